From an optimization exercise on the open Yosys and OpenROAD flow, aimed at small area and a short achievable clock period; shortcuts taken in it are not production practice.
At most, simulation tests tie the RTL to the original design; equivalence was not proved.
The runs stand in the order in which they began. Some may have run side by side, so a run need not build on the results above it, and the first need not be the original design.
The series may have gaps, and a smaller design here may also do less where the tests do not look.
For runs 2 to 5, 7 and 8, only the layout was checked, not whether the RTL still works.

File: flow/design.v
package pe_ctrl_pkg;
    typedef enum logic [3-1:0] {
        REG_KERNEL = 0,
        REG_BIAS   = 1,
        REG_CHAN   = 2,
        REG_CMD    = 3,
        REG_PIXEL  = 4,
        REG_STATUS = 5
    } pe_reg_e;
    localparam int CHAN_FIRST_BIT = 0;
    localparam int CHAN_LAST_BIT  = 1;
    localparam int CMD_LOAD_BIT   = 0;
    localparam int CMD_MID_BIT    = 1;
    localparam int CMD_LAST_BIT   = 2;
    localparam int STAT_READY_BIT = 0;
    localparam int STAT_IDLE_BIT  = 1;
    typedef struct packed {
        logic load_kernel;
        logic mid_row;
        logic last_row;
        logic first_chan;
        logic last_chan;
    } pe_cmd_t;
    typedef struct packed {
        logic wr_kernel;
        logic row_start;
        logic buf_we;
        logic cnt_en;
        logic cnt_rst_n;
        logic add_bias;
        logic stream_valid;
        logic stream_last;
    } pe_ctrl_t;
endpackage
package pe_data_pkg;
    typedef logic signed [8-1:0] pixel_t;
    typedef logic signed [8-1:0] weight_t;
    typedef weight_t [3-1:0] kernel_t;
    typedef logic signed [24-1:0] psum_t;
    typedef struct packed {
        psum_t data;
        logic  last;
    } pe_beat_t;
endpackage
module pe_wb_regs (
    input  logic                      clk,
    input  logic                      rst_n,
    input  logic                      cyc,
    input  logic                      stb,
    input  logic                      we,
    input  logic [3-1:0]  adr,
    input  logic [31:0]               dat_w,
    output logic [31:0]               dat_r,
    output logic                      ack,
    input  logic                      row_active,
    input  logic                      idle,
    input  logic                      ready,
    output pe_ctrl_pkg::pe_cmd_t      cmd,
    output pe_data_pkg::kernel_t      kernel,
    output pe_data_pkg::psum_t        bias,
    output logic                      pixel_valid,
    output pe_data_pkg::pixel_t       pixel
);
    logic pending;
    logic is_pixel;
    logic accept;
    logic wr_acc;
    logic first_chan;
    logic last_chan;
    logic ready_flag;
    assign pending  = cyc && stb && !ack;
    assign is_pixel = we && (adr == pe_ctrl_pkg::REG_PIXEL);
    assign accept   = pending && (!is_pixel || row_active);
    assign wr_acc   = accept && we;
    assign cmd.load_kernel = wr_acc && (adr == pe_ctrl_pkg::REG_CMD) && dat_w[pe_ctrl_pkg::CMD_LOAD_BIT];
    assign cmd.mid_row     = wr_acc && (adr == pe_ctrl_pkg::REG_CMD) && dat_w[pe_ctrl_pkg::CMD_MID_BIT];
    assign cmd.last_row    = wr_acc && (adr == pe_ctrl_pkg::REG_CMD) && dat_w[pe_ctrl_pkg::CMD_LAST_BIT];
    assign cmd.first_chan  = first_chan;
    assign cmd.last_chan   = last_chan;
    assign pixel_valid = accept && is_pixel;
    assign pixel       = dat_w[8-1:0];
    always_ff @(posedge clk) begin
        if (!rst_n) begin
            ack        <= 1'b0;
            first_chan <= 1'b0;
            last_chan  <= 1'b0;
            ready_flag <= 1'b0;
        end else begin
            ack <= accept;
            if (cmd.load_kernel) begin
                ready_flag <= 1'b0;
            end else if (ready) begin
                ready_flag <= 1'b1;
            end
            if (wr_acc && adr == pe_ctrl_pkg::REG_CHAN) begin
                first_chan <= dat_w[pe_ctrl_pkg::CHAN_FIRST_BIT];
                last_chan  <= dat_w[pe_ctrl_pkg::CHAN_LAST_BIT];
            end
        end
    end
    always_ff @(posedge clk) begin
        if (wr_acc && adr == pe_ctrl_pkg::REG_KERNEL) begin
            kernel <= dat_w[3*8-1:0];
        end
        if (wr_acc && adr == pe_ctrl_pkg::REG_BIAS) begin
            bias <= dat_w[24-1:0];
        end
        if (accept && !we) begin
            dat_r <= '0;
            case (adr)
                pe_ctrl_pkg::REG_KERNEL: dat_r <= {{(32-3*8){1'b0}}, kernel};
                pe_ctrl_pkg::REG_BIAS:   dat_r <= {{(32-24){bias[24-1]}}, bias};
                pe_ctrl_pkg::REG_CHAN: begin
                    dat_r[pe_ctrl_pkg::CHAN_FIRST_BIT] <= first_chan;
                    dat_r[pe_ctrl_pkg::CHAN_LAST_BIT]  <= last_chan;
                end
                pe_ctrl_pkg::REG_STATUS: begin
                    dat_r[pe_ctrl_pkg::STAT_READY_BIT] <= ready_flag;
                    dat_r[pe_ctrl_pkg::STAT_IDLE_BIT]  <= idle;
                end
                default: ;
            endcase
        end
    end
endmodule
module pe_buffers_cu (
    input  logic                   clk,
    input  logic                   rst_n,
    input  pe_ctrl_pkg::pe_cmd_t   cmd,
    input  logic                   out_valid,
    input  logic                   row_done,
    output pe_ctrl_pkg::pe_ctrl_t  ctrl,
    output logic                   row_active,
    output logic                   idle,
    output logic                   ready
);
    typedef enum logic [3:0] {
        S_RESET         = 4'd0,
        S_IDLE          = 4'd1,
        S_LOAD          = 4'd2,
        S_READY         = 4'd3,
        S_WAIT_MID      = 4'd4,
        S_WRITE_MID     = 4'd5,
        S_WAIT_LAST     = 4'd6,
        S_WRITE_LAST    = 4'd7,
        S_RST_CNT       = 4'd8,
        S_IDLE_LC       = 4'd9,
        S_READY_LC      = 4'd10,
        S_WAIT_MID_LC   = 4'd11,
        S_WRITE_MID_LC  = 4'd12,
        S_WAIT_LAST_LC  = 4'd13,
        S_WRITE_LAST_LC = 4'd14,
        S_RST_CNT_LC    = 4'd15
    } state_e;
    state_e state;
    always_ff @(posedge clk) begin
        if (!rst_n) begin
            state <= S_RESET;
        end else begin
            case (state)
                S_RESET: state <= S_IDLE;
                S_IDLE: begin
                    if (cmd.load_kernel) begin
                        state <= S_LOAD;
                    end else if (cmd.mid_row) begin
                        state <= S_WAIT_MID;
                    end else if (cmd.last_row) begin
                        state <= S_WAIT_LAST;
                    end else if (cmd.last_chan) begin
                        state <= S_IDLE_LC;
                    end
                end
                S_LOAD:       state <= cmd.last_chan ? S_READY_LC : S_READY;
                S_READY:      state <= S_IDLE;
                S_WAIT_MID:   state <= S_WRITE_MID;
                S_WRITE_MID:  state <= row_done ? S_IDLE : S_WRITE_MID;
                S_WAIT_LAST:  state <= S_WRITE_LAST;
                S_WRITE_LAST: state <= row_done ? S_RST_CNT : S_WRITE_LAST;
                S_RST_CNT:    state <= S_IDLE;
                S_IDLE_LC: begin
                    if (cmd.load_kernel) begin
                        state <= S_LOAD;
                    end else if (cmd.mid_row) begin
                        state <= S_WAIT_MID_LC;
                    end else if (cmd.last_row) begin
                        state <= S_WAIT_LAST_LC;
                    end else if (!cmd.last_chan) begin
                        state <= S_IDLE;
                    end
                end
                S_READY_LC:      state <= S_IDLE_LC;
                S_WAIT_MID_LC:   state <= S_WRITE_MID_LC;
                S_WRITE_MID_LC:  state <= row_done ? S_IDLE_LC : S_WRITE_MID_LC;
                S_WAIT_LAST_LC:  state <= S_WRITE_LAST_LC;
                S_WRITE_LAST_LC: state <= row_done ? S_RST_CNT_LC : S_WRITE_LAST_LC;
                S_RST_CNT_LC:    state <= S_IDLE_LC;
                default:         state <= S_IDLE;
            endcase
        end
    end
    always_comb begin
        ctrl           = '0;
        ctrl.cnt_rst_n = 1'b1;
        row_active = 1'b0;
        idle       = 1'b0;
        ready      = 1'b0;
        case (state)
            S_RESET, S_RST_CNT, S_RST_CNT_LC: ctrl.cnt_rst_n = 1'b0;
            S_IDLE, S_IDLE_LC:                idle = 1'b1;
            S_LOAD:                           ctrl.wr_kernel = 1'b1;
            S_READY, S_READY_LC:              ready = 1'b1;
            S_WAIT_MID, S_WAIT_LAST, S_WAIT_MID_LC, S_WAIT_LAST_LC: begin
                ctrl.row_start = 1'b1;
                row_active     = !row_done;
            end
            S_WRITE_MID, S_WRITE_LAST: begin
                row_active    = !row_done;
                ctrl.buf_we   = out_valid;
                ctrl.cnt_en   = out_valid;
                ctrl.add_bias = cmd.first_chan;
            end
            S_WRITE_MID_LC, S_WRITE_LAST_LC: begin
                row_active        = !row_done;
                ctrl.buf_we       = out_valid;
                ctrl.cnt_en       = out_valid;
                ctrl.add_bias     = cmd.first_chan;
                ctrl.stream_valid = out_valid;
                ctrl.stream_last  = out_valid && (state == S_WRITE_LAST_LC);
            end
            default: ;
        endcase
    end
endmodule
module pe_mac_row (
    input  logic                  clk,
    input  logic                  rst_n,
    input  logic                  wr_kernel,
    input  logic                  row_start,
    input  pe_data_pkg::kernel_t  kernel,
    input  logic                  pixel_valid,
    input  pe_data_pkg::pixel_t   pixel,
    output logic                  out_valid,
    output pe_data_pkg::psum_t    product
);
    localparam int CNT_W = $clog2(3);
    logic [3*8-1:0] kern_q;
    pe_data_pkg::pixel_t           hist [3-1];
    logic [CNT_W-1:0] win_cnt;
    logic             win_full;
    pe_data_pkg::psum_t            tap_sum;
    logic [8-1:0]         tap [3];
    logic [8-1:0]         wgt [3];
    assign win_full = (win_cnt == CNT_W'(3 - 1));
    always_comb begin
        for (int i = 0; i < 3 - 1; i++) begin
            tap[i] = hist[i];
        end
        tap[3-1] = pixel;
        tap_sum = '0;
        for (int i = 0; i < 3; i++) begin
            wgt[i] = kern_q[i*8 +: 8];
            tap_sum = tap_sum
                    + {{(24-8){tap[i][8-1]}}, tap[i]}
                    * {{(24-8){wgt[i][8-1]}}, wgt[i]};
        end
    end
    always_ff @(posedge clk) begin
        if (wr_kernel) begin
            kern_q <= kernel;
        end
        if (pixel_valid) begin
            for (int i = 0; i < 3 - 2; i++) begin
                hist[i] <= hist[i+1];
            end
            hist[3-2] <= pixel;
        end
        if (pixel_valid && win_full) begin
            product <= tap_sum;
        end
    end
    always_ff @(posedge clk) begin
        if (!rst_n) begin
            win_cnt   <= '0;
            out_valid <= 1'b0;
        end else begin
            out_valid <= pixel_valid && win_full;
            if (row_start) begin
                win_cnt <= '0;
            end else if (pixel_valid && !win_full) begin
                win_cnt <= win_cnt + 1'b1;
            end
        end
    end
endmodule
module pe_output_buffer (
    input  logic                   clk,
    input  logic                   rst_n,
    input  pe_ctrl_pkg::pe_ctrl_t  ctrl,
    input  logic                   pixel_valid,
    input  pe_data_pkg::psum_t     product,
    input  pe_data_pkg::psum_t     bias,
    output logic                   row_done,
    output logic                   m_valid,
    output pe_data_pkg::pe_beat_t  m_beat
);
    localparam int DEPTH  = 4 * 8;
    localparam int ADDR_W = $clog2(DEPTH);
    localparam int COL_W  = $clog2(8 + 1);
    pe_data_pkg::psum_t             mem [DEPTH];
    pe_data_pkg::psum_t             rd_q;
    pe_data_pkg::psum_t             wr_data;
    logic [ADDR_W-1:0] wr_addr;
    logic [COL_W-1:0]  col;
    logic              last_col;
    assign row_done = (col == COL_W'(8));
    assign last_col = (col == COL_W'(8 - 1));
    assign wr_data = product + (ctrl.add_bias ? bias : rd_q);
    always_ff @(posedge clk) begin
        if (pixel_valid) begin
            rd_q <= mem[wr_addr];
        end
        if (ctrl.buf_we) begin
            mem[wr_addr] <= wr_data;
        end
        if (ctrl.stream_valid) begin
            m_beat.data <= wr_data;
            m_beat.last <= ctrl.stream_last && last_col;
        end
    end
    always_ff @(posedge clk) begin
        if (!rst_n) begin
            wr_addr <= '0;
            col     <= '0;
            m_valid <= 1'b0;
        end else begin
            m_valid <= ctrl.stream_valid;
            if (!ctrl.cnt_rst_n) begin
                wr_addr <= '0;
            end else if (ctrl.cnt_en) begin
                wr_addr <= wr_addr + 1'b1;
            end
            if (ctrl.row_start) begin
                col <= '0;
            end else if (ctrl.cnt_en) begin
                col <= col + 1'b1;
            end
        end
    end
endmodule
module pe_with_buffers (
    input  logic                      clk,
    input  logic                      rst_n,
    input  logic                      cyc,
    input  logic                      stb,
    input  logic                      we,
    input  logic [3-1:0]  adr,
    input  logic [31:0]               dat_w,
    output logic [31:0]               dat_r,
    output logic                      ack,
    output logic                      m_valid,
    output logic [24:0]       m_beat,
    output logic                      pe_ready,
    output logic                      pe_idle
);
    pe_ctrl_pkg::pe_cmd_t  cmd;
    pe_ctrl_pkg::pe_ctrl_t ctrl;
    pe_data_pkg::kernel_t  kernel;
    pe_data_pkg::psum_t    bias;
    pe_data_pkg::psum_t    product;
    pe_data_pkg::pixel_t   pixel;
    logic                  pixel_valid;
    logic                  out_valid;
    logic                  row_done;
    logic                  row_active;
    pe_data_pkg::pe_beat_t beat;
    assign m_beat = beat;
    pe_wb_regs u_regs (
        .clk(clk), .rst_n(rst_n),
        .cyc(cyc), .stb(stb), .we(we), .adr(adr),
        .dat_w(dat_w), .dat_r(dat_r), .ack(ack),
        .row_active(row_active), .idle(pe_idle), .ready(pe_ready),
        .cmd(cmd), .kernel(kernel), .bias(bias),
        .pixel_valid(pixel_valid), .pixel(pixel)
    );
    pe_buffers_cu u_cu (
        .clk(clk), .rst_n(rst_n), .cmd(cmd),
        .out_valid(out_valid), .row_done(row_done), .ctrl(ctrl),
        .row_active(row_active), .idle(pe_idle), .ready(pe_ready)
    );
    pe_mac_row u_mac (
        .clk(clk), .rst_n(rst_n),
        .wr_kernel(ctrl.wr_kernel), .row_start(ctrl.row_start), .kernel(kernel),
        .pixel_valid(pixel_valid), .pixel(pixel),
        .out_valid(out_valid), .product(product)
    );
    pe_output_buffer u_obuf (
        .clk(clk), .rst_n(rst_n), .ctrl(ctrl),
        .pixel_valid(pixel_valid), .product(product), .bias(bias),
        .row_done(row_done), .m_valid(m_valid), .m_beat(beat)
    );
endmodule
File: flow/run.sh
#!/bin/bash
# synth_recipe.tcl (not shown) runs the flow's synth.tcl, then flattens the netlist and writes it again
# the make line also repeats each setting of config.mk as NAME=value (left out here)
make -C /OpenROAD-flow-scripts/flow DESIGN_CONFIG=/design/flow/config.mk WORK_HOME=/design/flow/orfs CLKGATE_MAP_FILE= SYNTH_SCRIPT=/design/flow/synth_recipe.tcl finish
File: flow/config.mk
export PLATFORM = sky130hd
export DESIGN_NAME = pe_with_buffers
export DESIGN_NICKNAME = pe_with_buffers
export VERILOG_FILES = /design/flow/design.v
export SDC_FILE = /design/flow/constraint.sdc
export NUM_CORES = 4
export LEC_CHECK = 0
export CAP_MARGIN = 20
export CORE_MARGIN = 2
export CORE_UTILIZATION = 40
export PLACE_DENSITY = 0.6
export SLEW_MARGIN = 20
File: flow/constraint.sdc
create_clock -name core_clock -period 10.0 [get_ports {clk}]
set_input_delay 2.0000 -clock core_clock [delete_from_list [all_inputs] [get_ports {clk}]]
set_output_delay 2.0000 -clock core_clock [all_outputs]
set_load 0.01 [all_outputs]
==> results.cfg, run 1 <==
[outcome]
status = no timing/DRC/antenna violations

[logic_synthesis]
synth_xor_area_frac = 0.01738
synthArstFlopShare = 0
yosys_warnings = 7
synth_mux_area_frac = 0.1018
synth_simple_gate_area_share = 0.04987
synthCells = 2743
mappedNetlistArea_um2 = 45860
synth-edff-count = 954
synth_cell_types = 69
syn_area_per_cell_um2 = 16.72
synth_compound_area_frac = 0.04723
ys_seq_elements = 975
syn_nets = 3099
ys_seq_area_frac = 0.6339
synthAdderAreaFrac = 0.1164
yosys.area.top_type_share = 0.6247
synth_comb_area_leader = adder cells
synth_area_leader_cell = edfxtp_1
synthFlopType = edfxtp_1
synth_area_leaders = edfxtp_1, mux4_2, fa_1, ha_1, inv_1

[clock_network]
cts_hold_buf = 0
postCtsSetupBuffers = 0
numCtsBuffers = 98
cts_resized = 0
cts_root_buf = clkbuf_16
cts_sinks = 975
h-tree-depth = 3
clk-insertion-delay-late_ps = 670
clk_pin_slew_worst_paths_ps = 60
clk_path_buf_depth = 3
cts_tree = built

[critical_path]
reg2regPathDepth = 24
path_buf_inv = 6
crit_family = adder cells
max_stage_delay_ps = 760
worst_setup_path_start_kind = primary input
worstSetupEndpointType = flop
path_depth = 25
crit_end = u_mac.product[16]
slowest_stage = clkdlybuf4s50_1
rr_startpoint = u_mac.hist[0][4]
crit_start = dat_w[6]
rrSetupSlack_ps = 3210
worstPathRequired_ps = 10410
critical_path_class = primary input to flop
arrival_ps = 8580
rr_endpoint = u_mac.product[16]
cp_max_fo = 11

[cells_and_area]
syn_to_final_growth_pct = 14.66
fin_util = 0.4611
fin_nets = 3273
drive_above_1_share = 0.1683

[placed_design]
dp_hpwl_um = 73550
port_buffers = 92
gp_congestion = 0.8377

[route]
drtAntennaViolNets = 0
avgRoutedWirePerCell_um = 25.20
drc = 0
num_vias = 24450
finalWirelength_um = 113600
vias_per_cell = 5.424
met2_length_um = 56570
route.top_layer_used = met4
first_pass_iters = 5
wl_met3_um = 7727
met1_length_um = 45080
drt-initial-drc-count = 2287

[floorplan]
dieWidth_um = 342.6
dieArea_um2 = 117400
ios = 101
rows = 124
core_area_um2 = 114000
initial_core_util = 0.4022
die_h_um = 342.6

[grt]
grt_max_degree = 70
grt_use_total = 0.1956
antenna_found_initial = 2
grt_pass1_vias = 25840
gr-total-overflow = 0
grt_pass1_wl_um = 168200

[timing]
fin_crit_ps = 8173
clock_skew_ps = 32.11
slew_headroom = 0.2604
fmax_mhz = 122.3
tns_ps = 0
rsz0062_at_grt = no
setup_viol = 0
fin_crit_sh = 0.8173
finalHoldViolCount = 0
slew_viol_final = 0
worst_pin_slew_ps = 1107

[run]
maxCapViolations = 0

[worst_hold_path]
min_from = u_regs.kernel[7]
hold_path_class = flop to flop
-- kinds of logic after synthesis --
family	count (synthesis)
DFF	975
muxes	223
and+or+nand+nor	436
AOI/OAI and AO/OA	307
xor gates and xnor gates	91
buffers and inverters	394
adders and majority gates	317
-- cell type report --
cell class	count	area [um2]
multi-input cells	1374	15640
fillers	9651	61450
repair buffers	169	1592
flip-flops and latches	975	29080
clock inverters	57	673.1
inverters	299	1122
clock buffers	120	2587
well taps	1512	1892
diodes	1	2.502
-- cells in the mapped netlist (7+ instances only) --
master    instances
a21o_1           25
a21oi_1          73
a22o_1           21
a22oi_1          97
and2_1          123
and3_1            7
buf_2            25
buf_4             7
clkbuf_1         57
dfxtp_1          21
edfxtp_1        954
fa_1            183
ha_1            133
inv_1           297
mux2_1           20
mux4_2          192
nand2_1          87
nand2b_1         17
nand3_1          18
nand4_1          30
nor2_1           95
nor2b_1          21
nor3_1           10
o21a_1            7
o21ai_0          20
o21ai_1          14
o21bai_1          8
xnor2_1          62
xor2_1           29
-- per-layer routing --
layer | vias to the layer above | global-route usage
li1 | 10640 | -
met1 | 12790 | 0.2541
met2 | 822 | 0.3301
met3 | 192 | 0.03324
met4 | 0 | 0.07273
met5 | - | 0
-- per-stage QoR --
step / instance area [um2] / setup WS, ps / instances / hold WS (ps)
6_report: 52580 / 1827 / 4507 / 451.9
5_1_grt: 52580 / 1354 / 4506 / 463.4
4_1_cts: 52460 / 1757 / 4501 / 451.2
3_5_place_dp: 49190 / 1096 / 4324 / 437.9
3_3_place_gp: 49150 / 1112 / 4323 / 434.0
2_1_floorplan: 45860 / 2528 / 2743 / 426.7
-- worst min-delay path by stage --
stage	to	slack, ps	cells past startpoint
after CTS	u_mac.kern_q[7]	450	0
after detailed placement	u_mac.kern_q[5]	440	0
after global placement	u_mac.kern_q[10]	430	0
after floorplan	u_mac.kern_q[0]	430	0
after global routing	u_mac.kern_q[6]	460	0
final	u_mac.kern_q[7]	450	0
-- registers in the layout, summed over array words and instances, names as in the netlist --
| signal | count |
|---|---|
| u_cu.state | 4 |
| u_regs.ready_flag | 1 |
| u_regs.first_chan | 1 |
| u_regs.kernel | 24 |
| u_obuf.wr_addr | 5 |
| u_obuf.col | 4 |
| u_mac.kern_q | 24 |
| u_regs.dat_r | 25 |
| u_mac.out_valid | 1 |
| u_regs.bias | 24 |
| u_mac.product | 24 |
| u_obuf.m_beat | 25 |
| u_obuf.rd_q | 24 |
| u_regs.last_chan | 1 |
| u_obuf.m_valid | 1 |
| u_regs.ack | 1 |
| u_mac.win_cnt | 2 |
| u_obuf.mem | 768 |
| u_mac.hist | 16 |
-- placed cells by master, fill, tap and decap left out, types with 49 or more instances in the layout --
master | Yosys | layout
edfxtp_1 | 954 | 954
inv_1 | 297 | 296
mux4_2 | 192 | 192
fa_1 | 183 | 182
ha_1 | 133 | 132
and2_1 | 123 | 121
clkbuf_16 | 0 | 100
a22oi_1 | 97 | 97
clkdlybuf4s50_1 | 0 | 92
nand2_1 | 87 | 87
a21oi_1 | 73 | 73
buf_4 | 7 | 71
nor2_1 | 95 | 58
xnor2_1 | 62 | 49
Power of run 1 is not shown: the default activity estimate is doubtful for this run.
==> inputs of run 2 (changes only) <==
==> flow/design.v (replaced) <==
module pe_with_buffers (
    input  logic        clk,
    input  logic        rst_n,
    input  logic        cyc,
    input  logic        stb,
    input  logic        we,
    input  logic [2:0]  adr,
    input  logic [31:0] dat_w,
    output logic [31:0] dat_r,
    output logic        ack,
    output logic        m_valid,
    output logic [24:0] m_beat,
    output logic        pe_ready,
    output logic        pe_idle
);
    localparam logic [3:0] S_RESET         = 4'd0;
    localparam logic [3:0] S_IDLE          = 4'd1;
    localparam logic [3:0] S_LOAD          = 4'd2;
    localparam logic [3:0] S_READY         = 4'd3;
    localparam logic [3:0] S_WAIT_MID      = 4'd4;
    localparam logic [3:0] S_WRITE_MID     = 4'd5;
    localparam logic [3:0] S_WAIT_LAST     = 4'd6;
    localparam logic [3:0] S_WRITE_LAST    = 4'd7;
    localparam logic [3:0] S_RST_CNT       = 4'd8;
    localparam logic [3:0] S_IDLE_LC       = 4'd9;
    localparam logic [3:0] S_READY_LC      = 4'd10;
    localparam logic [3:0] S_WAIT_MID_LC   = 4'd11;
    localparam logic [3:0] S_WRITE_MID_LC  = 4'd12;
    localparam logic [3:0] S_WAIT_LAST_LC  = 4'd13;
    localparam logic [3:0] S_WRITE_LAST_LC = 4'd14;
    localparam logic [3:0] S_RST_CNT_LC    = 4'd15;
    logic [3:0]  state, state_d;
    logic        first_chan, last_chan, ready_flag;
    logic [23:0] kernel;
    logic [23:0] bias;
    logic [23:0] kern_q;
    logic [1:0]  win_cnt;
    logic        out_valid;
    logic [4:0]  wr_addr;
    logic        row_done;
    logic pending, is_pixel, accept, wr_acc, is_cmd;
    logic load_kernel, mid_row, last_row, pixel_valid;
    logic row_active, in_row;
    assign in_row      = (state == S_WAIT_MID) || (state == S_WRITE_MID) ||
                         (state == S_WAIT_LAST) || (state == S_WRITE_LAST) ||
                         (state == S_WAIT_MID_LC) || (state == S_WRITE_MID_LC) ||
                         (state == S_WAIT_LAST_LC) || (state == S_WRITE_LAST_LC);
    assign row_active  = in_row && !row_done;
    assign pending     = cyc && stb && !ack;
    assign is_pixel    = we && (adr == 3'd4);
    assign accept      = pending && (!is_pixel || row_active);
    assign wr_acc      = accept && we;
    assign is_cmd      = wr_acc && (adr == 3'd3);
    assign load_kernel = is_cmd && dat_w[0];
    assign mid_row     = is_cmd && dat_w[1];
    assign last_row    = is_cmd && dat_w[2];
    assign pixel_valid = accept && is_pixel;
    always_ff @(posedge clk) begin
        if (!rst_n) begin
            ack        <= 1'b0;
            first_chan <= 1'b0;
            last_chan  <= 1'b0;
            ready_flag <= 1'b0;
        end else begin
            ack <= accept;
            if (load_kernel) begin
                ready_flag <= 1'b0;
            end else if (pe_ready) begin
                ready_flag <= 1'b1;
            end
            if (wr_acc && adr == 3'd2) begin
                first_chan <= dat_w[0];
                last_chan  <= dat_w[1];
            end
        end
    end
    always_ff @(posedge clk) begin
        if (wr_acc && adr == 3'd0) kernel <= dat_w[23:0];
        if (wr_acc && adr == 3'd1) bias   <= dat_w[23:0];
    end
    logic [23:0] rd_lo;
    logic        rd_hi;
    always_comb begin
        rd_lo = '0;
        rd_hi = 1'b0;
        case (adr)
            3'd0: rd_lo = kernel;
            3'd1: begin
                rd_lo = bias;
                rd_hi = bias[23];
            end
            3'd2: rd_lo[1:0] = {last_chan, first_chan};
            3'd5: rd_lo[1:0] = {pe_idle, ready_flag};
            default: ;
        endcase
    end
    logic [23:0] dat_r_lo;
    logic        dat_r_hi;
    always_ff @(posedge clk) begin
        dat_r_lo <= rd_lo;
        dat_r_hi <= rd_hi;
    end
    assign dat_r = {{8{dat_r_hi}}, dat_r_lo};
    always_comb begin
        state_d = state;
        case (state)
            S_RESET: state_d = S_IDLE;
            S_IDLE: begin
                if (load_kernel)    state_d = S_LOAD;
                else if (mid_row)   state_d = S_WAIT_MID;
                else if (last_row)  state_d = S_WAIT_LAST;
                else if (last_chan) state_d = S_IDLE_LC;
            end
            S_LOAD:       state_d = last_chan ? S_READY_LC : S_READY;
            S_READY:      state_d = S_IDLE;
            S_WAIT_MID:   state_d = S_WRITE_MID;
            S_WRITE_MID:  state_d = row_done ? S_IDLE : S_WRITE_MID;
            S_WAIT_LAST:  state_d = S_WRITE_LAST;
            S_WRITE_LAST: state_d = row_done ? S_RST_CNT : S_WRITE_LAST;
            S_RST_CNT:    state_d = S_IDLE;
            S_IDLE_LC: begin
                if (load_kernel)     state_d = S_LOAD;
                else if (mid_row)    state_d = S_WAIT_MID_LC;
                else if (last_row)   state_d = S_WAIT_LAST_LC;
                else if (!last_chan) state_d = S_IDLE;
            end
            S_READY_LC:      state_d = S_IDLE_LC;
            S_WAIT_MID_LC:   state_d = S_WRITE_MID_LC;
            S_WRITE_MID_LC:  state_d = row_done ? S_IDLE_LC : S_WRITE_MID_LC;
            S_WAIT_LAST_LC:  state_d = S_WRITE_LAST_LC;
            S_WRITE_LAST_LC: state_d = row_done ? S_RST_CNT_LC : S_WRITE_LAST_LC;
            S_RST_CNT_LC:    state_d = S_IDLE_LC;
            default:         state_d = S_IDLE;
        endcase
    end
    always_ff @(posedge clk) begin
        if (!rst_n) begin
            state    <= S_RESET;
            pe_idle  <= 1'b0;
            pe_ready <= 1'b0;
        end else begin
            state    <= state_d;
            pe_idle  <= (state_d == S_IDLE) || (state_d == S_IDLE_LC);
            pe_ready <= (state_d == S_READY) || (state_d == S_READY_LC);
        end
    end
    logic row_start, wr_kernel, cnt_rst, in_lc_write;
    assign row_start   = (state == S_WAIT_MID) || (state == S_WAIT_LAST) ||
                         (state == S_WAIT_MID_LC) || (state == S_WAIT_LAST_LC);
    assign wr_kernel   = (state == S_LOAD);
    assign cnt_rst     = (state == S_RESET) || (state == S_RST_CNT) || (state == S_RST_CNT_LC);
    assign in_lc_write = (state == S_WRITE_MID_LC) || (state == S_WRITE_LAST_LC);
    logic        win_full;
    logic [7:0]  pix_q;       
    logic        pv_q;        
    logic        pv_q2;       
    logic [7:0]  prev_pix;    
    logic [16:0] part_q;      
    logic [15:0] w0p_q;       
    logic [23:0] sum_q;       
    assign win_full = (win_cnt == 2'd2);
    always_ff @(posedge clk) begin
        if (wr_kernel) kern_q <= kernel;
    end
    always_ff @(posedge clk) begin
        if (!rst_n) begin
            win_cnt   <= '0;
            out_valid <= 1'b0;
        end else begin
            out_valid <= pixel_valid && win_full;
            if (row_start) begin
                win_cnt <= '0;
            end else if (pixel_valid && !win_full) begin
                win_cnt <= win_cnt + 1'b1;
            end
        end
    end
    logic signed [7:0]  sh_a, sh_b;
    logic signed [15:0] sh_p;
    logic signed [15:0] w2p;
    assign sh_a = pv_q ? pix_q : prev_pix;
    assign sh_b = pv_q ? kern_q[15:8] : kern_q[7:0];
    assign sh_p = sh_a * sh_b;
    assign w2p  = $signed(pix_q) * $signed(kern_q[23:16]);
    always_ff @(posedge clk) begin
        pix_q <= dat_w[7:0];
        pv_q  <= pixel_valid;
        pv_q2 <= pv_q;
        if (pv_q) begin
            prev_pix <= pix_q;
            part_q   <= {sh_p[15], sh_p} + {w0p_q[15], w0p_q};
        end
        if (pv_q2) begin
            w0p_q <= sh_p;
        end
    end
    logic [23:0] ring [4][8];
    logic [2:0]  rot  [4];
    logic [23:0] head;
    logic [23:0] base;
    logic [23:0] wr_data;
    assign head = ring[wr_addr[4:3]][0];
    assign base = first_chan ? bias : head;
    always_ff @(posedge clk) begin
        sum_q <= base + {{7{part_q[16]}}, part_q};
    end
    assign wr_data = sum_q + {{8{w2p[15]}}, w2p};
    for (genvar r = 0; r < 4; r++) begin : g_row
        logic       wr_r, shift_r;
        logic [2:0] home;
        assign home    = (wr_addr[4:3] == 2'(r)) ? wr_addr[2:0] : 3'd0;
        assign wr_r    = out_valid && (wr_addr[4:3] == 2'(r));
        assign shift_r = wr_r || (rot[r] != home);
        always_ff @(posedge clk) begin
            if (shift_r) begin
                for (int s = 0; s < 7; s++) ring[r][s] <= ring[r][s+1];
                ring[r][7] <= wr_r ? wr_data : ring[r][0];
                rot[r]     <= rot[r] + 3'd1;
            end
        end
    end
    always_ff @(posedge clk) begin
        if (!rst_n) begin
            wr_addr  <= '0;
            row_done <= 1'b0;
            m_valid  <= 1'b0;
        end else begin
            m_valid <= out_valid && in_lc_write;
            if (cnt_rst) begin
                wr_addr <= '0;
            end else if (out_valid) begin
                wr_addr <= wr_addr + 1'b1;
            end
            if (row_start) begin
                row_done <= 1'b0;
            end else if (out_valid && wr_addr[2:0] == 3'd7) begin
                row_done <= 1'b1;
            end
        end
    end
    always_ff @(posedge clk) begin
        m_beat[24:1] <= wr_data;
        m_beat[0]    <= out_valid && (state == S_WRITE_LAST_LC) && (wr_addr[2:0] == 3'd7);
    end
endmodule
==> results.cfg, run 2 <==
[critical_path]
worst_setup_path_start_kind = flop
arrival_ps = 7770
rrSetupSlack_ps = 2620
worstPathRequired_ps = 10380
cp_max_fo = 8
critical_path_class = flop to flop
worstSetupEndpointType = flop

[timing]
slew_viol_final = 0
rsz0062_at_grt = no
slew_headroom = 0.1688
setup_viol = 0
finalHoldViolCount = 0
fmax_mhz = 135.4
fin_crit_ps = 7384
fin_crit_sh = 0.7384
worst_pin_slew_ps = 1247
clock_skew_ps = 28.36

[placed_design]
dp_hpwl_um = 51850
port_buffers = 92
dp_cells = 3833
gp_congestion = 0.8391

[route]
avgRoutedWirePerCell_um = 20.22
drt-initial-drc-count = 1819
finalWirelength_um = 81260
num_vias = 20330
vias_per_cell = 5.059
drtAntennaViolNets = 0
drc = 0
first_pass_iters = 5

[clock_network]
cts_sinks = 997
cts_tree = built
cts_resized = 0
h-tree-depth = 3
postCtsSetupBuffers = 0
clk_path_buf_depth = 3
numCtsBuffers = 100
cts_hold_buf = 0
cts_root_buf = clkbuf_16
clk-insertion-delay-late_ps = 670
clk_pin_slew_worst_paths_ps = 60

[logic_synthesis]
synth-edff-count = 885
yosysMostFrequentCell = edfxtp_1
syn_area_per_cell_um2 = 16.21
synthCells = 2474
syn_nets = 2756
synth_cell_types = 70
yosys_warnings = 3
mappedNetlistArea_um2 = 40100
synth_area_leader_cell = edfxtp_1
synth_area_leaders = edfxtp_1, fa_1, dfxtp_1, ha_1, inv_1
synthArstFlopShare = 0
ys_seq_area_frac = 0.7186
synthFlopType = edfxtp_1
synth_commonest_cells = edfxtp_1, inv_1, nand2_1, ha_1, o21ai_0
yosys.area.top_type_share = 0.6627
ys_seq_elements = 997

[outcome]
status = no timing/DRC/antenna violations

[grt]
gr-usage-met3 = 0.02261
gr-total-overflow = 0
grt_use_met2 = 0.2424
grt_max_degree = 164
grt_pass1_wl_um = 125400
globalRouteMet1Util = 0.2349
grt_use_total = 0.1591
grt_busiest_layer = met2
antenna_found_initial = 1
grt_pass1_vias = 20750

[floorplan]
die_h_um = 320.6
initial_core_util = 0.4022
core_area_um2 = 99710
ios = 101
rows = 116
dieWidth_um = 320.6
dieArea_um2 = 102800

[cells_and_area]
final_cell_mix = edfxtp_1, inv_1, nand2_1
regMostFlops = ring
layout_commonest_cell = edfxtp_1
largest_register_ffs = 768
fin_nets = 2920
fin_cells = 4018
largestRegisters = ring x768, m_beat x25
fillers = 8503
syn_to_final_growth_pct = 14.20
drive_above_1_share = 0.09308

[worst_hold_path]
hold_path_class = flop to flop

[run]
maxCapViolations = 0
run 2: path summary, 6_finish.rpt:
kind,depth (start not counted),start,end
hold / removal,0,ring[11][14],ring[10][14]
setup reg to reg,25,kern_q[20],ring[15][23]
setup / recovery,25,kern_q[20],ring[15][23]
hold reg to reg,0,ring[11][14],ring[10][14]
run 2: layer usage:
layer	wire length, um	vias to the layer above	part of all wire
li1	-	9379	-
met1	38940	10340	0.48
met2	36640	478	0.45
met3	3392	131	0.042
met4	2286	0	0.028
met5	0	-	0
run 2: final cells by class:
type                    count  area [um2]  area share
diodes                      2       5.005   0.0001093
clock buffers             131        2700     0.05896
clock inverters            51       390.4    0.008524
inverters                 224       840.8     0.01836
multi-input cells        1201       10300      0.2249
flip-flops and latches    997       28820      0.6294
well taps                1298        1624     0.03546
repair buffers            114        1111     0.02426
run 2: through the flow:
stage	setup TNS (ps)	area (um2)	hold WS, ps	setup slack, ps	utilization
6_report	0	45800	408.4	2616	0.4593
5_1_grt	0	45790	420.0	2231	0.4592
4_1_cts	0	45770	404.0	2565	0.4590
3_5_place_dp	0	42680	404.5	2679	0.4280
3_3_place_gp	0	42660	401.5	2679	0.4278
2_1_floorplan	-252600	40130	400.3	-672.0	-
run 2: cells by family (layout without fill, tap and decap cells):
kind of cell | Yosys count | count (layout) | synth area share
compound gates | 354 | 354 | 0.05757
xor+xnor | 94 | 94 | 0.02053
fa+ha+maj | 242 | 242 | 0.09666
buf+inv | 276 | 520 | 0.02671
flops | 997 | 997 | 0.7186
mux | 86 | 86 | 0.03008
other cells | 0 | 2 | 0
simple gates | 425 | 425 | 0.04983
run 2: critical path: stages (launching register included):
cell and delay [ps]:
edfxtp_1 540, and2_1 250, fa_1 540, inv_1 50
fa_1 490, inv_1 60, fa_1 530, inv_1 60
fa_1 530, inv_1 40, ha_1 320, a21oi_1 210
o21bai_1 100, a21oi_1 250, o21bai_1 100, a21oi_1 260
mux2i_1 130, a2111o_1 460, ha_1 380, and4_1 300
o2111ai_1 130, o21ai_1 400, o21a_1 220, o211ai_1 130
xnor2_1 440, o21ai_1 160
Power of run 2 is not shown: the default activity estimate is doubtful for this run.
==> inputs of run 3 (changes only) <==
--- a/flow/config.mk
+++ b/flow/config.mk
@@ -5,8 +5,9 @@
 export SDC_FILE = /design/flow/constraint.sdc
 export NUM_CORES = 4
 export LEC_CHECK = 0
+export ABC_CLOCK_PERIOD_IN_PS = 2500
 export CAP_MARGIN = 20
 export CORE_MARGIN = 2
-export CORE_UTILIZATION = 40
-export PLACE_DENSITY = 0.6
+export CORE_UTILIZATION = 60
+export PLACE_DENSITY = 0.7
 export SLEW_MARGIN = 20
==> results.cfg, run 3 <==
[cells_and_area]
largest_register_ffs = 768
syn_to_final_growth_pct = 13.19
regMostFlops = ring
layout_commonest_cell = edfxtp_1
fin_nets = 2918
antenna_cells = 0
final_cell_mix = edfxtp_1, inv_1, nand2_1
fin_area_um2 = 45390
largestRegisters = ring x768, m_beat x25
drive_above_1_share = 0.09893

[logic_synthesis]
synthCells = 2474
synth_commonest_cells = edfxtp_1, inv_1, nand2_1, ha_1, o21ai_0
synth-edff-count = 885
synth_compound_area_frac = 0.05757
synthArstFlopShare = 0
synth_mux_area_frac = 0.03008
synth_cell_types = 70
yosys_warnings = 3
ys_seq_elements = 997
synth_xor_area_frac = 0.02053
mappedNetlistArea_um2 = 40100
synthFlopType = edfxtp_1
synthAdderAreaFrac = 0.09666
syn_area_per_cell_um2 = 16.21
synth_area_leader_cell = edfxtp_1
ys_seq_area_frac = 0.7186
yosysMostFrequentCell = edfxtp_1
synth_comb_area_leader = adder cells
synth_simple_gate_area_share = 0.04983
yosys.area.top_type_share = 0.6627
synth_area_leaders = edfxtp_1, fa_1, dfxtp_1, ha_1, inv_1
syn_nets = 2756

[timing]
fmax_mhz = 128.6
rsz0062_at_grt = no
clock_skew_ps = 36.81
setup_viol = 0
finalHoldViolCount = 0
worst_pin_slew_ps = 1111
fin_crit_ps = 7776
fin_crit_sh = 0.7776
fin_hold_ws_ps = 405.7
slew_viol_final = 0
slew_headroom = 0.2596
timing.final.ws_setup_ps = 2224

[floorplan]
dieWidth_um = 262.5
core_area_um2 = 65980
die_h_um = 262.5
initial_core_util = 0.6078
rows = 94
dieArea_um2 = 68920
ios = 101

[critical_path]
cp_max_fo = 10
rrSetupSlack_ps = 2220
path_buf_inv = 4
max_stage_delay_ps = 800
path_cells = and2_1 > ha_1 > inv_1 > fa_1 > inv_1 > fa_1 > inv_1 > fa_1 > inv_1 > ha_1 > or3_1 > o211a_1 > a41oi_1 > a21oi_1 > xnor2_1 > ha_1 > and3_1 > a221o_1 > nor3b_1 > o21ai_1 > o2111ai_1 > o211ai_1 > xnor2_1 > o21ai_1
rr_startpoint = kern_q[16]
reg2regPathDepth = 24
worst_setup_path_start_kind = flop
crit_family = adder cells
worstSetupEndpointType = flop
rr_endpoint = ring[7][23]
arrival_ps = 8160
slowest_stage = xnor2_1
critical_path_class = flop to flop
worstPathRequired_ps = 10380
crit_top_cell = inv_1

[clock_network]
numCtsBuffers = 96
cts_root_buf = clkbuf_16
cts_tree = built
postCtsSetupBuffers = 0
clk_path_buf_depth = 3
clk-insertion-delay-late_ps = 660
clk_pin_slew_worst_paths_ps = 60
cts_sinks = 997
h-tree-depth = 3
cts_hold_buf = 0
cts_resized = 0

[route]
vias_per_cell = 5.666
drt-initial-drc-count = 1823
drtAntennaViolNets = 0
finalWirelength_um = 77230
avgRoutedWirePerCell_um = 21.56
drc = 0
num_vias = 20300
first_pass_iters = 5

[placed_design]
gp_congestion = 0.8577
place_worst_setup_slack_ps = 2180
postPlaceCellArea_um2 = 42130
dp_hpwl_um = 49510
port_buffers = 92

[worst_hold_path]
min_from = ring[31][5]
min_to = ring[30][5]
hold_path_class = flop to flop
hold_depth = 0

[run]
maxCapViolations = 0

[grt]
grt_use_total = 0.2265
grt_max_degree = 171
grt_pass1_wl_um = 119700
antenna_found_initial = 1
gr-total-overflow = 0
grt_pass1_vias = 20500

[outcome]
status = no timing/DRC/antenna violations
-- run 3: cell type report --
type / instances / area, um2
Fill cell: 4313 / 20590
Sequential cell: 997 / 28820
Clock inverter: 70 / 739.5
Tap cell: 864 / 1081
Inverter: 224 / 840.8
Timing Repair Buffer: 116 / 1137
Multi-Input combinational cell: 1201 / 10280
Clock buffer: 111 / 2490
-- run 3: logic make-up (layout without fill, tap and decap cells) --
family,after synthesis,count (layout)
xor+xnor,94,94
compound gates,354,354
mux,86,86
buf+inv,276,521
simple gates,425,425
flops,997,997
fa+ha+maj,242,242
-- run 3: per-stage QoR --
stage	std cells	util	TNS (ps)
final	3583	0.6879	0
after global routing	3583	0.6879	0
after CTS	3582	0.6874	0
after detailed placement	3401	0.6385	0
after global placement	3401	0.6385	0
after floorplan	2474	-	-252600
-- run 3: worst max path at each step --
stage                        end  cells past startpoint  slack [ps]  startpoint
floorplan            ring[16][0]                      4        -670  wr_addr[4]
global placement    ring[31][23]                     24        2400  kern_q[16]
detailed placement  ring[23][23]                     24        2180  kern_q[16]
CTS                  ring[7][23]                     24        2160  kern_q[16]
global route         ring[7][23]                     24        1660  kern_q[16]
finish               ring[7][23]                     24        2220  kern_q[16]
-- run 3: worst register-to-register path: cells and delay by family (launching register included) --
kind	cells	cell delay, ps
flip-flops	1	520
XOR/XNOR	2	1230
AND/OR/NAND/NOR	4	990
buffers and inverters	4	320
adder cells (fa/ha/maj)	6	2850
AO/OA/AOI/OAI	8	1620
-- run 3: metal layers --
metal  global-route usage  share of wire  vias up
met1               0.3507           0.48    10240
met3              0.03027          0.051      107
li1                     -              -     9357
met4              0.05980          0.020        0
met2               0.3441           0.45      596
met5                    0              0        -
Power of run 3 is not shown: the default activity estimate is doubtful for this run.
==> inputs of run 4 (changes only) <==
--- a/flow/design.v
+++ b/flow/design.v
@@ -74,9 +74,14 @@
             end
         end
     end
-    always_ff @(posedge clk) begin
-        if (wr_acc && adr == 3'd0) kernel <= dat_w[23:0];
-        if (wr_acc && adr == 3'd1) bias   <= dat_w[23:0];
+    logic [23:0] wdat_q;
+    logic        wr_kern_q, wr_bias_q;
+    always_ff @(posedge clk) begin
+        wdat_q    <= dat_w[23:0];
+        wr_kern_q <= wr_acc && adr == 3'd0;
+        wr_bias_q <= wr_acc && adr == 3'd1;
+        if (wr_kern_q) kernel <= wdat_q;
+        if (wr_bias_q) bias   <= wdat_q;
     end
     logic [23:0] rd_lo;
     logic        rd_hi;
@@ -150,13 +155,50 @@
     assign wr_kernel   = (state == S_LOAD);
     assign cnt_rst     = (state == S_RESET) || (state == S_RST_CNT) || (state == S_RST_CNT_LC);
     assign in_lc_write = (state == S_WRITE_MID_LC) || (state == S_WRITE_LAST_LC);
+    localparam logic [23:0] PROD_OFS = 24'd43520;
+    function automatic logic [11:0] booth_enc(input logic [7:0] x);
+        logic [8:0] xe;
+        xe = {x, 1'b0};
+        for (int i = 0; i < 4; i++) begin
+            booth_enc[3*i]   = xe[2*i+1] ^ xe[2*i];
+            booth_enc[3*i+1] = (xe[2*i+2] & ~xe[2*i+1] & ~xe[2*i]) |
+                               (~xe[2*i+2] & xe[2*i+1] & xe[2*i]);
+            booth_enc[3*i+2] = xe[2*i+2] & ~(xe[2*i+1] & xe[2*i]);
+        end
+    endfunction
+    function automatic logic [9:0] booth_pp(input logic [2:0] d,
+                                            input logic [9:0] wp,
+                                            input logic [9:0] wn);
+        logic [9:0] pp;
+        pp = d[0] ? (d[2] ? wn : wp) :
+             d[1] ? (d[2] ? {wn[8:0], 1'b0} : {wp[8:0], 1'b0}) : 10'd0;
+        booth_pp = {~pp[9], pp[8:0]};
+    endfunction
+    function automatic logic [33:0] booth_rows(input logic [11:0] d,
+                                               input logic [9:0] wp,
+                                               input logic [9:0] wn);
+        logic [16:0] r0, r1, r2, r3;
+        logic [16:0] s1, c1, s2, c2;
+        r0 = {7'd0, booth_pp(d[2:0],  wp, wn)};
+        r1 = {5'd0, booth_pp(d[5:3],  wp, wn), 2'd0};
+        r2 = {3'd0, booth_pp(d[8:6],  wp, wn), 4'd0};
+        r3 = {1'd0, booth_pp(d[11:9], wp, wn), 6'd0};
+        s1 = r0 ^ r1 ^ r2;
+        c1 = ((r0 & r1) | (r0 & r2) | (r1 & r2)) << 1;
+        s2 = s1 ^ c1 ^ r3;
+        c2 = ((s1 & c1) | (s1 & r3) | (c1 & r3)) << 1;
+        booth_rows = {c2, s2};
+    endfunction
     logic        win_full;
-    logic [7:0]  pix_q;       
+    logic [11:0] dig_in;      
+    logic [11:0] dig_q;       
+    logic [11:0] pdig_q;      
     logic        pv_q;        
     logic        pv_q2;       
-    logic [7:0]  prev_pix;    
-    logic [16:0] part_q;      
-    logic [15:0] w0p_q;       
+    logic [16:0] ps_q, pc_q;  
+    logic [16:0] m1_q;        
+    logic [16:0] m0_q;        
+    logic [16:0] n0_q;        
     logic [23:0] sum_q;       
     assign win_full = (win_cnt == 2'd2);
     always_ff @(posedge clk) begin
@@ -175,23 +217,33 @@
             end
         end
     end
-    logic signed [7:0]  sh_a, sh_b;
-    logic signed [15:0] sh_p;
-    logic signed [15:0] w2p;
-    assign sh_a = pv_q ? pix_q : prev_pix;
-    assign sh_b = pv_q ? kern_q[15:8] : kern_q[7:0];
-    assign sh_p = sh_a * sh_b;
-    assign w2p  = $signed(pix_q) * $signed(kern_q[23:16]);
-    always_ff @(posedge clk) begin
-        pix_q <= dat_w[7:0];
+    logic [9:0] w0p, w1p, w2p, w0n, w1n, w2n;
+    assign w0p = {{2{kern_q[7]}},  kern_q[7:0]};
+    assign w1p = {{2{kern_q[15]}}, kern_q[15:8]};
+    assign w2p = {{2{kern_q[23]}}, kern_q[23:16]};
+    assign w0n = 10'd0 - w0p;
+    assign w1n = 10'd0 - w1p;
+    assign w2n = 10'd0 - w2p;
+    logic [33:0] rows_in;
+    assign dig_in  = booth_enc(dat_w[7:0]);
+    assign rows_in = booth_rows(dig_in, w2p, w2n);
+    logic [33:0] rows_sh;
+    logic [16:0] prod_sh;
+    assign rows_sh = pv_q ? booth_rows(dig_q, w1p, w1n) : booth_rows(pdig_q, w0p, w0n);
+    assign prod_sh = rows_sh[16:0] + rows_sh[33:17];
+    always_ff @(posedge clk) begin
+        dig_q <= dig_in;
+        ps_q  <= rows_in[16:0];
+        pc_q  <= rows_in[33:17];
         pv_q  <= pixel_valid;
         pv_q2 <= pv_q;
         if (pv_q) begin
-            prev_pix <= pix_q;
-            part_q   <= {sh_p[15], sh_p} + {w0p_q[15], w0p_q};
+            pdig_q <= dig_q;
+            m1_q   <= prod_sh;
+            m0_q   <= n0_q;
         end
         if (pv_q2) begin
-            w0p_q <= sh_p;
+            n0_q <= prod_sh;
         end
     end
     logic [23:0] ring [4][8];
@@ -201,15 +253,28 @@
     logic [23:0] wr_data;
     assign head = ring[wr_addr[4:3]][0];
     assign base = first_chan ? bias : head;
-    always_ff @(posedge clk) begin
-        sum_q <= base + {{7{part_q[16]}}, part_q};
-    end
-    assign wr_data = sum_q + {{8{w2p[15]}}, w2p};
+    logic [23:0] sa, sb, sc, sd;
+    localparam logic [23:0] SUM_K = 24'd0 - 3 * PROD_OFS;
+    always_comb begin
+        sa = base ^ {7'd0, m1_q} ^ {7'd0, m0_q};
+        sb = ((base & {7'd0, m1_q}) | (base & {7'd0, m0_q}) | ({7'd0, m1_q} & {7'd0, m0_q})) << 1;
+        sc = sa ^ sb ^ SUM_K;
+        sd = ((sa & sb) | (sa & SUM_K) | (sb & SUM_K)) << 1;
+    end
+    always_ff @(posedge clk) begin
+        sum_q <= sc + sd;
+    end
+    logic [23:0] oa, ob;
+    always_comb begin
+        oa = sum_q ^ {7'd0, ps_q} ^ {7'd0, pc_q};
+        ob = ((sum_q & {7'd0, ps_q}) | (sum_q & {7'd0, pc_q}) | ({7'd0, ps_q} & {7'd0, pc_q})) << 1;
+    end
+    assign wr_data = oa + ob;
     for (genvar r = 0; r < 4; r++) begin : g_row
         logic       wr_r, shift_r;
         logic [2:0] home;
-        assign home    = (wr_addr[4:3] == 2'(r)) ? wr_addr[2:0] : 3'd0;
-        assign wr_r    = out_valid && (wr_addr[4:3] == 2'(r));
+        assign home    = (wr_addr[4:3] == r) ? wr_addr[2:0] : 3'd0;
+        assign wr_r    = out_valid && (wr_addr[4:3] == r);
         assign shift_r = wr_r || (rot[r] != home);
         always_ff @(posedge clk) begin
             if (shift_r) begin
==> flow/config.mk (replaced) <==
export PLATFORM = sky130hd
export DESIGN_NAME = pe_with_buffers
export DESIGN_NICKNAME = pe_with_buffers
export VERILOG_FILES = /design/flow/design.v
export SDC_FILE = /design/flow/constraint.sdc
export NUM_CORES = 4
export LEC_CHECK = 0
export ABC_CLOCK_PERIOD_IN_PS = 3000
export CAP_MARGIN = 20
export CORE_MARGIN = 2
export CORE_UTILIZATION = 40
export PLACE_DENSITY = 0.6
export SETUP_SLACK_MARGIN = 5
export SLEW_MARGIN = 20
==> results.cfg, run 4 <==
[grt]
antenna_found_initial = 5
gr-total-overflow = 0
grt_pass1_vias = 22150
grt_max_degree = 127
grt_pass1_wl_um = 138000
grt_use_total = 0.1684

[logic_synthesis]
synthArstFlopShare = 0
synth-edff-count = 915
yosys.area.top_type_share = 0.6521
synthCells = 2693
yosysMostFrequentCell = edfxtp_1
synth_commonest_cells = edfxtp_1, nand2_1, o21ai_0, dfxtp_1, inv_1
syn_nets = 2910
synth_cell_types = 78
mappedNetlistArea_um2 = 42130
syn_area_per_cell_um2 = 15.65
synth_area_leaders = edfxtp_1, dfxtp_1, fa_1, ha_1, o21ai_0
ys_seq_elements = 1074
synthFlopType = edfxtp_1
synth_area_leader_cell = edfxtp_1
yosys_warnings = 3
ys_seq_area_frac = 0.7277

[cells_and_area]
drive_above_1_share = 0.1159
layout_commonest_cell = edfxtp_1
fillers = 9068
fin_nets = 3042
largestRegisters = ring x768, m_beat x25
multi_input_area_um2 = 10770
final_cell_mix = edfxtp_1, nand2_1, o21ai_0
regMostFlops = ring
largest_register_ffs = 768
seqCellArea_um2 = 30670
syn_to_final_growth_pct = 15.07
antenna_cells = 0

[clock_network]
clk_pin_slew_worst_paths_ps = 60
numCtsBuffers = 106
clk_path_buf_depth = 3
clk-insertion-delay-late_ps = 710
cts_hold_buf = 0
cts_sinks = 1074
cts_root_buf = clkbuf_16
h-tree-depth = 3
cts_tree = built

[critical_path]
worstSetupEndpointType = flop
critical_path_class = flop to flop
crit_family = adder cells
max_stage_delay_ps = 540
worstPathRequired_ps = 10440
path_cells = inv_2 > ha_4 > or3b_4 > or3_4 > nand2_2 > xnor2_2 > a22o_1 > fa_1 > fa_1 > mux2_4 > ha_4 > nor2b_1 > o21a_1 > o211ai_1 > nand3_1 > a2111o_1 > o211ai_1
cp_max_fo = 5
rrSetupSlack_ps = 4980
arrival_ps = 5460
worst_setup_path_start_kind = flop
path_buf_inv = 1
slowest_stage = fa_1

[timing]
fin_crit_ps = 5020
worst_pin_slew_ps = 1075
clock_skew_ps = 54.72
tns_ps = 0
setup_viol = 0
slew_headroom = 0.2835
finalHoldViolCount = 0
fin_crit_sh = 0.5020
slew_viol_final = 0
rsz0062_at_grt = yes
fmax_mhz = 199.2

[placed_design]
gp_congestion = 0.8876
port_buffers = 92
dp_hpwl_um = 60910

[route]
avgRoutedWirePerCell_um = 21.36
num_vias = 22280
vias_per_cell = 5.172
first_pass_iters = 5
drtAntennaViolNets = 0
finalWirelength_um = 92030
drt-initial-drc-count = 1794
drc = 0

[floorplan]
dieArea_um2 = 107900
rows = 119
dieWidth_um = 328.6
initial_core_util = 0.4020
die_h_um = 328.6
ios = 101
core_area_um2 = 104800

[worst_hold_path]
hold_path_class = flop to flop

[outcome]
status = no timing/DRC/antenna violations

[run]
maxCapViolations = 0
## run 4: cell types whose count changed after synthesis, moves of 43 or more
| cell | previous run | this run |
|---|---|---|
| inv_1 | 224 | 152 |
| dfxtp_1 | 112 | 159 |
| fa_1 | 113 | 70 |
| nand2_1 | 161 | 208 |
| clkbuf_1 | 37 | 88 |
## run 4: cells by family after synthesis
group	share of synthesized area
flops	0.7277
simple gates	0.05405
compound gates	0.07240
buf+inv	0.02465
fa+ha+maj	0.06503
xor+xnor	0.02619
mux	0.03002
## run 4: through the flow
step | util | hold slack (ps) | area [um2] | cells | setup slack [ps]
floorplan | - | 400.3 | 42140 | 2693 | 5025
CTS | 0.4606 | 358.8 | 48280 | 4297 | 4976
global route | 0.4625 | 392.1 | 48480 | 4308 | 4824
finish | 0.4625 | 376.1 | 48480 | 4308 | 4980
detailed placement | 0.4255 | 404.5 | 44610 | 4088 | 4432
global placement | 0.4255 | 400.2 | 44610 | 4088 | 4427
## run 4: metal layers
metal	part of all wire	wire length, um	GRT usage	up-vias
li1	-	-	-	10250
met1	0.47	43000	0.2431	11320
met2	0.47	42930	0.2658	569
met3	0.041	3815	0.02521	145
met4	0.025	2278	0.04795	0
met5	0	0	0	-
## run 4: worst paths after layout
path                       end         start  depth (start not counted)
hold / removal    ring[28][16]  ring[29][16]                          0
setup / recovery      m1_q[14]     kern_q[0]                         17
setup reg to reg      m1_q[14]     kern_q[0]                         17
hold reg to reg   ring[28][16]  ring[29][16]                          0
## run 4: final cells by class
type,instances,area share
Inverter,154,0.01192
Timing Repair Buffer,135,0.02588
Clock buffer,150,0.06248
Multi-Input combinational cell,1354,0.2220
Sequential cell,1074,0.6325
Clock inverter,50,0.009265
Tap cell,1391,0.03590
## run 4: repair_timing
item	in CTS	in global routing
setup endpoints to repair	18	12
endpoints found under the hold margin	0	0
setup buffers	9	11
gates resized for setup	27	29
pin swaps	11	20
Power of run 4 is not shown: the default activity estimate is doubtful for this run.
==> inputs of run 5 (changes only) <==
--- a/flow/config.mk
+++ b/flow/config.mk
@@ -8,7 +8,7 @@
 export ABC_CLOCK_PERIOD_IN_PS = 3000
 export CAP_MARGIN = 20
 export CORE_MARGIN = 2
-export CORE_UTILIZATION = 40
-export PLACE_DENSITY = 0.6
+export CORE_UTILIZATION = 65
+export PLACE_DENSITY = 0.75
 export SETUP_SLACK_MARGIN = 5
 export SLEW_MARGIN = 20
==> results.cfg, run 5 <==
[cells_and_area]
regMostFlops = ring
syn_to_final_growth_pct = 13.83
drive_above_1_share = 0.1143
fillers = 3684
largest_register_ffs = 768
fin_nets = 3036
final_cell_mix = edfxtp_1, nand2_1, o21ai_0
largestRegisters = ring x768, m_beat x25
layout_commonest_cell = edfxtp_1

[logic_synthesis]
mappedNetlistArea_um2 = 42130
ys_seq_elements = 1074
synth-edff-count = 915
yosys_warnings = 3
synth_commonest_cells = edfxtp_1, nand2_1, o21ai_0, dfxtp_1, inv_1
ys_seq_area_frac = 0.7277
yosys.area.top_type_share = 0.6521
syn_nets = 2910
yosysMostFrequentCell = edfxtp_1
syn_area_per_cell_um2 = 15.65
synth_area_leaders = edfxtp_1, dfxtp_1, fa_1, ha_1, o21ai_0
synthFlopType = edfxtp_1
synthArstFlopShare = 0
synthCells = 2693
synth_cell_types = 78
synth_area_leader_cell = edfxtp_1

[clock_network]
cts_tree = built
cts_root_buf = clkbuf_16
clk_pin_slew_worst_paths_ps = 60
cts_sinks = 1074
clk-insertion-delay-late_ps = 690
clk_path_buf_depth = 3
h-tree-depth = 3
numCtsBuffers = 101

[timing]
worst_pin_slew_ps = 1150
fin_crit_ps = 5024
clock_skew_ps = 53.05
fin_hold_ws_ps = 412.2
setup_viol = 0
rsz0062_at_grt = yes
slew_headroom = 0.2324
tns_ps = 0
slew_viol_final = 0
fmax_mhz = 199.1
finalHoldViolCount = 0
fin_crit_sh = 0.5024

[route]
met1_length_um = 40040
avgRoutedWirePerCell_um = 25.48
finalWirelength_um = 95820
first_pass_iters = 6
met2_length_um = 47120
drc = 0
wl_met3_um = 5896
drtAntennaViolNets = 0
route.top_layer_used = met4
vias_per_cell = 6.116
num_vias = 23000
drt-initial-drc-count = 2442

[critical_path]
crit_start = kern_q[0]
cp_max_fo = 4
arrival_ps = 5430
worstSetupEndpointType = flop
worstPathRequired_ps = 10400
worst_setup_path_start_kind = flop
rr_startpoint = kern_q[0]
critical_path_class = flop to flop

[grt]
grt_pass1_wl_um = 143400
grt_use_total = 0.2889
grt_max_degree = 129
gr-total-overflow = 0
grt_pass1_vias = 23030
antenna_found_initial = 0

[placed_design]
gp_congestion = 0.8935
dp_hpwl_um = 58280
port_buffers = 92

[floorplan]
initial_core_util = 0.6560
ios = 101
dieArea_um2 = 66870
die_h_um = 258.6
rows = 93
core_area_um2 = 64230
dieWidth_um = 258.6

[worst_hold_path]
min_from = ring[9][16]
hold_path_class = flop to flop

[run]
maxCapViolations = 0

[outcome]
status = no timing/DRC/antenna violations
## run 5: cell counts after synthesis
Identical to the previous run, type by type.
## run 5: repair_timing
| item | CTS | global route |
|---|---|---|
| endpoints found under the setup margin | 20 | 16 |
| pin swaps | 12 | 15 |
| hold buffers | 0 | 0 |
| setup buffers | 14 | 13 |
| gates resized for setup | 30 | 29 |
## run 5: path summary, 6_finish.rpt
kind                                    end  cells after the start  slack [ps]
worst min-delay path            ring[8][16]                      0         410
worst max-delay path               m1_q[15]                     18        4980
worst min register to register  ring[8][16]                      0         410
worst max register to register     m1_q[15]                     18        4980
## run 5: per-layer routing
metal	track usage	vias up
met2	0.4701	968
met5	0	-
li1	-	10220
met4	0.09875	0
met1	0.4105	11660
met3	0.03756	155
## run 5: kinds of logic (layout without fill, tap and decap cells)
kind of cell,count (synthesis),count (layout),synth area share
compound gates,470,470,0.07240
xor+xnor,126,126,0.02619
fa+ha+maj,177,177,0.06503
buf+inv,265,477,0.02465
flops,1074,1074,0.7277
mux,92,92,0.03002
other cells,0,1,0
simple gates,489,489,0.05405
## run 5: critical path, stage by stage (launching register included)
cell and delay, ps:
edfxtp_1 440, inv_2 110, ha_4 140, or3b_4 400
or3_4 410, nand2_4 100, xnor2_4 80, a22o_1 240
fa_1 500, fa_1 510, mux2_4 320, ha_4 230
buf_4 130, o21ai_2 180, o21ai_2 110, a21o_1 190
a31o_2 240, o221ai_2 190, and4b_1 260
## run 5: area by class of cell
class / instances / area [um2] / area share
sequential: 1074 / 30670 / 0.6394
inverter: 154 / 578.1 / 0.01205
multi-input combinational: 1354 / 10790 / 0.2249
tap: 855 / 1070 / 0.02231
clock buffer: 126 / 2726 / 0.05685
timing repair buffer: 134 / 1266 / 0.02640
clock inverter: 63 / 864.6 / 0.01803
antenna: 1 / 2.502 / 0.00005218
## run 5: metrics by stage
step	setup WS, ps	cell area, um2	instances	utilization
2_1_floorplan	5025	42140	2693	-
3_3_place_gp	4455	43870	3544	0.6831
3_5_place_dp	4405	43870	3544	0.6831
4_1_cts	5005	47690	3747	0.7425
5_1_grt	4827	47960	3760	0.7467
6_report	4976	47960	3761	0.7467
Power of run 5 is not shown: the default activity estimate is doubtful for this run.
==> inputs of run 6 (changes only) <==
--- a/flow/design.v
+++ b/flow/design.v
@@ -201,8 +201,14 @@
     logic [16:0] n0_q;        
     logic [23:0] sum_q;       
     assign win_full = (win_cnt == 2'd2);
+    logic [26:0] kneg_q;
     always_ff @(posedge clk) begin
-        if (wr_kernel) kern_q <= kernel;
+        if (wr_kernel) begin
+            kern_q <= kernel;
+            kneg_q <= {9'd0 - {kernel[23], kernel[23:16]},
+                       9'd0 - {kernel[15], kernel[15:8]},
+                       9'd0 - {kernel[7], kernel[7:0]}};
+        end
     end
     always_ff @(posedge clk) begin
         if (!rst_n) begin
@@ -221,15 +227,20 @@
     assign w0p = {{2{kern_q[7]}},  kern_q[7:0]};
     assign w1p = {{2{kern_q[15]}}, kern_q[15:8]};
     assign w2p = {{2{kern_q[23]}}, kern_q[23:16]};
-    assign w0n = 10'd0 - w0p;
-    assign w1n = 10'd0 - w1p;
-    assign w2n = 10'd0 - w2p;
+    assign w0n = {kneg_q[8],  kneg_q[8:0]};
+    assign w1n = {kneg_q[17], kneg_q[17:9]};
+    assign w2n = {kneg_q[26], kneg_q[26:18]};
     logic [33:0] rows_in;
     assign dig_in  = booth_enc(dat_w[7:0]);
     assign rows_in = booth_rows(dig_in, w2p, w2n);
     logic [33:0] rows_sh;
     logic [16:0] prod_sh;
-    assign rows_sh = pv_q ? booth_rows(dig_q, w1p, w1n) : booth_rows(pdig_q, w0p, w0n);
+    logic [11:0] dig_sh;
+    logic [9:0]  wp_sh, wn_sh;
+    assign dig_sh  = pv_q ? dig_q : pdig_q;
+    assign wp_sh   = pv_q ? w1p : w0p;
+    assign wn_sh   = pv_q ? w1n : w0n;
+    assign rows_sh = booth_rows(dig_sh, wp_sh, wn_sh);
     assign prod_sh = rows_sh[16:0] + rows_sh[33:17];
     always_ff @(posedge clk) begin
         dig_q <= dig_in;
==> flow/config.mk (replaced) <==
export PLATFORM = sky130hd
export DESIGN_NAME = pe_with_buffers
export DESIGN_NICKNAME = pe_with_buffers
export VERILOG_FILES = /design/flow/design.v
export SDC_FILE = /design/flow/constraint.sdc
export NUM_CORES = 4
export LEC_CHECK = 0
export CAP_MARGIN = 20
export CORE_MARGIN = 2
export CORE_UTILIZATION = 40
export PLACE_DENSITY = 0.6
export SETUP_SLACK_MARGIN = 5
export SLEW_MARGIN = 20
==> results.cfg, run 6 <==
[timing]
tns_ps = 0
finalHoldViolCount = 0
worst_pin_slew_ps = 1120
slew_viol_final = 0
fmax_mhz = 205.6
fin_crit_ps = 4863
slew_headroom = 0.2535
fin_hold_ws_ps = 393.9
rsz0062_at_grt = yes
setup_viol = 0
clock_skew_ps = 37.00
fin_crit_sh = 0.4863

[route]
route.top_layer_used = met5
met2_length_um = 39740
drt-initial-drc-count = 1973
met1_length_um = 41130
num_vias = 21020
avgRoutedWirePerCell_um = 21.02
vias_per_cell = 5.077
drc = 0
finalWirelength_um = 87040
wl_met3_um = 4205
first_pass_iters = 6
drtAntennaViolNets = 0

[cells_and_area]
largestRegisters = ring x768, kneg_q x27, m_beat x25
largest_register_ffs = 768
seqCellArea_um2 = 31270
multi_input_area_um2 = 9460
final_cell_mix = edfxtp_1, dfxtp_1, nand2_1
fin_nets = 2871
regMostFlops = ring
drive_above_1_share = 0.1303
layout_commonest_cell = edfxtp_1
syn_to_final_growth_pct = 16.48
fin_util = 0.4713
fillers = 8733

[placed_design]
port_buffers = 92
dp_hpwl_um = 55790
gp_congestion = 0.8798

[critical_path]
rr_startpoint = wr_addr[4]
cp_max_fo = 9
critical_path_class = flop to flop
crit_top_cell = ha_1
arrival_ps = 5480
slowest_stage = mux4_2
max_stage_delay_ps = 600
worst_setup_path_start_kind = flop
worstSetupEndpointType = flop
path_cells = buf_12 > buf_16 > mux4_2 > mux2_2 > fa_1 > ha_1 > ha_1 > fa_2 > a21o_1 > a21oi_2 > nand2b_4 > a21oi_1 > a221oi_2 > buf_4 > a21oi_4 > a2111oi_4 > nor2_2 > o311ai_1
worstPathRequired_ps = 10610
rrSetupSlack_ps = 5140
crit_start = wr_addr[4]
path_depth = 18
crit_family = compound AO/OA/AOI/OAI gates
path_buf_inv = 3
rr_endpoint = sum_q[22]
reg2regPathDepth = 18

[logic_synthesis]
syn_area_per_cell_um2 = 16.56
ys_seq_elements = 1098
syn_nets = 2693
synth-edff-count = 927
yosys_warnings = 3
ys_seq_area_frac = 0.7560
synthCells = 2497
synth_commonest_cells = edfxtp_1, dfxtp_1, nand2_1, inv_1, o21ai_0
synth_cell_types = 73
synthFlopType = edfxtp_1
yosys.area.top_type_share = 0.6732
synthArstFlopShare = 0
mappedNetlistArea_um2 = 41350
yosysMostFrequentCell = edfxtp_1
synth_area_leader_cell = edfxtp_1
synth_area_leaders = edfxtp_1, dfxtp_1, ha_1, fa_1, mux2i_1

[worst_hold_path]
min_from = ring[5][1]
hold_depth = 0
hold_path_class = flop to flop
min_to = ring[4][1]

[floorplan]
core_area_um2 = 102200
die_h_um = 325.5
initial_core_util = 0.4047
ios = 101
rows = 117
dieWidth_um = 325.5
dieArea_um2 = 106000

[grt]
gr-total-overflow = 0
grt_use_total = 0.1618
grt_pass1_vias = 21020
grt_pass1_wl_um = 131100
antenna_found_initial = 4
grt_max_degree = 130

[outcome]
status = no timing/DRC/antenna violations

[clock_network]
clk-insertion-delay-late_ps = 710
cts_sinks = 1098
clk_pin_slew_worst_paths_ps = 60
h-tree-depth = 3
cts_hold_buf = 0
cts_root_buf = clkbuf_16
clk_path_buf_depth = 3
numCtsBuffers = 111
cts_tree = built

[run]
maxCapViolations = 0
## run 6: area by class of cell
| cell class | instances | area share |
|---|---|---|
| clock inverters | 67 | 0.01585 |
| diodes | 2 | 0.0001039 |
| clock buffers | 142 | 0.06134 |
| multi-input cells | 1177 | 0.1964 |
| inverters | 139 | 0.01083 |
| flip-flops and latches | 1098 | 0.6493 |
| well taps | 1368 | 0.03554 |
| repair buffers | 148 | 0.03060 |
## run 6: worst register-to-register path, stage by stage, from the launching register on
cell,delay [ps]
dfxtp_2,340
buf_12,160
buf_16,150
mux4_2,600
mux2_2,320
fa_1,370
ha_1,210
ha_1,240
fa_2,420
a21o_1,210
a21oi_2,170
nand2b_4,150
a21oi_1,120
a221oi_2,260
buf_4,170
a21oi_4,90
a2111oi_4,450
nor2_2,100
o311ai_1,240
## run 6: worst max path at each step
stage / end / slack (ps)
4_1_cts: n0_q[14] / 5010
5_1_grt: sum_q[22] / 4970
3_3_place_gp: m1_q[15] / 4090
6_report: sum_q[22] / 5140
3_5_place_dp: n0_q[14] / 3980
2_1_floorplan: m1_q[15] / 5020
## run 6: logic make-up (layout without fill, tap and decap cells)
kind of cell | after synthesis | after routing | synth area share
AO/OA/AOI/OAI | 373 | 373 | 0.05616
XOR/XNOR | 77 | 77 | 0.01704
adder cells (fa/ha/maj) | 156 | 156 | 0.05755
buffers and inverters | 222 | 496 | 0.02091
flip-flops | 1098 | 1098 | 0.7560
multiplexers | 158 | 158 | 0.04739
other | 0 | 2 | 0
AND/OR/NAND/NOR | 413 | 413 | 0.04494
## run 6: routing by layer
metal | vias up | track usage
li1 | 9662 | -
met1 | 10680 | 0.2353
met2 | 566 | 0.2474
met3 | 119 | 0.02817
met4 | 2 | 0.05360
met5 | - | 0
## run 6: what timing repair did
action | 4_1_cts | 5_1_grt
pin swaps | 1 | 5
setup buffers | 9 | 18
gates resized for setup | 23 | 22
cloned | 1 | 0
setup endpoints to repair | 25 | 12
## run 6: metrics by stage
stage / cells / setup WS, ps / cell area [um2]
2_1_floorplan: 2497 / 5018 / 41380
3_3_place_gp: 3901 / 4092 / 43950
3_5_place_dp: 3901 / 3977 / 43950
4_1_cts: 4120 / 5006 / 47900
5_1_grt: 4139 / 4967 / 48160
6_report: 4141 / 5137 / 48160
Power of run 6 is not shown: the default activity estimate is doubtful for this run.
==> inputs of run 7 (changes only) <==
--- a/flow/design.v
+++ b/flow/design.v
@@ -55,6 +55,8 @@
     assign mid_row     = is_cmd && dat_w[1];
     assign last_row    = is_cmd && dat_w[2];
     assign pixel_valid = accept && is_pixel;
+    logic first_chan_d;
+    assign first_chan_d = !rst_n ? 1'b0 : (wr_acc && adr == 3'd2) ? dat_w[0] : first_chan;
     always_ff @(posedge clk) begin
         if (!rst_n) begin
             ack        <= 1'b0;
@@ -68,8 +70,8 @@
             end else if (pe_ready) begin
                 ready_flag <= 1'b1;
             end
+            first_chan <= first_chan_d;
             if (wr_acc && adr == 3'd2) begin
-                first_chan <= dat_w[0];
                 last_chan  <= dat_w[1];
             end
         end
@@ -156,6 +158,7 @@
     assign cnt_rst     = (state == S_RESET) || (state == S_RST_CNT) || (state == S_RST_CNT_LC);
     assign in_lc_write = (state == S_WRITE_MID_LC) || (state == S_WRITE_LAST_LC);
     localparam logic [23:0] PROD_OFS = 24'd43520;
+    localparam logic [17:0] M0_OFS   = 18'd130560;    
     function automatic logic [11:0] booth_enc(input logic [7:0] x);
         logic [8:0] xe;
         xe = {x, 1'b0};
@@ -191,13 +194,12 @@
     endfunction
     logic        win_full;
     logic [11:0] dig_in;      
-    logic [11:0] dig_q;       
-    logic [11:0] pdig_q;      
+    logic [11:0] sdig_q;      
     logic        pv_q;        
     logic        pv_q2;       
     logic [16:0] ps_q, pc_q;  
     logic [16:0] m1_q;        
-    logic [16:0] m0_q;        
+    logic [17:0] m0_q;        
     logic [16:0] n0_q;        
     logic [23:0] sum_q;       
     assign win_full = (win_cnt == 2'd2);
@@ -235,23 +237,22 @@
     assign rows_in = booth_rows(dig_in, w2p, w2n);
     logic [33:0] rows_sh;
     logic [16:0] prod_sh;
-    logic [11:0] dig_sh;
     logic [9:0]  wp_sh, wn_sh;
-    assign dig_sh  = pv_q ? dig_q : pdig_q;
-    assign wp_sh   = pv_q ? w1p : w0p;
-    assign wn_sh   = pv_q ? w1n : w0n;
-    assign rows_sh = booth_rows(dig_sh, wp_sh, wn_sh);
+    assign rows_sh = booth_rows(sdig_q, wp_sh, wn_sh);
     assign prod_sh = rows_sh[16:0] + rows_sh[33:17];
     always_ff @(posedge clk) begin
-        dig_q <= dig_in;
         ps_q  <= rows_in[16:0];
         pc_q  <= rows_in[33:17];
         pv_q  <= pixel_valid;
         pv_q2 <= pv_q;
+        if (pixel_valid) begin
+            sdig_q <= dig_in;
+        end
+        wp_sh <= pixel_valid ? w1p : w0p;
+        wn_sh <= pixel_valid ? w1n : w0n;
         if (pv_q) begin
-            pdig_q <= dig_q;
-            m1_q   <= prod_sh;
-            m0_q   <= n0_q;
+            m1_q <= prod_sh;
+            m0_q <= {1'b0, n0_q} - M0_OFS;
         end
         if (pv_q2) begin
             n0_q <= prod_sh;
@@ -259,18 +260,44 @@
     end
     logic [23:0] ring [4][8];
     logic [2:0]  rot  [4];
-    logic [23:0] head;
     logic [23:0] base;
     logic [23:0] wr_data;
-    assign head = ring[wr_addr[4:3]][0];
-    assign base = first_chan ? bias : head;
-    logic [23:0] sa, sb, sc, sd;
-    localparam logic [23:0] SUM_K = 24'd0 - 3 * PROD_OFS;
+    logic [4:0]  wr_addr_d;
+    logic [2:0]  rot_d [4];
+    logic [3:0]  wr_row, shift_row, mis_d;
+    logic [4:0]  bsel_q;      
+    always_comb begin
+        if (!rst_n || cnt_rst) begin
+            wr_addr_d = '0;
+        end else if (out_valid) begin
+            wr_addr_d = wr_addr + 1'b1;
+        end else begin
+            wr_addr_d = wr_addr;
+        end
+    end
+    for (genvar r = 0; r < 4; r++) begin : g_rot
+        assign wr_row[r]    = out_valid && (wr_addr[4:3] == r);
+        assign shift_row[r] = wr_row[r] ||
+                              (rot[r] != ((wr_addr[4:3] == r) ? wr_addr[2:0] : 3'd0));
+        assign rot_d[r]     = rot[r] + {2'd0, shift_row[r]};
+        assign mis_d[r]     = rot_d[r] != ((wr_addr_d[4:3] == r) ? wr_addr_d[2:0] : 3'd0);
+    end
+    always_ff @(posedge clk) begin
+        if (mis_d[0])          bsel_q <= 5'b00001;
+        else if (mis_d[1])     bsel_q <= 5'b00010;
+        else if (mis_d[2])     bsel_q <= 5'b00100;
+        else if (mis_d[3])     bsel_q <= 5'b01000;
+        else if (first_chan_d) bsel_q <= 5'b10000;
+        else                   bsel_q <= {1'b0, 4'b0001 << wr_addr_d[4:3]};
+    end
+    assign base = ({24{bsel_q[0]}} & ring[0][0]) | ({24{bsel_q[1]}} & ring[1][0]) |
+                  ({24{bsel_q[2]}} & ring[2][0]) | ({24{bsel_q[3]}} & ring[3][0]) |
+                  ({24{bsel_q[4]}} & bias);
+    logic [23:0] sc, sd, m0x;
+    assign m0x = {{6{m0_q[17]}}, m0_q};
     always_comb begin
-        sa = base ^ {7'd0, m1_q} ^ {7'd0, m0_q};
-        sb = ((base & {7'd0, m1_q}) | (base & {7'd0, m0_q}) | ({7'd0, m1_q} & {7'd0, m0_q})) << 1;
-        sc = sa ^ sb ^ SUM_K;
-        sd = ((sa & sb) | (sa & SUM_K) | (sb & SUM_K)) << 1;
+        sc = base ^ {7'd0, m1_q} ^ m0x;
+        sd = ((base & {7'd0, m1_q}) | (base & m0x) | ({7'd0, m1_q} & m0x)) << 1;
     end
     always_ff @(posedge clk) begin
         sum_q <= sc + sd;
@@ -281,18 +308,15 @@
         ob = ((sum_q & {7'd0, ps_q}) | (sum_q & {7'd0, pc_q}) | ({7'd0, ps_q} & {7'd0, pc_q})) << 1;
     end
     assign wr_data = oa + ob;
+    logic [23:0] ring_in;
+    assign ring_in = out_valid ? wr_data : base;
     for (genvar r = 0; r < 4; r++) begin : g_row
-        logic       wr_r, shift_r;
-        logic [2:0] home;
-        assign home    = (wr_addr[4:3] == r) ? wr_addr[2:0] : 3'd0;
-        assign wr_r    = out_valid && (wr_addr[4:3] == r);
-        assign shift_r = wr_r || (rot[r] != home);
         always_ff @(posedge clk) begin
-            if (shift_r) begin
+            if (shift_row[r]) begin
                 for (int s = 0; s < 7; s++) ring[r][s] <= ring[r][s+1];
-                ring[r][7] <= wr_r ? wr_data : ring[r][0];
-                rot[r]     <= rot[r] + 3'd1;
+                ring[r][7] <= ring_in;
             end
+            rot[r] <= rot_d[r];
         end
     end
     always_ff @(posedge clk) begin
@@ -302,11 +326,7 @@
             m_valid  <= 1'b0;
         end else begin
             m_valid <= out_valid && in_lc_write;
-            if (cnt_rst) begin
-                wr_addr <= '0;
-            end else if (out_valid) begin
-                wr_addr <= wr_addr + 1'b1;
-            end
+            wr_addr <= wr_addr_d;
             if (row_start) begin
                 row_done <= 1'b0;
             end else if (out_valid && wr_addr[2:0] == 3'd7) begin
==> flow/flow/run.sh (new file) <==
#!/bin/bash
# The standard layout (standard.sh, unchanged synthesis), with timing repair
# aimed below the clock period and plain buffers on the ports.
set -euo pipefail
cd "$(dirname "${BASH_SOURCE[0]}")/.."
bash standard.sh SETUP_SLACK_MARGIN=6.7 TNS_END_PERCENT=100 \
    "BUFFER_PORTS_ARGS=-buffer_cell sky130_fd_sc_hd__buf_2" finish > flow_make.log 2>&1
==> flow/standard.sh (new file) <==
#!/bin/bash
# synth_recipe.tcl (not shown) runs the flow's synth.tcl, then flattens the netlist and writes it again
# the make line also repeats each setting of config.mk as NAME=value (left out here)
make -C /OpenROAD-flow-scripts/flow DESIGN_CONFIG=/design/flow/config.mk WORK_HOME=/design/flow/orfs CLKGATE_MAP_FILE= SYNTH_SCRIPT=/design/flow/synth_recipe.tcl "${@:-finish}"
--- a/flow/config.mk
+++ b/flow/config.mk
@@ -9,5 +9,4 @@
 export CORE_MARGIN = 2
 export CORE_UTILIZATION = 40
 export PLACE_DENSITY = 0.6
-export SETUP_SLACK_MARGIN = 5
 export SLEW_MARGIN = 20
removed: flow/run.sh
==> results.cfg, run 7 <==
[outcome]
status = no timing/DRC/antenna violations

[logic_synthesis]
yosysMostFrequentCell = edfxtp_1
yosys_warnings = 4
syn_area_per_cell_um2 = 17.00
synth_mux_area_frac = 0.02041
syn_nets = 2582
synth_cell_types = 76
ys_seq_elements = 1110
synth_simple_gate_area_share = 0.05202
synthArstFlopShare = 0
synth-edff-count = 928
synth_comb_area_leader = adder cells
synthAdderAreaFrac = 0.05701
synth_commonest_cells = edfxtp_1, dfxtp_1, nand2_1, inv_1, nor2_1
ys_seq_area_frac = 0.7752
mappedNetlistArea_um2 = 40650
yosys.area.top_type_share = 0.6856
synthCells = 2391
synthFlopType = edfxtp_1
synth_area_leader_cell = edfxtp_1
synth_area_leaders = edfxtp_1, dfxtp_1, ha_1, fa_1, nand2_1
synth_compound_area_frac = 0.05602
synth_xor_area_frac = 0.02109

[critical_path]
cp_max_fo = 4
critical_path_class = flop to flop
worstSetupEndpointType = flop
reg2regPathDepth = 18
worst_setup_path_start_kind = flop
arrival_ps = 4510
worstPathRequired_ps = 10470

[clock_network]
numCtsBuffers = 110
cts_sinks = 1110
clk-insertion-delay-late_ps = 730
h-tree-depth = 3
clk_pin_slew_worst_paths_ps = 70
cts_root_buf = clkbuf_16
clk_path_buf_depth = 3
cts_tree = built

[timing]
fmax_mhz = 247.6
tns_ps = 0
fin_crit_sh = 0.4039
slew_headroom = 0.2475
rsz0062_at_grt = yes
slew_viol_final = 0
fin_crit_ps = 4039
setup_viol = 0
clock_skew_ps = 76.01
finalHoldViolCount = 0
worst_pin_slew_ps = 1129
fin_hold_ws_ps = 366.6

[worst_hold_path]
hold_path_class = flop to flop
hold_depth = 0

[cells_and_area]
layout_commonest_cell = edfxtp_1
multi_input_area_um2 = 9808
regMostFlops = ring
fin_area_um2 = 48950
seqCellArea_um2 = 31550
largestRegisters = ring x768, kneg_q x27, m_beat x25
fillers = 8417
fin_util = 0.4874
syn_to_final_growth_pct = 20.42
fin_nets = 2851
largest_register_ffs = 768
final_cell_mix = edfxtp_1, dfxtp_1, nand2_1
drive_above_1_share = 0.2377

[route]
vias_per_cell = 5.020
avgRoutedWirePerCell_um = 21.75
wl_met3_um = 5013
route.top_layer_used = met4
num_vias = 20650
finalWirelength_um = 89490
drtAntennaViolNets = 0
met1_length_um = 39380
drc = 0
drt-initial-drc-count = 1728
first_pass_iters = 5
met2_length_um = 41480

[placed_design]
postPlaceCellArea_um2 = 42920
gp_congestion = 0.8553
dp_hpwl_um = 54570
port_buffers = 92

[grt]
gr-total-overflow = 0
grt_pass1_wl_um = 131800
grt_pass1_vias = 21100
grt_use_total = 0.1719
grt_max_degree = 141
antenna_found_initial = 2

[floorplan]
dieArea_um2 = 104200
ios = 101
die_h_um = 322.8
dieWidth_um = 322.8
core_area_um2 = 100400
initial_core_util = 0.4047
rows = 116

[run]
maxCapViolations = 0
[run 7: area by class of cell]
type / count / share of cell area
antenna: 2 / 0.0001022
clock buffer: 134 / 0.05997
timing repair buffer: 215 / 0.03484
sequential: 1110 / 0.6445
tap: 1357 / 0.03469
inverter: 122 / 0.009509
clock inverter: 73 / 0.01598
multi-input combinational: 1101 / 0.2004
[run 7: cells by family after synthesis]
| group | Yosys count |
|---|---|
| AO/OA/AOI/OAI | 324 |
| XOR/XNOR | 97 |
| adder cells (fa/ha/maj) | 151 |
| buffers and inverters | 186 |
| flip-flops | 1110 |
| multiplexers | 77 |
| AND/OR/NAND/NOR | 446 |
[run 7: per-stage QoR]
step / worst slack (ps) / instances
after floorplan: 4327 / 2391
after global placement: 5147 / 3795
after detailed placement: 5210 / 3795
after CTS: 6082 / 4077
after global routing: 5863 / 4112
final: 5961 / 4114
[run 7: repair_timing]
action,in CTS,in global routing
cloned,8,0
endpoints found under the setup margin,377,176
endpoints found under the hold margin,0,0
pin swaps,68,68
hold buffers,0,0
resized for setup,189,111
setup buffers,67,35
[run 7: worst paths after layout]
| check | slack (ps) | startpoint | to |
|---|---|---|---|
| worst max-delay path | 5960 | sdig_q[5] | m1_q[16] |
| worst min-delay path | 370 | ring[13][7] | ring[12][7] |
| worst max register to register | 5960 | sdig_q[5] | m1_q[16] |
| worst min register to register | 370 | ring[13][7] | ring[12][7] |
[run 7: metal layers]
layer | global-route usage | vias up
li1 | - | 9513
met1 | 0.2322 | 10480
met2 | 0.2677 | 503
met3 | 0.03585 | 162
met4 | 0.07886 | 0
met5 | 0 | -
[run 7: worst max-delay path: stages (launching register included)]
cell and delay [ps]:
edfxtp_1 420, buf_6 160, buf_6 120, mux2_4 300
nand2_2 70, o21ai_2 60, fa_1 460, ha_1 300
ha_2 190, fa_2 350, a21o_1 200, a21oi_2 150
o21bai_1 100, a21oi_2 160, o21a_1 200, nor3_4 70
a211oi_2 250, nor3_2 60, buf_4 160
Power of run 7 is not shown: the default activity estimate is doubtful for this run.
==> inputs of run 8 (changes only) <==
--- a/flow/config.mk
+++ b/flow/config.mk
@@ -7,6 +7,6 @@
 export LEC_CHECK = 0
 export CAP_MARGIN = 20
 export CORE_MARGIN = 2
-export CORE_UTILIZATION = 40
-export PLACE_DENSITY = 0.6
+export CORE_UTILIZATION = 60
+export PLACE_DENSITY = 0.72
 export SLEW_MARGIN = 20
==> results.cfg, run 8 <==
[timing]
fin_hold_ws_ps = 383.2
setup_viol = 0
fmax_mhz = 247.3
finalHoldViolCount = 0
slew_viol_final = 0
tns_ps = 0
clock_skew_ps = 48.80
fin_crit_sh = 0.4044
slew_headroom = 0.3028
worst_pin_slew_ps = 1046
fin_crit_ps = 4044
rsz0062_at_grt = yes

[logic_synthesis]
synth_simple_gate_area_share = 0.05202
synth_area_leaders = edfxtp_1, dfxtp_1, ha_1, fa_1, nand2_1
ys_seq_area_frac = 0.7752
synth_commonest_cells = edfxtp_1, dfxtp_1, nand2_1, inv_1, nor2_1
yosys_warnings = 4
synthArstFlopShare = 0
syn_nets = 2582
ys_seq_elements = 1110
synthCells = 2391
synth_compound_area_frac = 0.05602
yosysMostFrequentCell = edfxtp_1
synthAdderAreaFrac = 0.05701
mappedNetlistArea_um2 = 40650
yosys.area.top_type_share = 0.6856
synth_cell_types = 76
synth-edff-count = 928
syn_area_per_cell_um2 = 17.00
synth_comb_area_leader = adder cells
synth_mux_area_frac = 0.02041
synth_xor_area_frac = 0.02109
synthFlopType = edfxtp_1
synth_area_leader_cell = edfxtp_1

[route]
drt-initial-drc-count = 2019
drtAntennaViolNets = 0
avgRoutedWirePerCell_um = 23.95
drc = 0
num_vias = 20800
finalWirelength_um = 86700
vias_per_cell = 5.745
first_pass_iters = 7

[grt]
grt_max_degree = 79
grt_use_total = 0.2473
grt_pass1_vias = 20990
gr-total-overflow = 0
grt_pass1_wl_um = 127300
antenna_found_initial = 3

[critical_path]
path_buf_inv = 2
path_cells = buf_6 > mux2_4 > nand2_2 > o21ai_2 > fa_1 > ha_4 > ha_4 > fa_2 > a21o_1 > a21oi_2 > o21bai_1 > a21oi_2 > o21a_1 > nor3_4 > a211oi_2 > nor3_2 > buf_4
arrival_ps = 4480
worstPathRequired_ps = 10430
slowest_stage = fa_1
critical_path_class = flop to flop
max_stage_delay_ps = 580
worstSetupEndpointType = flop
cp_max_fo = 6
worst_setup_path_start_kind = flop
rrSetupSlack_ps = 5960
crit_family = adder cells

[placed_design]
port_buffers = 92
dp_hpwl_um = 50780
gp_congestion = 0.8725

[cells_and_area]
syn_to_final_growth_pct = 18.05
fin_nets = 2844
largestRegisters = ring x768, kneg_q x27, m_beat x25
fillers = 4035
final_cell_mix = edfxtp_1, dfxtp_1, nand2_1
largest_register_ffs = 768
layout_commonest_cell = edfxtp_1
drive_above_1_share = 0.2309
regMostFlops = ring

[floorplan]
ios = 101
dieArea_um2 = 69840
die_h_um = 264.3
core_area_um2 = 67160
dieWidth_um = 264.3
initial_core_util = 0.6053
rows = 95

[run]
maxCapViolations = 0

[clock_network]
numCtsBuffers = 105
cts_root_buf = clkbuf_16
clk_pin_slew_worst_paths_ps = 60
h-tree-depth = 3
cts_tree = built
clk_path_buf_depth = 3
cts_sinks = 1110
clk-insertion-delay-late_ps = 690

[outcome]
status = no timing/DRC/antenna violations

[worst_hold_path]
hold_path_class = flop to flop
-- run 8: cell types whose count changed in the layout (fill, tap and decap cells not counted), sizes merged --
| cell | before | now |
|---|---|---|
| clkinv | 50 | 47 |
| buf | 212 | 207 |
| clkbuf | 135 | 141 |
| clkinvlp | 11 | 5 |
| diode | 2 | 1 |
| bufinv | 11 | 7 |
| inv | 123 | 124 |
| nand2 | 178 | 180 |
-- run 8: layout make-up --
cell class / count / area (um2) / share of cell area
clock buffers: 139 / 2867 / 0.05974
clock inverters: 61 / 614.3 / 0.01280
flip-flops and latches: 1110 / 31540 / 0.6573
repair buffers: 211 / 1685 / 0.03512
multi-input cells: 1103 / 9722 / 0.2026
inverters: 122 / 460.4 / 0.009596
diodes: 1 / 2.502 / 0.00005215
well taps: 873 / 1092 / 0.02276
-- run 8: cell families after synthesis --
kind of cell	count (synthesis)
flip-flops	1110
AO/OA/AOI/OAI	324
buffers and inverters	186
adder cells (fa/ha/maj)	151
AND/OR/NAND/NOR	446
multiplexers	77
XOR/XNOR	97
-- run 8: what timing repair did --
action | 4_1_cts | 5_1_grt
gates resized for setup | 188 | 92
setup buffers | 65 | 31
gates cloned | 10 | 1
endpoints found under the setup margin | 412 | 253
hold buffers | 0 | 0
pin swaps | 75 | 67
-- run 8: final timing paths --
check	from	endpoint	cells past startpoint
worst min register to register	ring[26][12]	ring[25][12]	0
worst min-delay path	ring[26][12]	ring[25][12]	0
worst max-delay path	sdig_q[5]	m1_q[16]	17
worst max register to register	sdig_q[5]	m1_q[16]	17
-- run 8: metrics by stage --
step,instance area (um2),cells,setup slack [ps],util
detailed placement,42310,3312,5225,0.6299
global placement,42310,3312,5215,0.6299
finish,47980,3620,5956,0.7145
CTS,47310,3587,6107,0.7045
global route,47980,3619,5885,0.7145
floorplan,40940,2391,4327,-
-- run 8: layer usage --
layer | wire (um) | track usage
met4 | 3124 | 0.08876
met3 | 4967 | 0.04157
met5 | 13 | 0
met1 | 36410 | 0.3352
met2 | 42180 | 0.4095
Power of run 8 is not shown: the default activity estimate is doubtful for this run.
==> inputs of run 9 (changes only) <==
--- a/flow/design.v
+++ b/flow/design.v
@@ -203,14 +203,8 @@
     logic [16:0] n0_q;        
     logic [23:0] sum_q;       
     assign win_full = (win_cnt == 2'd2);
-    logic [26:0] kneg_q;
     always_ff @(posedge clk) begin
-        if (wr_kernel) begin
-            kern_q <= kernel;
-            kneg_q <= {9'd0 - {kernel[23], kernel[23:16]},
-                       9'd0 - {kernel[15], kernel[15:8]},
-                       9'd0 - {kernel[7], kernel[7:0]}};
-        end
+        if (wr_kernel) kern_q <= kernel;
     end
     always_ff @(posedge clk) begin
         if (!rst_n) begin
@@ -229,9 +223,9 @@
     assign w0p = {{2{kern_q[7]}},  kern_q[7:0]};
     assign w1p = {{2{kern_q[15]}}, kern_q[15:8]};
     assign w2p = {{2{kern_q[23]}}, kern_q[23:16]};
-    assign w0n = {kneg_q[8],  kneg_q[8:0]};
-    assign w1n = {kneg_q[17], kneg_q[17:9]};
-    assign w2n = {kneg_q[26], kneg_q[26:18]};
+    assign w0n = 10'd0 - w0p;
+    assign w1n = 10'd0 - w1p;
+    assign w2n = 10'd0 - w2p;
     logic [33:0] rows_in;
     assign dig_in  = booth_enc(dat_w[7:0]);
     assign rows_in = booth_rows(dig_in, w2p, w2n);
==> results.cfg, run 9 <==
[floorplan]
dieWidth_um = 262.6
dieArea_um2 = 68960
die_h_um = 262.6
rows = 94
ios = 101
core_area_um2 = 65980
initial_core_util = 0.6081

[critical_path]
critical_path_class = flop to flop
worstPathRequired_ps = 10440
reg2regPathDepth = 14
worstSetupEndpointType = flop
max_stage_delay_ps = 580
crit_family = adder cells
crit_end = m1_q[15]
arrival_ps = 4520
rrSetupSlack_ps = 5910
rr_startpoint = sdig_q[2]
path_depth = 14
path_cells = buf_4 > mux2_2 > o21ai_2 > fa_1 > fa_1 > ha_2 > nor2_1 > inv_1 > o311a_1 > o21a_1 > o21a_1 > o41a_1 > xnor2_2 > buf_6
worst_setup_path_start_kind = flop
cp_max_fo = 6
slowest_stage = fa_1
path_buf_inv = 3
rr_endpoint = m1_q[15]
crit_start = sdig_q[2]

[route]
num_vias = 20960
drt-initial-drc-count = 2016
first_pass_iters = 6
avgRoutedWirePerCell_um = 24.55
drc = 0
vias_per_cell = 5.796
finalWirelength_um = 88770
drtAntennaViolNets = 0

[clock_network]
h-tree-depth = 3
clk-insertion-delay-late_ps = 690
numCtsBuffers = 103
clk_path_buf_depth = 3
cts_sinks = 1086
cts_root_buf = clkbuf_16
clk_pin_slew_worst_paths_ps = 60
cts_tree = built

[cells_and_area]
fin_nets = 2854
final_cell_mix = edfxtp_1, dfxtp_1, inv_1
largest_register_ffs = 768
layout_commonest_cell = edfxtp_1
fillers = 3913
drive_above_1_share = 0.2611
fin_util = 0.7312
syn_to_final_growth_pct = 20.23
largestRegisters = ring x768, m_beat x25
regMostFlops = ring

[placed_design]
dp_hpwl_um = 51540
gp_congestion = 0.8683
port_buffers = 92

[logic_synthesis]
synthArstFlopShare = 0
ys_seq_elements = 1086
synth_area_leaders = edfxtp_1, dfxtp_1, ha_1, fa_1, xnor2_1
yosys_warnings = 4
yosysMostFrequentCell = edfxtp_1
mappedNetlistArea_um2 = 40130
synth_cell_types = 91
ys_seq_area_frac = 0.7673
synth-edff-count = 904
synth_area_leader_cell = edfxtp_1
synthCells = 2394
synth_commonest_cells = edfxtp_1, dfxtp_1, inv_1, nand2_1, nor2_1
synthFlopType = edfxtp_1
yosys.area.top_type_share = 0.6765
syn_area_per_cell_um2 = 16.76
syn_nets = 2584

[run]
maxCapViolations = 0

[timing]
fin_crit_sh = 0.4086
slew_viol_final = 0
fin_hold_ws_ps = 407.5
tns_ps = 0
fmax_mhz = 244.7
worst_pin_slew_ps = 920.3
fin_crit_ps = 4086
rsz0062_at_grt = yes
setup_viol = 0
finalHoldViolCount = 0
slew_headroom = 0.3857
clock_skew_ps = 48.96

[grt]
grt_max_degree = 80
grt_use_total = 0.2537
grt_pass1_vias = 20820
antenna_found_initial = 2
grt_pass1_wl_um = 129300
gr-total-overflow = 0

[worst_hold_path]
hold_path_class = flop to flop
hold_depth = 0

[outcome]
status = no timing/DRC/antenna violations
run 9: changes by cell type after synthesis, sizes merged, moves of 8 or more:
cell    delta
nand2     -45
edfxtp    -24
nor2      +24
o21ai     +13
a21oi     -12
nand3     +12
inv       +10
nor4      +10
o22ai     +10
mux2       -9
a22oi      -8
o211ai     +8
run 9: repair_timing:
| action | CTS | global route |
|---|---|---|
| setup buffers | 83 | 34 |
| resized for setup | 192 | 154 |
| cloned | 7 | 2 |
| hold buffers | 0 | 0 |
| setup endpoints to repair | 412 | 179 |
| pin swaps | 69 | 102 |
run 9: how the worst min path moves through the flow:
stage / from / to / slack [ps]
floorplan: n0_q[0] / m0_q[0] / 400
global placement: ring[11][18] / ring[10][18] / 400
detailed placement: ring[1][10] / ring[0][10] / 400
CTS: ring[7][4] / ring[6][4] / 400
global route: ring[1][8] / ring[0][8] / 400
finish: ring[26][1] / ring[25][1] / 410
run 9: area by class of cell:
class                      count  area, um2  area share
multi-input combinational   1109      10260      0.2127
timing repair buffer         231       1863     0.03862
clock buffer                 137       2858     0.05924
clock inverter                54      808.3     0.01675
tap                          864       1081     0.02241
inverter                     133      535.5     0.01110
sequential                  1086      30830      0.6391
antenna                        2      5.005   0.0001037
run 9: worst reg2reg max path, cell delays in order, from the launching register on:
cell and delay (ps):
edfxtp_1 520, buf_4 210, mux2_2 220, o21ai_2 70, fa_1 580, fa_1 440
ha_2 230, nor2_1 130, inv_1 70, o311a_1 350, o21a_1 190, o21a_1 190
o41a_1 350, xnor2_2 150, buf_6 150
run 9: layer usage:
metal	GRT usage	share of wire	routed length, um
met5	0	0.00012	11
met3	0.04217	0.056	5008
met1	0.3563	0.43	37790
met2	0.4030	0.48	42290
met4	0.09910	0.041	3673
run 9: cell families (layout without fill, tap and decap cells):
| group | count (synthesis) | count (layout) | synth area share |
|---|---|---|---|
| compound gates | 350 | 350 | 0.06056 |
| other cells | 0 | 2 | 0 |
| simple gates | 436 | 443 | 0.05307 |
| mux | 65 | 65 | 0.01749 |
| xor+xnor | 101 | 101 | 0.02279 |
| flops | 1086 | 1086 | 0.7673 |
| fa+ha+maj | 150 | 150 | 0.05744 |
| buf+inv | 206 | 555 | 0.02133 |
run 9: stage by stage:
| step | instance area [um2] | worst slack (ps) | std cells |
|---|---|---|---|
| 3_3_place_gp | 42000 | 5283 | 3297 |
| 6_report | 48240 | 5914 | 3616 |
| 2_1_floorplan | 40780 | 6075 | 2394 |
| 5_1_grt | 48240 | 5803 | 3614 |
| 3_5_place_dp | 42000 | 5311 | 3297 |
| 4_1_cts | 47250 | 5917 | 3578 |
Power of run 9 is not shown: the default activity estimate is doubtful for this run.
==> inputs of run 10 (changes only) <==
--- a/flow/design.v
+++ b/flow/design.v
@@ -257,8 +257,7 @@
     logic [23:0] base;
     logic [23:0] wr_data;
     logic [4:0]  wr_addr_d;
-    logic [2:0]  rot_d [4];
-    logic [3:0]  wr_row, shift_row, mis_d;
+    logic [3:0]  wr_row, mis, shift_row;
     logic [4:0]  bsel_q;      
     always_comb begin
         if (!rst_n || cnt_rst) begin
@@ -271,18 +270,12 @@
     end
     for (genvar r = 0; r < 4; r++) begin : g_rot
         assign wr_row[r]    = out_valid && (wr_addr[4:3] == r);
-        assign shift_row[r] = wr_row[r] ||
-                              (rot[r] != ((wr_addr[4:3] == r) ? wr_addr[2:0] : 3'd0));
-        assign rot_d[r]     = rot[r] + {2'd0, shift_row[r]};
-        assign mis_d[r]     = rot_d[r] != ((wr_addr_d[4:3] == r) ? wr_addr_d[2:0] : 3'd0);
+        assign mis[r]       = rot[r] != ((wr_addr[4:3] == r) ? wr_addr[2:0] : 3'd0);
+        assign shift_row[r] = wr_row[r] || mis[r];
     end
     always_ff @(posedge clk) begin
-        if (mis_d[0])          bsel_q <= 5'b00001;
-        else if (mis_d[1])     bsel_q <= 5'b00010;
-        else if (mis_d[2])     bsel_q <= 5'b00100;
-        else if (mis_d[3])     bsel_q <= 5'b01000;
-        else if (first_chan_d) bsel_q <= 5'b10000;
-        else                   bsel_q <= {1'b0, 4'b0001 << wr_addr_d[4:3]};
+        if (first_chan_d) bsel_q <= 5'b10000;
+        else              bsel_q <= {1'b0, 4'b0001 << wr_addr_d[4:3]};
     end
     assign base = ({24{bsel_q[0]}} & ring[0][0]) | ({24{bsel_q[1]}} & ring[1][0]) |
                   ({24{bsel_q[2]}} & ring[2][0]) | ({24{bsel_q[3]}} & ring[3][0]) |
@@ -302,15 +295,17 @@
         ob = ((sum_q & {7'd0, ps_q}) | (sum_q & {7'd0, pc_q}) | ({7'd0, ps_q} & {7'd0, pc_q})) << 1;
     end
     assign wr_data = oa + ob;
-    logic [23:0] ring_in;
-    assign ring_in = out_valid ? wr_data : base;
+    logic [23:0] ring_in, recirc;
+    assign recirc  = ({24{mis[0]}} & ring[0][0]) | ({24{mis[1]}} & ring[1][0]) |
+                     ({24{mis[2]}} & ring[2][0]) | ({24{mis[3]}} & ring[3][0]);
+    assign ring_in = out_valid ? wr_data : recirc;
     for (genvar r = 0; r < 4; r++) begin : g_row
         always_ff @(posedge clk) begin
             if (shift_row[r]) begin
                 for (int s = 0; s < 7; s++) ring[r][s] <= ring[r][s+1];
                 ring[r][7] <= ring_in;
             end
-            rot[r] <= rot_d[r];
+            rot[r] <= rot[r] + {2'd0, shift_row[r]};
         end
     end
     always_ff @(posedge clk) begin
==> results.cfg, run 10 <==
[critical_path]
worstSetupEndpointType = flop
rr_startpoint = sdig_q[5]
cp_max_fo = 3
critical_path_class = flop to flop
rr_endpoint = n0_q[16]
rrSetupSlack_ps = 6090
worstPathRequired_ps = 10430
arrival_ps = 4340
crit_end = n0_q[16]
crit_start = sdig_q[5]
worst_setup_path_start_kind = flop
reg2regPathDepth = 15

[logic_synthesis]
yosys_warnings = 3
ys_seq_area_frac = 0.7701
yosysMostFrequentCell = edfxtp_1
synth_area_leaders = edfxtp_1, dfxtp_1, ha_1, fa_1, inv_1
mappedNetlistArea_um2 = 39980
synth_xor_area_frac = 0.02081
synth-edff-count = 904
synthAdderAreaFrac = 0.05764
synth_cell_types = 67
syn_nets = 2564
yosys.area.top_type_share = 0.6789
synth_comb_area_leader = compound AO/OA/AOI/OAI gates
syn_area_per_cell_um2 = 16.84
synth_area_leader_cell = edfxtp_1
synthFlopType = edfxtp_1
ys_seq_elements = 1086
synthCells = 2374
synth_mux_area_frac = 0.01659
synth_commonest_cells = edfxtp_1, dfxtp_1, inv_1, nor2_1, nand2_1
synth_simple_gate_area_share = 0.04231
synth_compound_area_frac = 0.07085
synthArstFlopShare = 0

[cells_and_area]
fin_nets = 2797
largest_register_ffs = 768
layout_commonest_cell = edfxtp_1
final_cell_mix = edfxtp_1, dfxtp_1, inv_1
fin_cells = 3560
antenna_cells = 0
drive_above_1_share = 0.2389
seqCellArea_um2 = 30800
regMostFlops = ring
multi_input_area_um2 = 9921
syn_to_final_growth_pct = 18.67
fillers = 3994
largestRegisters = ring x768, m_beat x25

[timing]
fmax_mhz = 255.9
setup_viol = 0
slew_headroom = 0.2433
fin_crit_sh = 0.3908
rsz0062_at_grt = yes
finalHoldViolCount = 0
slew_viol_final = 0
worst_pin_slew_ps = 1135
clock_skew_ps = 48.83
fin_crit_ps = 3908

[floorplan]
dieArea_um2 = 68720
initial_core_util = 0.6071
ios = 101
core_area_um2 = 65860
rows = 94
die_h_um = 262.1
dieWidth_um = 262.1

[placed_design]
dp_cells = 3266
dp_hpwl_um = 51710
port_buffers = 92
gp_congestion = 0.8937

[route]
drc = 0
drt-initial-drc-count = 2043
drtAntennaViolNets = 0
num_vias = 20770
avgRoutedWirePerCell_um = 24.19
first_pass_iters = 6
vias_per_cell = 5.835
finalWirelength_um = 86120

[grt]
gr-total-overflow = 0
antenna_found_initial = 1
grt_pass1_vias = 21010
grt_pass1_wl_um = 128100
grt_use_total = 0.2516
grt_max_degree = 171

[clock_network]
clk_pin_slew_worst_paths_ps = 60
clk_path_buf_depth = 3
h-tree-depth = 3
cts_hold_buf = 0
clk-insertion-delay-late_ps = 660
cts_sinks = 1086
numCtsBuffers = 102
cts_tree = built
cts_root_buf = clkbuf_16

[worst_hold_path]
hold_path_class = flop to flop
min_from = ring[6][13]

[run]
maxCapViolations = 0

[outcome]
status = no timing/DRC/antenna violations
## run 10: changes by cell type in the layout (fill, tap and decap cells not counted), sizes merged, moves of 10 or more
cell,change
a22oi,+51
inv,+12
buf,-20
and3,-13
nand2,-39
a221oi,+15
nor2,-20
a31oi,+10
nor4,-10
clkbuf,-12
clkinv,+10
## run 10: final cells by class
cell class,instances,area share
sequential,1086,0.6492
multi-input combinational,1067,0.2091
clock buffer,125,0.05775
timing repair buffer,210,0.03565
tap,864,0.02278
clock inverter,68,0.01408
inverter,140,0.01147
## run 10: metrics by stage
stage / util / setup slack, ps / setup TNS, ps / hold slack (ps) / cell area (um2)
floorplan: - / -1230 / -290820 / 400.3 / 40030
global placement: 0.6288 / 5129 / 0 / 400.2 / 41410
detailed placement: 0.6288 / 5103 / 0 / 404.5 / 41410
CTS: 0.7089 / 6168 / 0 / 395.1 / 46690
global route: 0.7204 / 6020 / 0 / 399.4 / 47450
finish: 0.7204 / 6092 / 0 / 397.3 / 47450
## run 10: logic make-up after synthesis
logic type | after synthesis
buf+inv | 221
flops | 1086
mux | 62
xor+xnor | 95
simple gates | 356
compound gates | 404
fa+ha+maj | 150
## run 10: repair_timing
item,4_1_cts,5_1_grt
endpoints found under the setup margin,125,281
setup buffers,76,21
gates cloned,3,1
pin swaps,124,64
gates resized for setup,246,112
## run 10: metal layers
layer | track usage | up-vias | routed length (um)
met5 | 0 | - | 0
met4 | 0.09636 | 0 | 3106
met3 | 0.03395 | 176 | 5175
met2 | 0.3904 | 794 | 40230
met1 | 0.3684 | 10360 | 37610
li1 | - | 9446 | -
## run 10: how the worst min path moves through the flow
stage	endpoint	slack, ps	cells past startpoint
global placement	ring[12][16]	400	0
finish	ring[5][13]	400	0
detailed placement	ring[10][1]	400	0
CTS	ring[17][6]	400	0
floorplan	m0_q[0]	400	0
global route	ring[9][13]	400	0
## run 10: worst max-delay path, cell delays in order (launching register included)
cell	delay [ps]
edfxtp_1	490
buf_6	170
mux2_4	300
a22oi_2	200
fa_1	480
fa_1	520
inv_2	50
ha_4	290
a21o_1	140
a21oi_2	60
o21bai_1	170
a21oi_2	80
o21a_1	190
nor3_2	200
a211oi_2	120
nor3_2	250
Power of run 10 is not shown: the default activity estimate is doubtful for this run.
==> inputs of run 11 (changes only) <==
--- a/flow/design.v
+++ b/flow/design.v
@@ -76,14 +76,9 @@
             end
         end
     end
-    logic [23:0] wdat_q;
-    logic        wr_kern_q, wr_bias_q;
     always_ff @(posedge clk) begin
-        wdat_q    <= dat_w[23:0];
-        wr_kern_q <= wr_acc && adr == 3'd0;
-        wr_bias_q <= wr_acc && adr == 3'd1;
-        if (wr_kern_q) kernel <= wdat_q;
-        if (wr_bias_q) bias   <= wdat_q;
+        if (wr_acc && adr == 3'd0) kernel <= dat_w[23:0];
+        if (wr_acc && adr == 3'd1) bias   <= dat_w[23:0];
     end
     logic [23:0] rd_lo;
     logic        rd_hi;
--- a/flow/config.mk
+++ b/flow/config.mk
@@ -5,8 +5,11 @@
 export SDC_FILE = /design/flow/constraint.sdc
 export NUM_CORES = 4
 export LEC_CHECK = 0
+export ABC_AREA = 1
 export CAP_MARGIN = 20
 export CORE_MARGIN = 2
-export CORE_UTILIZATION = 60
-export PLACE_DENSITY = 0.72
+export CORE_UTILIZATION = 50
+export CTS_CLUSTER_DIAMETER = 60
+export CTS_CLUSTER_SIZE = 25
+export PLACE_DENSITY = 0.65
 export SLEW_MARGIN = 20
==> results.cfg, run 11 <==
[route]
wl_met3_um = 4831
met2_length_um = 39180
vias_per_cell = 5.422
route.top_layer_used = met4
met1_length_um = 37500
drtAntennaViolNets = 0
avgRoutedWirePerCell_um = 21.65
drt-initial-drc-count = 1799
first_pass_iters = 6
finalWirelength_um = 84710
drc = 0
num_vias = 21220

[timing]
clock_skew_ps = 41.86
slew_headroom = 0.3026
fin_crit_sh = 0.3482
rsz0062_at_grt = yes
setup_viol = 0
finalHoldViolCount = 0
slew_viol_final = 0
tns_ps = 0
worst_pin_slew_ps = 1046
fmax_mhz = 287.2
timing.final.ws_setup_ps = 6518
fin_crit_ps = 3482

[logic_synthesis]
synth_commonest_cells = edfxtp_1, nand2_1, inv_1, dfxtp_1, o21ai_0
syn_area_per_cell_um2 = 15.15
synthFlopType = edfxtp_1
mappedNetlistArea_um2 = 39390
yosysMostFrequentCell = edfxtp_1
synth_cell_types = 55
ys_seq_area_frac = 0.7685
synthCells = 2600
synth-edff-count = 904
syn_nets = 2790
synth_area_leaders = edfxtp_1, dfxtp_1, nand2_1, ha_1, fa_1
synthArstFlopShare = 0
ys_seq_elements = 1060
yosys_warnings = 3
synth_area_leader_cell = edfxtp_1
yosys.area.top_type_share = 0.6892

[outcome]
status = no timing/DRC/antenna violations

[grt]
grt_use_total = 0.2065
gr-total-overflow = 0
grt_pass1_wl_um = 126300
grt_max_degree = 146
grt_pass1_vias = 21000
antenna_found_initial = 0

[cells_and_area]
fin_nets = 3008
drive_above_1_share = 0.1919
fin_cells = 3913
largestRegisters = ring x768, m_beat x25
fin_area_um2 = 45660
multi_input_area_um2 = 9214
syn_to_final_growth_pct = 15.93
fillers = 5876
final_cell_mix = edfxtp_1, nand2_1, inv_1
layout_commonest_cell = edfxtp_1
regMostFlops = ring
largest_register_ffs = 768
seqCellArea_um2 = 30280

[placed_design]
dp_hpwl_um = 55790
dp_cells = 3702
postPlaceCellArea_um2 = 41400
gp_congestion = 0.9071
place_worst_setup_slack_ps = 5454
port_buffers = 92

[clock_network]
cts_hold_buf = 0
numCtsBuffers = 71
cts_root_buf = clkbuf_16
cts_sinks = 1060
clk_path_buf_depth = 3
clk-insertion-delay-late_ps = 630
clk_pin_slew_worst_paths_ps = 90
h-tree-depth = 3
cts_tree = built

[floorplan]
core_area_um2 = 77720
ios = 101
die_h_um = 284.7
rows = 102
dieArea_um2 = 81030
dieWidth_um = 284.7
initial_core_util = 0.5068

[run]
maxCapViolations = 0

[critical_path]
critical_path_class = flop to flop
worstSetupEndpointType = flop
worstPathRequired_ps = 10450
arrival_ps = 3930
cp_max_fo = 12
worst_setup_path_start_kind = flop

[worst_hold_path]
hold_path_class = flop to flop
==> run 11: changes by cell type after synthesis, moves of 42 or more <==
cell	delta
o21ai_0	+62
nand3_1	+69
o22ai_1	+42
nand2_1	+275
a22oi_1	-61
inv_1	+84
a21oi_1	+43
==> run 11: worst max-delay path, stage by stage, from the launching register on <==
cell and delay [ps]:
edfxtp_1 380, buf_6 160, nand2_1 80, o21ai_2 70, o22ai_1 170, inv_1 80
fa_1 530, inv_1 50, fa_1 480, ha_4 320, inv_1 70, nor3_2 180
nand2_1 70, o211ai_1 140, nand3_1 130, nand2_2 110, a21oi_1 80, nor2_2 170
==> run 11: layout make-up <==
cell class                 count  area share
tap                         1040     0.02850
timing repair buffer         196     0.03406
multi-input combinational   1260      0.2018
antenna                        1  0.00005481
clock buffer                  80     0.04151
sequential                  1060      0.6631
inverter                     229     0.01970
clock inverter                47     0.01126
==> run 11: what timing repair did <==
item,CTS,global route
setup buffers,33,43
endpoints found under the setup margin,419,350
gates resized for setup,146,130
pin swaps,34,54
cloned,3,3
==> run 11: final timing paths <==
check	endpoint	from	slack, ps	depth (start not counted)
worst max-delay path	n0_q[16]	sdig_q[8]	6520	17
worst min-delay path	ring[17][20]	ring[18][20]	400	0
worst max register to register	n0_q[16]	sdig_q[8]	6520	17
worst min register to register	ring[17][20]	ring[18][20]	400	0
==> run 11: cells by family after synthesis <==
group / share of synthesized area
flops: 0.7685
simple gates: 0.06690
compound gates: 0.05883
buf+inv: 0.02846
fa+ha+maj: 0.05852
xor+xnor: 0.01801
mux: 0.0007624
==> run 11: through the flow <==
step / hold WS (ps) / utilization
floorplan: 400.3 / -
global placement: 400.1 / 0.5326
detailed placement: 404.5 / 0.5326
CTS: 404.5 / 0.5749
global route: 397.8 / 0.5874
finish: 400.9 / 0.5875
==> run 11: routing by layer <==
metal	vias to the layer above	track usage
met3	179	0.02576
met2	626	0.3257
li1	9806	-
met4	0	0.07368
met5	-	0
met1	10610	0.2982
Power of run 11 is not shown: the default activity estimate is doubtful for this run.
==> inputs of run 12 (changes only) <==
--- a/flow/design.v
+++ b/flow/design.v
@@ -80,29 +80,27 @@
         if (wr_acc && adr == 3'd0) kernel <= dat_w[23:0];
         if (wr_acc && adr == 3'd1) bias   <= dat_w[23:0];
     end
-    logic [23:0] rd_lo;
-    logic        rd_hi;
+    logic [1:0] rd_lo;
     always_comb begin
         rd_lo = '0;
-        rd_hi = 1'b0;
         case (adr)
-            3'd0: rd_lo = kernel;
-            3'd1: begin
-                rd_lo = bias;
-                rd_hi = bias[23];
-            end
-            3'd2: rd_lo[1:0] = {last_chan, first_chan};
-            3'd5: rd_lo[1:0] = {pe_idle, ready_flag};
+            3'd0: rd_lo = kernel[1:0];
+            3'd1: rd_lo = bias[1:0];
+            3'd2: rd_lo = {last_chan, first_chan};
+            3'd5: rd_lo = {pe_idle, ready_flag};
             default: ;
         endcase
     end
-    logic [23:0] dat_r_lo;
-    logic        dat_r_hi;
+    logic [1:0] dat_r_lo;
+    logic       rd_kern_q, rd_bias_q;
     always_ff @(posedge clk) begin
-        dat_r_lo <= rd_lo;
-        dat_r_hi <= rd_hi;
+        dat_r_lo  <= rd_lo;
+        rd_kern_q <= (adr == 3'd0);
+        rd_bias_q <= (adr == 3'd1);
     end
-    assign dat_r = {{8{dat_r_hi}}, dat_r_lo};
+    assign dat_r[1:0]   = dat_r_lo;
+    assign dat_r[23:2]  = ({22{rd_kern_q}} & kernel[23:2]) | ({22{rd_bias_q}} & bias[23:2]);
+    assign dat_r[31:24] = {8{rd_bias_q & bias[23]}};
     always_comb begin
         state_d = state;
         case (state)
--- a/flow/config.mk
+++ b/flow/config.mk
@@ -8,8 +8,8 @@
 export ABC_AREA = 1
 export CAP_MARGIN = 20
 export CORE_MARGIN = 2
-export CORE_UTILIZATION = 50
+export CORE_UTILIZATION = 62
 export CTS_CLUSTER_DIAMETER = 60
 export CTS_CLUSTER_SIZE = 25
-export PLACE_DENSITY = 0.65
+export PLACE_DENSITY = 0.74
 export SLEW_MARGIN = 20
==> results.cfg, run 12 <==
[floorplan]
ios = 101
initial_core_util = 0.6294
dieArea_um2 = 64910
core_area_um2 = 61940
die_h_um = 254.8
dieWidth_um = 254.8
rows = 91

[cells_and_area]
drive_above_1_share = 0.1784
fin_area_um2 = 44630
largestRegisters = ring x768, m_beat x25
regMostFlops = ring
largest_register_ffs = 768
layout_commonest_cell = edfxtp_1
final_cell_mix = edfxtp_1, nand2_1, inv_1
fillers = 3848
multi_input_area_um2 = 9092
seqCellArea_um2 = 29870
fin_cells = 3679
fin_util = 0.7205
syn_to_final_growth_pct = 14.47
antenna_cells = 0
fin_nets = 2986

[critical_path]
critical_path_class = flop to output pin
crit_end = dat_r[2]
arrival_ps = 1590
slowest_stage = dfxtp_4
cp_max_fo = 6
max_stage_delay_ps = 410
worst_setup_path_start_kind = flop
rr_startpoint = sdig_q[2]
rrSetupSlack_ps = 6450
crit_start = rd_bias_q
path_cells = buf_6 > a22o_1 > buf_2
worstPathRequired_ps = 8000
rr_endpoint = n0_q[15]
reg2regPathDepth = 17
worstSetupEndpointType = output pin

[clock_network]
clk-insertion-delay-late_ps = 650
clk_pin_slew_worst_paths_ps = 100
numCtsBuffers = 55
clk_path_buf_depth = 3
cts_tree = built
cts_hold_buf = 0
h-tree-depth = 2
cts_sinks = 1039
cts_root_buf = clkbuf_16

[logic_synthesis]
synth_area_leader_cell = edfxtp_1
ys_seq_elements = 1039
synthArstFlopShare = 0
yosysMostFrequentCell = edfxtp_1
synth_cell_types = 58
syn_nets = 2767
synthFlopType = edfxtp_1
synth_commonest_cells = edfxtp_1, nand2_1, inv_1, dfxtp_1, o21ai_0
ys_seq_area_frac = 0.7656
synth-edff-count = 904
yosys_warnings = 3
syn_area_per_cell_um2 = 15.13
synth_area_leaders = edfxtp_1, dfxtp_1, nand2_1, ha_1, fa_1
mappedNetlistArea_um2 = 38990
synthCells = 2577
yosys.area.top_type_share = 0.6963

[timing]
fmax_mhz = 278.2
slew_viol_final = 0
setup_viol = 0
clock_skew_ps = 33.65
timing.final.ws_setup_ps = 6406
worst_pin_slew_ps = 1044
slew_headroom = 0.3035
finalHoldViolCount = 0
fin_crit_sh = 0.3595
fin_crit_ps = 3595
rsz0062_at_grt = yes

[route]
met2_length_um = 43720
drc = 0
route.top_layer_used = met4
drt-initial-drc-count = 2263
wl_met3_um = 6465
vias_per_cell = 5.864
first_pass_iters = 7
met1_length_um = 38090
finalWirelength_um = 91300
num_vias = 21570
drtAntennaViolNets = 0
avgRoutedWirePerCell_um = 24.82

[placed_design]
place_worst_setup_slack_ps = 5435
gp_congestion = 0.9035
postPlaceCellArea_um2 = 40770
dp_hpwl_um = 56920
port_buffers = 92
dp_cells = 3478

[grt]
grt_pass1_vias = 21300
antenna_found_initial = 2
grt_use_total = 0.2847
gr-total-overflow = 0
grt_max_degree = 161
grt_pass1_wl_um = 133500

[worst_hold_path]
hold_path_class = flop to flop

[run]
maxCapViolations = 0

[outcome]
status = no timing/DRC/antenna violations
==> run 12: final cells by class <==
cell class | count | share of cell area
timing repair buffer | 206 | 0.04057
inverter | 253 | 0.02237
clock inverter | 19 | 0.005944
tap | 837 | 0.02347
multi-input combinational | 1241 | 0.2037
sequential | 1039 | 0.6692
clock buffer | 84 | 0.03468
==> run 12: worst min-delay path by stage <==
stage,end,depth (start not counted),from
finish,ring[30][11],0,ring[31][11]
global route,ring[26][12],0,ring[27][12]
CTS,ring[26][12],0,ring[27][12]
detailed placement,ring[0][12],0,ring[1][12]
global placement,ring[6][20],0,ring[7][20]
floorplan,m0_q[0],0,n0_q[0]
==> run 12: cells by family after synthesis <==
family	share of synthesized area
DFF	0.7656
and+or+nand+nor	0.06374
AOI/OAI and AO/OA	0.06284
buffers and inverters	0.02997
adders and majority gates	0.05911
xor gates and xnor gates	0.01797
muxes	0.0007702
==> run 12: layer usage <==
layer	up-vias	global-route usage
met5	-	0
met4	0	0.1008
met3	162	0.03878
met2	909	0.4538
met1	10810	0.4097
li1	9697	-
==> run 12: critical path, delay by kind of cell (launching register included) <==
family,cells,cell delay [ps]
buf+inv,2,290
compound gates,1,250
flops,1,410
==> run 12: through the flow <==
step | hold slack (ps) | TNS, ps
final | 400.5 | 0
after global routing | 413.3 | 0
after CTS | 396.4 | 0
after detailed placement | 404.5 | 0
after global placement | 400.2 | 0
after floorplan | 400.3 | -74270
==> run 12: what timing repair did <==
action,in CTS,in global routing
setup buffers,62,27
resized for setup,157,120
cloned,5,4
endpoints found under the hold margin,0,0
pin swaps,46,68
endpoints found under the setup margin,340,504
Power of run 12 is not shown: the default activity estimate is doubtful for this run.
==> inputs of run 13 (changes only) <==
--- a/flow/design.v
+++ b/flow/design.v
@@ -189,7 +189,6 @@
     logic [11:0] dig_in;      
     logic [11:0] sdig_q;      
     logic        pv_q;        
-    logic        pv_q2;       
     logic [16:0] ps_q, pc_q;  
     logic [16:0] m1_q;        
     logic [17:0] m0_q;        
@@ -231,7 +230,6 @@
         ps_q  <= rows_in[16:0];
         pc_q  <= rows_in[33:17];
         pv_q  <= pixel_valid;
-        pv_q2 <= pv_q;
         if (pixel_valid) begin
             sdig_q <= dig_in;
         end
@@ -241,9 +239,7 @@
             m1_q <= prod_sh;
             m0_q <= {1'b0, n0_q} - M0_OFS;
         end
-        if (pv_q2) begin
-            n0_q <= prod_sh;
-        end
+        n0_q <= prod_sh;
     end
     logic [23:0] ring [4][8];
     logic [2:0]  rot  [4];
==> results.cfg, run 13 <==
[grt]
grt_use_total = 0.2518
grt_pass1_wl_um = 120200
grt_use_met2 = 0.4060
grt_max_degree = 171
antenna_found_initial = 2
gr-usage-met3 = 0.03329
grt_pass1_vias = 20490
grt_busiest_layer = met2
gr-total-overflow = 0
globalRouteMet1Util = 0.3652

[route]
drc = 0
finalWirelength_um = 81980
drt-initial-drc-count = 2228
avgRoutedWirePerCell_um = 22.45
drtAntennaViolNets = 0
num_vias = 20900
first_pass_iters = 6
vias_per_cell = 5.723

[timing]
slew_headroom = 0.2600
clock_skew_ps = 44.01
worst_pin_slew_ps = 1110
rsz0062_at_grt = yes
setup_viol = 0
fin_crit_sh = 0.3566
tns_ps = 0
fmax_mhz = 280.4
fin_crit_ps = 3566
slew_viol_final = 0
finalHoldViolCount = 0

[logic_synthesis]
synth_simple_gate_area_share = 0.06262
synth_area_leaders = edfxtp_1, dfxtp_1, nand2_1, ha_1, fa_1
yosysMostFrequentCell = edfxtp_1
synthFlopType = edfxtp_1
synth-edff-count = 887
synthCells = 2550
synth_compound_area_frac = 0.06408
synthArstFlopShare = 0
synth_commonest_cells = edfxtp_1, nand2_1, inv_1, dfxtp_1, o21ai_0
synth_cell_types = 52
synthAdderAreaFrac = 0.05952
synth_area_leader_cell = edfxtp_1
synth_xor_area_frac = 0.01855
syn_nets = 2740
mappedNetlistArea_um2 = 38720
ys_seq_elements = 1038
yosys.area.top_type_share = 0.6879
synth_mux_area_frac = 0.001034
syn_area_per_cell_um2 = 15.18
yosys_warnings = 3
ys_seq_area_frac = 0.7660
synth_comb_area_leader = compound AO/OA/AOI/OAI gates

[floorplan]
core_area_um2 = 61710
dieWidth_um = 253.9
dieArea_um2 = 64470
die_h_um = 253.9
initial_core_util = 0.6274
rows = 91
ios = 101

[cells_and_area]
regMostFlops = ring
largestRegisters = ring x768, m_beat x25
fillers = 3872
largest_register_ffs = 768
layout_commonest_cell = edfxtp_1
fin_nets = 2958
drive_above_1_share = 0.1908
antenna_cells = 0
fin_cells = 3651
syn_to_final_growth_pct = 14.75
fin_area_um2 = 44430
final_cell_mix = edfxtp_1, nand2_1, inv_1
fin_util = 0.7200

[critical_path]
crit_start = rd_bias_q
worstPathRequired_ps = 8000
rr_endpoint = m1_q[16]
worstSetupEndpointType = output pin
worst_setup_path_start_kind = flop
rrSetupSlack_ps = 6460
crit_end = dat_r[6]
rr_startpoint = sdig_q[5]
critical_path_class = flop to output pin
cp_max_fo = 6
arrival_ps = 1570
reg2regPathDepth = 15

[clock_network]
h-tree-depth = 2
cts_sinks = 1038
cts_hold_buf = 0
cts_root_buf = clkbuf_16
clk-insertion-delay-late_ps = 670
clk_path_buf_depth = 3
clk_pin_slew_worst_paths_ps = 90
numCtsBuffers = 55
cts_tree = built

[worst_hold_path]
hold_depth = 0
min_from = n0_q[5]
hold_path_class = flop to flop

[placed_design]
dp_cells = 3448
postPlaceCellArea_um2 = 40260
port_buffers = 92
dp_hpwl_um = 51780
gp_congestion = 0.8907

[outcome]
status = no timing/DRC/antenna violations

[run]
maxCapViolations = 0
-- run 13: how the worst min path moves through the flow --
stage | end | slack, ps
after global placement | m0_q[8] | 390
after floorplan | m0_q[0] | 390
after global routing | m0_q[5] | 410
after detailed placement | m0_q[5] | 390
final | m0_q[5] | 400
after CTS | m0_q[5] | 400
-- run 13: metrics by stage --
stage               hold slack [ps]  setup WS, ps
floorplan                     385.5         -1352
global placement              390.7          5055
detailed placement            388.7          5077
CTS                           400.2          6411
global route                  407.7          6376
finish                        402.2          6434
-- run 13: worst max-delay path: stages, from the launching register on --
cell and delay, ps:
dfxtp_4 400, buf_12 150, a22o_1 240, buf_2 150
-- run 13: final cells by class --
cell class,count,area (um2),area share
clock buffer,81,1526,0.03436
clock inverter,22,311.5,0.007012
inverter,229,887.1,0.01997
multi-input combinational,1233,9229,0.2077
sequential,1038,29670,0.6677
tap,837,1047,0.02357
timing repair buffer,211,1762,0.03965
-- run 13: what timing repair did --
action | 4_1_cts | 5_1_grt
pin swaps | 65 | 75
hold endpoints to repair | 0 | 0
cloned | 4 | 1
setup endpoints to repair | 409 | 398
setup buffers | 61 | 34
resized for setup | 193 | 160
-- run 13: routing by layer --
metal | vias to the layer above | wire length (um)
met5 | - | 0
met4 | 0 | 2293
met3 | 138 | 5054
met2 | 718 | 39220
met1 | 10450 | 35410
li1 | 9595 | -
-- run 13: cells by family (layout without fill, tap and decap cells) --
family          count (synthesis)  count (layout)
flops                        1038            1038
simple gates                  592             593
compound gates                404             404
buf+inv                       280             543
fa+ha+maj                     150             150
xor+xnor                       82              82
mux                             4               4
Power of run 13 is not shown: the default activity estimate is doubtful for this run.
==> inputs of run 14 (changes only) <==
==> flow/run.sh (new file) <==
#!/bin/bash
# synth_recipe.tcl (not shown) runs the flow's synth.tcl, then flattens the netlist and writes it again
# the make line also repeats each setting of config.mk as NAME=value (left out here)
make -C /OpenROAD-flow-scripts/flow DESIGN_CONFIG=/design/flow/config.mk WORK_HOME=/design/flow/orfs CLKGATE_MAP_FILE= SYNTH_SCRIPT=/design/flow/synth_recipe.tcl finish
--- a/flow/config.mk
+++ b/flow/config.mk
@@ -12,4 +12,6 @@
 export CTS_CLUSTER_DIAMETER = 60
 export CTS_CLUSTER_SIZE = 25
 export PLACE_DENSITY = 0.74
+export SETUP_SLACK_MARGIN = 5
 export SLEW_MARGIN = 20
+export TNS_END_PERCENT = 100
removed: flow/flow/run.sh
removed: flow/standard.sh
==> results.cfg, run 14 <==
[critical_path]
path_buf_inv = 3
path_cells = clkinvlp_4 > o211ai_1 > a221oi_1 > fa_1 > inv_1 > ha_1 > inv_1 > fa_1 > o21ai_1 > a21oi_1 > o21ai_1 > nand3_1 > nand2_1 > nand2_1 > nand2_1 > xor2_1
crit_top_cell = nand2_1
rr_startpoint = bsel_q[1]
crit_start = bsel_q[1]
worstPathRequired_ps = 10580
cp_max_fo = 14
worst_setup_path_start_kind = flop
max_stage_delay_ps = 770
slowest_stage = dfxtp_1
arrival_ps = 5200
crit_family = compound AO/OA/AOI/OAI gates
worstSetupEndpointType = flop
critical_path_class = flop to flop

[placed_design]
postPlaceCellArea_um2 = 40710
dp_hpwl_um = 52250
place_worst_setup_slack_ps = 4369
port_buffers = 92
gp_congestion = 0.8914

[cells_and_area]
syn_to_final_growth_pct = 10.09
layout_commonest_cell = edfxtp_1
fin_util = 0.6907
final_cell_mix = edfxtp_1, nand2_1, inv_1
largest_register_ffs = 768
drive_above_1_share = 0.05118
fin_area_um2 = 42630
regMostFlops = ring
fin_nets = 2860
largestRegisters = ring x768, m_beat x25

[route]
drtAntennaViolNets = 0
first_pass_iters = 6
drc = 0
avgRoutedWirePerCell_um = 21.77
finalWirelength_um = 77360
num_vias = 20140
drt-initial-drc-count = 1855
vias_per_cell = 5.667

[logic_synthesis]
syn_nets = 2740
synthArstFlopShare = 0
synthFlopType = edfxtp_1
syn_area_per_cell_um2 = 15.18
synthCells = 2550
synth_cell_types = 52
mappedNetlistArea_um2 = 38720
yosys_warnings = 3
synth_commonest_cells = edfxtp_1, nand2_1, inv_1, dfxtp_1, o21ai_0
synth-edff-count = 887
synth_area_leader_cell = edfxtp_1
yosys.area.top_type_share = 0.6879
ys_seq_area_frac = 0.7660
synth_area_leaders = edfxtp_1, dfxtp_1, nand2_1, ha_1, fa_1
yosysMostFrequentCell = edfxtp_1
ys_seq_elements = 1038

[grt]
grt_use_total = 0.2448
gr-total-overflow = 0
antenna_found_initial = 5
grt_pass1_vias = 19860
grt_pass1_wl_um = 117000
grt_max_degree = 173

[floorplan]
rows = 91
dieWidth_um = 253.9
initial_core_util = 0.6274
core_area_um2 = 61710
die_h_um = 253.9
dieArea_um2 = 64470
ios = 101

[clock_network]
clk_pin_slew_worst_paths_ps = 90
postCtsSetupBuffers = 0
cts_tree = built
clk-insertion-delay-late_ps = 650
cts_resized = 0
numCtsBuffers = 56
cts_root_buf = clkbuf_16
cts_hold_buf = 0
h-tree-depth = 2
cts_sinks = 1038
clk_path_buf_depth = 3

[timing]
setup_viol = 0
fin_crit_ps = 4624
clock_skew_ps = 22.39
fin_hold_ws_ps = 410.9
rsz0062_at_grt = no
fmax_mhz = 216.3
slew_viol_final = 0
finalHoldViolCount = 0
fin_crit_sh = 0.4624
timing.final.ws_setup_ps = 5376
worst_pin_slew_ps = 1208
slew_headroom = 0.1949

[worst_hold_path]
min_from = n0_q[5]
hold_path_class = flop to flop

[outcome]
status = no timing/DRC/antenna violations

[run]
maxCapViolations = 0
==> run 14: kinds of logic (layout without fill, tap and decap cells) <==
kind of cell	count (synthesis)	in the layout	share of synthesized area
xor+xnor	82	82	0.01855
compound gates	404	404	0.06408
fa+ha+maj	150	150	0.05952
other cells	0	1	0
simple gates	592	592	0.06262
flops	1038	1038	0.7660
buf+inv	280	446	0.02824
mux	4	4	0.001034
==> run 14: path summary, 6_finish.rpt <==
check	to	slack, ps	cells past startpoint
max	sum_q[19]	5380	16
min	m0_q[5]	410	0
max reg2reg	sum_q[19]	5380	16
min reg2reg	m0_q[5]	410	0
==> run 14: metrics by stage <==
step                      std cells  setup TNS, ps
after floorplan                2550        -119980
after global placement         3448              0
after detailed placement       3448              0
after CTS                      3552              0
after global routing           3554              0
final                          3554              0
==> run 14: final cells by class <==
class / count / area [um2]
diodes: 1 / 2.502
clock buffers: 81 / 1495
clock inverters: 23 / 385.4
fillers: 4087 / 19090
inverters: 229 / 863.3
multi-input cells: 1232 / 8035
flip-flops and latches: 1038 / 29660
well taps: 837 / 1047
repair buffers: 113 / 1139
==> run 14: per-layer routing <==
metal	vias up	wire length [um]	global-route usage
li1	9396	-	-
met1	9972	33790	0.3546
met2	635	36720	0.3948
met3	135	4642	0.03319
met4	4	2175	0.07042
met5	-	34	0
Power of run 14 is not shown: the default activity estimate is doubtful for this run.

==> what the ideal ports hide <==
In the flow no input, the clock included, has a driving cell. The finished layouts below were timed again as built, in two steps.
Step 1 sets driving cells, clkbuf_16 on the clock port and buf_2 on the other inputs (assumed; they add their load-dependent delay and slew).
Step 2 times the ports against the registers' clock, not the clock port: input delays grow and output delays shrink by t, the midpoint of the rising clock arrivals with the driver on.
a / b / c = ideal ports / drivers / drivers and shift; a / b = the first two.
run | t, ns | setup WS [ns] | worst slew at a driven data input, ns
run 1 | 0.722 | 1.827 / 1.866 / 1.144 | 0.05
run 2 | 0.722 | 2.616 / 2.616 / 2.616 | 0.05
run 3 | 0.710 | 2.224 / 2.224 / 2.224 | 0.04
run 4 | 0.746 | 4.980 / 4.980 / 4.862 | 0.06
run 5 | 0.725 | 4.976 / 4.976 / 4.594 | 0.09
run 6 | 0.760 | 5.137 / 5.137 / 4.989 | 0.11
run 7 | 0.758 | 5.961 / 5.961 / 5.666 | 0.19
run 8 | 0.728 | 5.956 / 5.956 / 5.655 | 0.17
run 9 | 0.726 | 5.914 / 5.914 / 5.788 | 0.09
run 10 | 0.695 | 6.092 / 6.092 / 5.704 | 0.10
run 11 | 0.668 | 6.518 / 6.518 / 5.863 | 0.08
run 12 | 0.703 | 6.405 / 6.338 / 5.817 | 0.08
run 13 | 0.713 | 6.434 / 6.367 / 5.833 | 0.09
run 14 | 0.708 | 5.376 / 5.337 / 4.800 | 0.06
After both steps setup and hold are still met in every run listed. The setup slack of run 1, which loses most, moves by +0.039 ns with the drivers and by -0.683 ns with both steps.
